What follows belongs to an exercise in optimizing a design on an open flow for small area and a short achievable clock period; a production flow would make more cautious choices. At most, simulation tests tie the RTL to the original design; equivalence was not proved. Order is by start time. A run may have started before the one above it ended, and the first run may already hold edits. Some runs may be left out. An edit can pass the tests and still lose a function that they never use. Only the layout flow was run in runs 3, 4, 7 and 9; the RTL was not checked for function there. Power figures rest on the tool's default switching activity, not on a simulated workload.

[config.mk]
export PLATFORM = sky130hd
export DESIGN_NAME = sliding_window_maximum_core
export DESIGN_NICKNAME = sliding_window_maximum_core
export VERILOG_FILES = /design/flow/design.v
export SDC_FILE = /design/flow/constraint.sdc
export NUM_CORES = 4
export LEC_CHECK = 0
export CAP_MARGIN = 20
export CORE_MARGIN = 2
export CORE_UTILIZATION = 40
export SLEW_MARGIN = 20
[constraint.sdc]
create_clock -name core_clock -period 5.0 [get_ports {i_clk}]
set_input_delay 1.0000 -clock core_clock [delete_from_list [all_inputs] [get_ports {i_clk}]]
set_output_delay 1.0000 -clock core_clock [all_outputs]
set_load 0.01 [all_outputs]
[design.v]
package swm_pkg;
    localparam int WINDOW_MAX_DEF   = 64;
    localparam int SAMPLE_WIDTH_DEF = 16;
    localparam int CFG_W            = 7;
    localparam logic [CFG_W-1:0] WINDOW_RESET = CFG_W'(1);
endpackage
module swm_cell #(
    parameter int SAMPLE_WIDTH = swm_pkg::SAMPLE_WIDTH_DEF,
    parameter int AGE_W        = 7
) (
    input  logic                           i_clk,
    input  logic                           i_rst_n,
    input  logic                           i_head,
    input  logic                           i_ctl_advance,  
    input  logic                           i_ctl_drop,     
    input  logic                           i_ctl_flush,    
    input  logic                           i_ctl_clear,    
    input  logic signed [SAMPLE_WIDTH-1:0] i_sample,
    input  logic                           i_prev_keep,    
    input  logic                           i_up_keep,      
    input  logic signed [SAMPLE_WIDTH-1:0] i_up_value,
    input  logic        [AGE_W-1:0]        i_up_age,
    output logic                           o_valid,        
    output logic                           o_keep,         
    output logic signed [SAMPLE_WIDTH-1:0] o_value,
    output logic        [AGE_W-1:0]        o_age,
    output logic signed [SAMPLE_WIDTH-1:0] o_next_value
);
    logic                           r_valid;
    logic                           n_valid;
    logic signed [SAMPLE_WIDTH-1:0] r_value;
    logic signed [SAMPLE_WIDTH-1:0] n_value;
    logic        [AGE_W-1:0]        r_age;
    logic        [AGE_W-1:0]        n_age;
    logic                           kill;
    logic                           keep_raw;
    logic                           src_keep;
    logic signed [SAMPLE_WIDTH-1:0] src_value;
    logic        [AGE_W-1:0]        src_age;
    logic                           prev_ok;
    always_comb begin
        kill      = (r_value <= i_sample);
        keep_raw  = r_valid && !kill && !i_ctl_flush;
        src_keep  = i_ctl_drop ? i_up_keep  : keep_raw;
        src_value = i_ctl_drop ? i_up_value : r_value;
        src_age   = i_ctl_drop ? i_up_age   : r_age;
        prev_ok   = i_head || (i_ctl_drop ? keep_raw : i_prev_keep);
        n_valid = r_valid;
        n_value = r_value;
        n_age   = r_age;
        if (i_ctl_clear) begin
            n_valid = 1'b0;
        end else if (i_ctl_advance) begin
            n_valid = src_keep || prev_ok;
            if (src_keep) begin
                n_value = src_value;
                n_age   = (src_age == '1) ? src_age : src_age + 1'b1;
            end else begin
                n_value = i_sample;
                n_age   = AGE_W'(1);
            end
        end
    end
    always_ff @(posedge i_clk) begin
        if (!i_rst_n) begin
            r_valid <= 1'b0;
        end else begin
            r_valid <= n_valid;
        end
    end
    always_ff @(posedge i_clk) begin
        r_value <= n_value;
        r_age   <= n_age;
    end
    assign o_valid      = r_valid;
    assign o_keep       = keep_raw;
    assign o_value      = r_value;
    assign o_age        = r_age;
    assign o_next_value = n_value;
endmodule
module sliding_window_maximum_core #(
    parameter int WINDOW_MAX   = swm_pkg::WINDOW_MAX_DEF,
    parameter int SAMPLE_WIDTH = swm_pkg::SAMPLE_WIDTH_DEF,
    parameter int TDATA_W      = ((SAMPLE_WIDTH + 7) / 8) * 8
) (
    input  logic                      i_clk,
    input  logic                      i_rst_n,
    input  logic                      i_s_tvalid,
    output logic                      o_s_tready,
    input  logic [TDATA_W-1:0]        i_s_tdata,    
    input  logic                      i_s_tuser,    
    output logic                      o_m_tvalid,
    input  logic                      i_m_tready,
    output logic [TDATA_W-1:0]        o_m_tdata,    
    input  logic                      i_cfg_we,
    input  logic [swm_pkg::CFG_W-1:0] i_cfg_wdata
);
    localparam int AGE_W = $clog2(WINDOW_MAX + 1);
    logic [swm_pkg::CFG_W-1:0]      r_window;
    logic [AGE_W-1:0]               r_fill;
    logic [AGE_W-1:0]               n_fill;
    logic                           r_out_valid;
    logic signed [SAMPLE_WIDTH-1:0] r_out;
    logic                           accept;
    logic [AGE_W-1:0]               win_k;
    logic [AGE_W-1:0]               fill_base;
    logic                           emit;
    logic signed [SAMPLE_WIDTH-1:0] sample;
    logic                           ctl_advance;
    logic                           ctl_drop;
    logic                           ctl_flush;
    logic                           ctl_clear;
    logic [WINDOW_MAX-1:0]                  link_valid;
    logic [WINDOW_MAX-1:0]                  link_keep;
    logic [WINDOW_MAX-1:0][SAMPLE_WIDTH-1:0] value;
    logic [WINDOW_MAX-1:0][AGE_W-1:0]        age;
    logic [WINDOW_MAX-1:0][SAMPLE_WIDTH-1:0] next_value;
    assign o_s_tready = !r_out_valid || i_m_tready;
    assign accept     = i_s_tvalid && o_s_tready;
    assign sample     = $signed(i_s_tdata[SAMPLE_WIDTH-1:0]);
    always_comb begin
        if (r_window == '0) begin
            win_k = AGE_W'(1);
        end else if (32'(r_window) > 32'(WINDOW_MAX)) begin
            win_k = AGE_W'(WINDOW_MAX);
        end else begin
            win_k = AGE_W'(r_window);
        end
    end
    always_comb begin
        ctl_clear   = i_cfg_we;
        ctl_advance = accept && !i_cfg_we;
        ctl_flush   = i_s_tuser;
        ctl_drop    = accept && !i_cfg_we && !i_s_tuser && link_valid[0] && (age[0] >= win_k);
        fill_base = i_s_tuser ? '0 : r_fill;
        n_fill    = (32'(fill_base) < 32'(WINDOW_MAX)) ? fill_base + 1'b1 : fill_base;
        emit      = (n_fill >= win_k);
    end
    genvar gi;
    generate
        for (gi = 0; gi < WINDOW_MAX; gi++) begin : g_cell
            logic                           prev_keep;
            logic                           up_keep;
            logic signed [SAMPLE_WIDTH-1:0] up_value;
            logic        [AGE_W-1:0]        up_age;
            if (gi == 0) begin : g_head
                assign prev_keep = 1'b0;
            end else begin : g_body
                assign prev_keep = link_keep[gi-1];
            end
            if (gi == WINDOW_MAX - 1) begin : g_tail
                assign up_keep  = 1'b0;
                assign up_value = '0;
                assign up_age   = '0;
            end else begin : g_inner
                assign up_keep  = link_keep[gi+1];
                assign up_value = value[gi+1];
                assign up_age   = age[gi+1];
            end
            swm_cell #(
                .SAMPLE_WIDTH (SAMPLE_WIDTH),
                .AGE_W        (AGE_W)
            ) u_cell (
                .i_clk        (i_clk),
                .i_rst_n      (i_rst_n),
                .i_head       (gi == 0),
                .i_ctl_advance(ctl_advance),
                .i_ctl_drop   (ctl_drop),
                .i_ctl_flush  (ctl_flush),
                .i_ctl_clear  (ctl_clear),
                .i_sample     (sample),
                .i_prev_keep  (prev_keep),
                .i_up_keep    (up_keep),
                .i_up_value   (up_value),
                .i_up_age     (up_age),
                .o_valid      (link_valid[gi]),
                .o_keep       (link_keep[gi]),
                .o_value      (value[gi]),
                .o_age        (age[gi]),
                .o_next_value (next_value[gi])
            );
        end
    endgenerate
    always_ff @(posedge i_clk) begin
        if (!i_rst_n) begin
            r_window    <= swm_pkg::WINDOW_RESET;
            r_fill      <= '0;
            r_out_valid <= 1'b0;
        end else begin
            if (i_cfg_we) begin
                r_window <= i_cfg_wdata;
                r_fill   <= '0;
            end else if (accept) begin
                r_fill <= n_fill;
            end
            if (ctl_advance && emit) begin
                r_out_valid <= 1'b1;
            end else if (i_m_tready) begin
                r_out_valid <= 1'b0;
            end
        end
    end
    always_ff @(posedge i_clk) begin
        if (ctl_advance && emit) begin
            r_out <= next_value[0];
        end
    end
    assign o_m_tvalid = r_out_valid;
    assign o_m_tdata  = TDATA_W'($unsigned(r_out));
endmodule
[run.sh]
#!/bin/bash
# synth_recipe.tcl (not shown) runs the flow's synth.tcl, then flattens the netlist and writes it again
# the make line also repeats each setting of config.mk as NAME=value (left out here)
make -C /OpenROAD-flow-scripts/flow DESIGN_CONFIG=/design/flow/config.mk WORK_HOME=/design/flow/orfs CLKGATE_MAP_FILE= SYNTH_SCRIPT=/design/flow/synth_recipe.tcl finish
==> results of run 1 <==
[layer usage]
metal  routed length, um  GRT usage  part of all wire  vias up
li1                    -          -                 -    36310
met1              138400     0.3205              0.43    39280
met2              144800     0.3756              0.45     3101
met3               24360    0.03851             0.076      710
met4               11770    0.08535             0.037        2
met5                   8          0          0.000025        -
[cells by family after synthesis]
group,Yosys count,synth area share
simple gates,2796,0.1317
compound gates,1701,0.1062
flops,1567,0.4437
mux,1276,0.1350
fa+ha+maj,1103,0.1328
buf+inv,635,0.02772
xor+xnor,271,0.02284
[registers in the layout, indices dropped and copies added (netlist names)]
signal,cells
g_cell.u_cell.r_age,448
g_cell.u_cell.r_valid,64
g_cell.u_cell.r_value,1024
r_fill,7
r_out,16
r_out_valid,1
r_window,7
[area by class of cell]
| class | count | share of cell area |
|---|---|---|
| Multi-Input combinational cell | 7147 | 0.4730 |
| Sequential cell | 1567 | 0.3963 |
| Clock buffer | 255 | 0.04372 |
| Tap cell | 3402 | 0.03659 |
| Timing Repair Buffer | 432 | 0.03594 |
| Clock inverter | 93 | 0.008357 |
| Inverter | 169 | 0.005948 |
| Antenna cell | 4 | 0.00008605 |
[cells in the final DEF (no fill, tap or decap), drive strengths merged, types with 286 or more instances in the layout]
master and count:
a21oi 505, buf 403, edfxtp 1472, ha 1103
mux2 989, mux2i 286, nand2 813, nand4 309
nor2 578, o21ai 401
[through the flow]
stage | worst slack, ns | hold WS [ns] | util | cell area [um2]
CTS | 0.6007 | 0.4852 | 0.4491 | 116300
floorplan | 0.03046 | 0.4323 | - | 103900
global route | 0.2337 | 0.5012 | 0.4491 | 116300
global placement | 0.03567 | 0.4693 | 0.4257 | 110300
detailed placement | 0.02554 | 0.4758 | 0.4257 | 110300
finish | 0.5463 | 0.4837 | 0.4491 | 116300
[power by group through the flow]
stage | registers (mW) | clock network, mW | logic (mW)
after floorplan | 15.6 | 0 | 2.82
after global placement | 15.8 | 0 | 4.05
after detailed placement | 15.8 | 0 | 4.22
after CTS | 15.5 | 14.0 | 4.26
after global routing | 15.6 | 14.4 | 4.72
final | 15.5 | 13.8 | 4.30
[worst register-to-register path, stage by stage, from the launching register on]
cell       delay [ns]
dfxtp_1          0.34
nor3_1           0.19
a21oi_1          0.09
nor2_1           0.15
ha_1             0.26
nand2b_4         0.16
a2111oi_4        0.72
o21ai_4          0.19
nand2_8          0.26
buf_12           0.35
buf_4            0.38
nor2_1           0.18
nor2_2           0.19
buf_4            0.34
mux2_2           0.40
[final timing paths]
kind,startpoint,endpoint,slack (ns)
max reg2reg,r_window[2],g_cell[33].u_cell.r_value[15],0.55
min,r_fill[4],r_fill[4],0.48
min reg2reg,r_fill[4],r_fill[4],0.48
max,r_window[2],g_cell[33].u_cell.r_value[15],0.55
==> summary.txt, run 1 <==
root buffer cell = clkbuf_16
crit path max fanout = 46
# setup viols final = 0
starting density of the core = 0.4012
Syn Inst Count = 9349
synth top area cells = edfxtp_1 (43%), ha_1 (13%), mux2_2 (11%)
headroom to the max-slew limit = 0.2125
Final Net Count = 10630
WL final = 319300 um
Core Footprint = 259000 um2
combinational power share = 0.128
Levels on crit path = 14
# IOs = 47
Non-Filler Instances = 13070
Storage cell area = 46100 um2
synth warn = 2
PostCTS Resize Cnt = 0
layout cell share with drive strength beyond 1 = 0.1869
pwr dens = 288.8 nW/um2
CP required = 5.61 ns
GRT overflow = 0
WP data arrival = 5.06 ns
kind of critical path = flop to flop
Clock Skew = 0.03000 ns
crit path buf inv count = 3
Top delay family on crit path = simple AND/OR/NAND/NOR gates
Fin. Hold Viols = 0
RSZ-0062 raised after global routing = false
part of the Yosys area used for sequential elements = 0.4437
clk latency of the worst-skew pair = 0.87 ns
antenna violations before repair = 12
peak supply drop = 0.3017 mV
htree depth = 4
Post-synth top cells = edfxtp_1 (1472), ha_1 (1103), mux2_2 (977)
Row Count = 187
ys flop type = edfxtp_1
port bufs = 46
Multi-input gate area = 55020 um2
Clock Path Buffers = 3
total power = 33.60 mW
# DRC = 0
Fill cells = 23490
first-pass GRT wire length = 482500 um
Avg Cell Area, Syn = 11.11 um2
Slowest cell on crit path = a2111oi_4
fin crit share = 0.8907
clock slew at reported path FFs = 0.06 ns
Peak Freq = 224.5 MHz
Pre-antenna DRT Iters = 10
cell total after placement = 12720
Synth area leader = edfxtp_1
Die Footprint = 263900 um2
Seq cells post-synth = 1567
sw frac = 0.2647
Final min period = 4.454 ns
cts hold-fix bufs = 0
Vias/cell = 6.076
synthesized area = 103900 um2
status = no timing/DRC/antenna violations
fin. max-slew vios = 0
reg2reg path depth = 14
Seq pwr share = 0.462
Inserted Clock Buffers = 184
max_cap viols = 0
Int Pwr = 24.70 mW
Synth cell types = 107
Critical Path Start Type = flop
pin count of the biggest net entering global routing = 142
gp weighted congestion = 0.8975
Critical Path Sink Type = flop
most common cell in the netlist = edfxtp_1
Lkg Pwr = 44.46 nW
post-synth top area share = 0.4254
Clk pwr share = 0.410
GRT Overall Usage = 0.2352
Initial DRC Count = 7499
Worst Hold Class = flop to flop
vias in the first global route = 79300
clk sink count = 1567
CTS tree = built
post-detail-place hpwl = 215900 um
chip height = 513.7 um
per-cell routed wire length = 24.43 um
actual slew at the worst max-slew pin = 1.181 ns
slowest cell delay on critical path = 0.72 ns
Area Growth Syn to Fin = 11.95%
crit path cell chain = nor3_1 -> a21oi_1 -> nor2_1 -> ha_1 -> nand2b_4 -> a2111oi_4 -> o21ai_4 -> nand2_8 -> buf_12 -> buf_4 -> nor2_1 -> nor2_2 -> buf_4 -> mux2_2
post-route setup TNS = 0 ns
Vias = 79410
ys async rst share = 0
switching pwr = 8.893 mW
antenna-violating nets left = 0
Post-CTS Setup Inserts = 0
EDFF count, synth = 1472
WHS Path Cells = 2
Die W = 513.7 um
==> run 2, diff against run 1 <==
==> design.v (replaced) <==
package swm_pkg;
    localparam int WINDOW_MAX_DEF   = 64;
    localparam int SAMPLE_WIDTH_DEF = 16;
    localparam int CFG_W            = 7;
    localparam logic [CFG_W-1:0] WINDOW_RESET = CFG_W'(1);
endpackage
module swm_cell #(
    parameter int SAMPLE_WIDTH = swm_pkg::SAMPLE_WIDTH_DEF
) (
    input  logic                    i_clk,
    input  logic                    i_shift,       
    input  logic [SAMPLE_WIDTH-1:0] i_prev_value,  
    input  logic                    i_prev_cand,   
    input  logic                    i_in_window,   
    input  logic [SAMPLE_WIDTH-1:0] i_newest_n,    
    output logic [SAMPLE_WIDTH-1:0] o_value,
    output logic                    o_cand,        
    output logic                    o_next_cand    
);
    logic [SAMPLE_WIDTH-1:0] r_value;
    logic                    r_cand;
    logic                    not_above;
    swm_gt u_gt (.i_a(r_value), .i_b_n(i_newest_n), .o_ngt(not_above));
    assign o_next_cand = r_cand && !not_above;
    always_ff @(posedge i_clk) begin
        if (i_shift) begin
            r_value <= i_prev_value;
            r_cand  <= i_prev_cand && i_in_window;
        end
    end
    assign o_value = r_value;
    assign o_cand  = r_cand;
endmodule
module swm_group #(
    parameter int N            = 15,
    parameter int SAMPLE_WIDTH = swm_pkg::SAMPLE_WIDTH_DEF
) (
    input  logic                           i_clk,
    input  logic                           i_shift,
    input  logic [SAMPLE_WIDTH-1:0]        i_newest,      
    input  logic [SAMPLE_WIDTH-1:0]        i_prev_value,  
    input  logic                           i_prev_cand,   
    input  logic [N-1:0]                   i_in_window,
    output logic [N-1:0][SAMPLE_WIDTH-1:0] o_value,
    output logic [N-1:0]                   o_cand,
    output logic                           o_next_cand    
);
    logic [SAMPLE_WIDTH-1:0] r_newest_n;
    logic [N-1:0]            next_cand;
    always_ff @(posedge i_clk) begin
        if (i_shift) begin
            r_newest_n <= ~i_newest;
        end
    end
    logic [N-1:0][SAMPLE_WIDTH-1:0] prev_value;
    logic [N-1:0]                   prev_cand;
    assign prev_value = {o_value[N-2:0], i_prev_value};
    assign prev_cand  = {next_cand[N-2:0], i_prev_cand};
    genvar gi;
    generate
        for (gi = 0; gi < N; gi++) begin : g_cell
            swm_cell #(
                .SAMPLE_WIDTH (SAMPLE_WIDTH)
            ) u_cell (
                .i_clk        (i_clk),
                .i_shift      (i_shift),
                .i_prev_value (prev_value[gi]),
                .i_prev_cand  (prev_cand[gi]),
                .i_in_window  (i_in_window[gi]),
                .i_newest_n   (r_newest_n),
                .o_value      (o_value[gi]),
                .o_cand       (o_cand[gi]),
                .o_next_cand  (next_cand[gi])
            );
        end
    endgenerate
    assign o_next_cand = next_cand[N-1];
endmodule
module swm_nand2 (input logic a, input logic b, output logic y);
    assign y = !(a & b);
endmodule
module swm_nor2 (input logic a, input logic b, output logic y);
    assign y = !(a | b);
endmodule
module swm_nand3 (input logic a, input logic b, input logic c, output logic y);
    assign y = !(a & b & c);
endmodule
module swm_nand4 (input logic a, input logic b, input logic c, input logic d,
                  output logic y);
    assign y = !(a & b & c & d);
endmodule
module swm_nor3 (input logic a, input logic b, input logic c, output logic y);
    assign y = !(a | b | c);
endmodule
module swm_inv (input logic a, output logic y);
    assign y = !a;
endmodule
module swm_or2 (input logic a, input logic b, output logic y);
    assign y = a | b;
endmodule
module swm_o21ai (input logic a1, input logic a2, input logic b1, output logic y);
    assign y = !((a1 | a2) & b1);
endmodule
module swm_a21oi (input logic a1, input logic a2, input logic b1, output logic y);
    assign y = !((a1 & a2) | b1);
endmodule
module swm_gt (
    input  logic [15:0] i_a,
    input  logic [15:0] i_b_n,
    output logic        o_ngt
);
    logic [15:0] ng0, np0;    
    logic [7:0]  g1, p1;      
    logic [3:0]  ng2, np2;    
    logic [1:0]  g3;          
    logic        p3;          
    genvar i;
    generate
        for (i = 0; i < 16; i++) begin : g_b
            swm_nand2 u_g (.a(i_a[i]), .b(i_b_n[i]), .y(ng0[i]));
            if (i > 0) begin : g_p
                swm_nor2 u_p (.a(i_a[i]), .b(i_b_n[i]), .y(np0[i]));
            end else begin : g_nop
                assign np0[i] = 1'b0;
            end
        end
        for (i = 0; i < 8; i++) begin : g_l1
            swm_o21ai u_g (.a1(np0[2*i+1]), .a2(ng0[2*i]), .b1(ng0[2*i+1]), .y(g1[i]));
            if (i > 0) begin : g_p
                swm_nor2 u_p (.a(np0[2*i+1]), .b(np0[2*i]), .y(p1[i]));
            end else begin : g_nop
                assign p1[i] = 1'b0;
            end
        end
        for (i = 0; i < 4; i++) begin : g_l2
            swm_a21oi u_g (.a1(p1[2*i+1]), .a2(g1[2*i]), .b1(g1[2*i+1]), .y(ng2[i]));
            if (i > 0) begin : g_p
                swm_nand2 u_p (.a(p1[2*i+1]), .b(p1[2*i]), .y(np2[i]));
            end else begin : g_nop
                assign np2[i] = 1'b1;
            end
        end
        for (i = 0; i < 2; i++) begin : g_l3
            swm_o21ai u_g (.a1(np2[2*i+1]), .a2(ng2[2*i]), .b1(ng2[2*i+1]), .y(g3[i]));
        end
    endgenerate
    swm_nor2  u_p3  (.a(np2[3]), .b(np2[2]), .y(p3));
    swm_a21oi u_top (.a1(p3), .a2(g3[0]), .b1(g3[1]), .y(o_ngt));
endmodule
module swm_oldest4 (
    input  logic [3:0] i_flag,
    input  logic       i_older,
    output logic [3:0] o_oldest
);
    assign o_oldest[3] = i_flag[3] && !i_older;
    assign o_oldest[2] = i_flag[2] && !i_flag[3] && !i_older;
    assign o_oldest[1] = i_flag[1] && !(i_flag[2] || i_flag[3]) && !i_older;
    assign o_oldest[0] = i_flag[0] && !(i_flag[1] || i_flag[2] || i_flag[3]) && !i_older;
endmodule
module swm_oldest #(
    parameter int N = 60
) (
    input  logic [N-1:0] i_flag,
    output logic [N-1:0] o_oldest
);
    localparam int NG = N / 4;
    logic [NG-1:0] n01, n23, s0, ns1, s2, ns3, s4, older;
    genvar g;
    generate
        for (g = 0; g < NG; g++) begin : g_grp
            swm_nor2  u_n01 (.a(i_flag[4*g]),   .b(i_flag[4*g+1]), .y(n01[g]));
            swm_nor2  u_n23 (.a(i_flag[4*g+2]), .b(i_flag[4*g+3]), .y(n23[g]));
            swm_nand2 u_any (.a(n01[g]), .b(n23[g]), .y(s0[g]));
            if (g + 1 < NG) begin : g_l1
                swm_nor2 u (.a(s0[g]), .b(s0[g+1]), .y(ns1[g]));
            end else begin : g_l1i
                swm_inv u (.a(s0[g]), .y(ns1[g]));
            end
            if (g + 2 < NG) begin : g_l2
                swm_nand2 u (.a(ns1[g]), .b(ns1[g+2]), .y(s2[g]));
            end else begin : g_l2i
                swm_inv u (.a(ns1[g]), .y(s2[g]));
            end
            if (g + 4 < NG) begin : g_l3
                swm_nor2 u (.a(s2[g]), .b(s2[g+4]), .y(ns3[g]));
            end else begin : g_l3i
                swm_inv u (.a(s2[g]), .y(ns3[g]));
            end
            if (g + 8 < NG) begin : g_l4
                swm_nand2 u (.a(ns3[g]), .b(ns3[g+8]), .y(s4[g]));
            end else begin : g_l4i
                swm_inv u (.a(ns3[g]), .y(s4[g]));
            end
            if (g + 1 < NG) begin : g_older
                assign older[g] = s4[g+1];
            end else begin : g_oldest
                assign older[g] = 1'b0;
            end
            swm_oldest4 u_sel (
                .i_flag   (i_flag[4*g +: 4]),
                .i_older  (older[g]),
                .o_oldest (o_oldest[4*g +: 4])
            );
        end
    endgenerate
endmodule
module swm_pick #(
    parameter int W = 16
) (
    input  logic [59:0]        i_sel,
    input  logic [59:0][W-1:0] i_value,
    output logic [W-1:0]       o_value
);
    genvar b, i;
    generate
        for (b = 0; b < W; b++) begin : g_bit
            logic [59:0] t1;
            logic [14:0] t2;
            logic [4:0]  t3;
            logic [1:0]  t4;
            for (i = 0; i < 60; i++) begin : g_l1
                swm_nand2 u (.a(i_sel[i]), .b(i_value[i][b]), .y(t1[i]));
            end
            for (i = 0; i < 15; i++) begin : g_l2
                swm_nand4 u (.a(t1[4*i]), .b(t1[4*i+1]), .c(t1[4*i+2]), .d(t1[4*i+3]), .y(t2[i]));
            end
            for (i = 0; i < 5; i++) begin : g_l3
                swm_nor3 u (.a(t2[3*i]), .b(t2[3*i+1]), .c(t2[3*i+2]), .y(t3[i]));
            end
            swm_nand3 u_l4a (.a(t3[0]), .b(t3[1]), .c(t3[2]), .y(t4[0]));
            swm_nand2 u_l4b (.a(t3[3]), .b(t3[4]), .y(t4[1]));
            swm_or2   u_l5  (.a(t4[0]), .b(t4[1]), .y(o_value[b]));
        end
    endgenerate
endmodule
module sliding_window_maximum_core #(
    parameter int WINDOW_MAX   = swm_pkg::WINDOW_MAX_DEF,
    parameter int SAMPLE_WIDTH = swm_pkg::SAMPLE_WIDTH_DEF,
    parameter int TDATA_W      = ((SAMPLE_WIDTH + 7) / 8) * 8
) (
    input  logic                      i_clk,
    input  logic                      i_rst_n,
    input  logic                      i_s_tvalid,
    output logic                      o_s_tready,
    input  logic [TDATA_W-1:0]        i_s_tdata,    
    input  logic                      i_s_tuser,    
    output logic                      o_m_tvalid,
    input  logic                      i_m_tready,
    output logic [TDATA_W-1:0]        o_m_tdata,    
    input  logic                      i_cfg_we,
    input  logic [swm_pkg::CFG_W-1:0] i_cfg_wdata
);
    localparam int NFLAG  = WINDOW_MAX - 4;
    localparam int NSLOT  = NFLAG + 1;
    localparam int FILL_W = $clog2(WINDOW_MAX);    
    localparam logic [SAMPLE_WIDTH-1:0] SIGN = {1'b1, {(SAMPLE_WIDTH-1){1'b0}}};
    logic [swm_pkg::CFG_W-1:0] r_window;
    logic [FILL_W-1:0]         r_fill;
    logic                      r_out_valid;
    logic [SAMPLE_WIDTH-1:0]   r_out;       
    logic [SAMPLE_WIDTH-1:0]   r_new;       
    logic [SAMPLE_WIDTH-1:0]   r_pair;
    logic [SAMPLE_WIDTH-1:0]   r_recent;
    logic [SAMPLE_WIDTH-1:0]   r_part;
    logic [NFLAG-1:0]          r_oldest;
    logic                      accept;
    logic                      advance;
    logic                      emit;
    logic [SAMPLE_WIDTH-1:0]   sample;
    logic [6:0]                win_k;
    logic                      k_is1;
    logic                      k_is2;
    logic                      k_is3;
    logic                      k_ge5;
    logic [NFLAG-1:0]                   in_window;
    logic [NSLOT-1:0][SAMPLE_WIDTH-1:0] value;
    logic [NFLAG-1:0]                   cand;
    logic [NFLAG-1:0]                   oldest;
    logic [SAMPLE_WIDTH-1:0]            picked;
    assign o_s_tready = !r_out_valid || i_m_tready;
    assign accept     = i_s_tvalid && o_s_tready;
    assign advance    = accept && !i_cfg_we;
    assign sample     = i_s_tdata[SAMPLE_WIDTH-1:0] ^ SIGN;
    always_comb begin
        if (r_window == '0) begin
            win_k = 7'd1;
        end else if (32'(r_window) > 32'(WINDOW_MAX)) begin
            win_k = 7'(WINDOW_MAX);
        end else begin
            win_k = r_window;
        end
    end
    assign k_is1 = (win_k == 7'd1);
    assign k_is2 = (win_k == 7'd2);
    assign k_is3 = (win_k == 7'd3);
    assign k_ge5 = (win_k >= 7'd5);
    genvar gi;
    generate
        for (gi = 0; gi < NFLAG; gi++) begin : g_win
            assign in_window[gi] = (32'(win_k) >= gi + 5);
        end
    endgenerate
    assign emit = i_s_tuser ? k_is1 : (32'(r_fill) + 1 >= 32'(win_k));
    localparam int NGRP = 4;
    localparam int GSZ  = NFLAG / NGRP;
    logic [NGRP-1:0]                   grp_next_cand;
    logic [NGRP-1:0][SAMPLE_WIDTH-1:0] grp_prev_value;
    logic [NGRP-1:0]                   grp_prev_cand;
    generate
        for (gi = 0; gi < NGRP; gi++) begin : g_grp
            if (gi == 0) begin : g_first
                assign grp_prev_value[gi] = r_new;
                assign grp_prev_cand[gi]  = 1'b1;
            end else begin : g_next
                assign grp_prev_value[gi] = value[gi*GSZ-1];
                assign grp_prev_cand[gi]  = grp_next_cand[gi-1];
            end
            swm_group #(
                .N            (GSZ),
                .SAMPLE_WIDTH (SAMPLE_WIDTH)
            ) u_grp (
                .i_clk        (i_clk),
                .i_shift      (advance),
                .i_newest     (sample),
                .i_prev_value (grp_prev_value[gi]),
                .i_prev_cand  (grp_prev_cand[gi]),
                .i_in_window  (in_window[gi*GSZ +: GSZ]),
                .o_value      (value[gi*GSZ +: GSZ]),
                .o_cand       (cand[gi*GSZ +: GSZ]),
                .o_next_cand  (grp_next_cand[gi])
            );
        end
    endgenerate
    logic [SAMPLE_WIDTH-1:0] r_last;
    always_ff @(posedge i_clk) begin
        if (advance) begin
            r_last <= value[NFLAG-1];
        end
    end
    assign value[NSLOT-1] = r_last;
    swm_oldest #(
        .N (NFLAG)
    ) u_oldest (
        .i_flag   (cand),
        .o_oldest (oldest)
    );
    swm_pick #(
        .W (SAMPLE_WIDTH)
    ) u_pick (
        .i_sel   (r_oldest),
        .i_value (value[NSLOT-1:1]),
        .o_value (picked)
    );
    logic                    new_gt_sample;
    logic                    pair_gt_sample;
    logic                    recent_gt_sample;
    logic                    part_gt_sample;
    logic                    part_gt_recent;
    logic                    take_sample;
    logic                    take_part;
    logic [SAMPLE_WIDTH-1:0] result;
    logic [SAMPLE_WIDTH-1:0] pair_next;
    logic [SAMPLE_WIDTH-1:0] recent_next;
    logic new_ngt_sample, pair_ngt_sample, recent_ngt_sample, part_ngt_sample, part_ngt_recent;
    swm_gt u_new_s    (.i_a(r_new),    .i_b_n(~sample),   .o_ngt(new_ngt_sample));
    swm_gt u_pair_s   (.i_a(r_pair),   .i_b_n(~sample),   .o_ngt(pair_ngt_sample));
    swm_gt u_recent_s (.i_a(r_recent), .i_b_n(~sample),   .o_ngt(recent_ngt_sample));
    swm_gt u_part_s   (.i_a(r_part),   .i_b_n(~sample),   .o_ngt(part_ngt_sample));
    swm_gt u_part_r   (.i_a(r_part),   .i_b_n(~r_recent), .o_ngt(part_ngt_recent));
    assign new_gt_sample    = !new_ngt_sample;
    assign pair_gt_sample   = !pair_ngt_sample;
    assign recent_gt_sample = !recent_ngt_sample;
    assign part_gt_sample   = !part_ngt_sample;
    assign part_gt_recent   = !part_ngt_recent;
    always_comb begin
        take_sample = k_is1 || (!recent_gt_sample && (!k_ge5 || !part_gt_sample));
        take_part   = !take_sample && k_ge5 && part_gt_recent;
        result      = ({SAMPLE_WIDTH{take_sample}} & sample)
                    | ({SAMPLE_WIDTH{take_part}} & r_part)
                    | ({SAMPLE_WIDTH{!take_sample && !take_part}} & r_recent);
        pair_next   = new_gt_sample ? r_new : sample;
        recent_next = (k_is2 || !(k_is3 ? new_gt_sample : pair_gt_sample)) ? sample
                    : k_is3 ? r_new : r_pair;
    end
    always_ff @(posedge i_clk) begin
        if (!i_rst_n) begin
            r_window    <= swm_pkg::WINDOW_RESET;
            r_fill      <= '0;
            r_out_valid <= 1'b0;
        end else begin
            if (i_cfg_we) begin
                r_window <= i_cfg_wdata;
                r_fill   <= '0;
            end else if (accept) begin
                if (i_s_tuser) begin
                    r_fill <= FILL_W'(1);
                end else if (r_fill != '1) begin
                    r_fill <= r_fill + 1'b1;
                end
            end
            if (advance && emit) begin
                r_out_valid <= 1'b1;
            end else if (i_m_tready) begin
                r_out_valid <= 1'b0;
            end
        end
    end
    always_ff @(posedge i_clk) begin
        if (advance) begin
            r_new    <= sample;
            r_pair   <= pair_next;
            r_recent <= recent_next;
            r_oldest <= oldest;
            r_part   <= picked;
        end
        if (advance && emit) begin
            r_out <= result ^ SIGN;
        end
    end
    assign o_m_tvalid = r_out_valid;
    assign o_m_tdata  = TDATA_W'(r_out);
endmodule
--- a/config.mk
+++ b/config.mk
@@ -9,3 +9,5 @@
 export CORE_MARGIN = 2
-export CORE_UTILIZATION = 40
+export CORE_UTILIZATION = 45
+export SETUP_SLACK_MARGIN = 2.4
 export SLEW_MARGIN = 20
+export SYNTH_HIERARCHICAL = 1
==> run 2 against run 1 <==
Compared with the run above:
- still clean on timing, DRC and antenna
- worst hold slack got worse by 0.032 ns
- via count decreased by 35%
- synthesized cell count is 26% lower
- routed wire length decreased by 38%
==> summary.txt, run 2 <==
status = no timing/DRC/antenna violations
antenna-violating nets left = 0 (unchanged)
actual slew at the worst max-slew pin = 1.114 ns (-0.06694 ns)
Die Footprint = 146400 um2 (-45%)
Clock Path Buffers = 3 (unchanged)
Initial DRC Count = 5422 (-28%)
post-detail-place hpwl = 140100 um (-35%)
htree depth = 4 (unchanged)
vias in the first global route = 47160 (-41%)
Largest regs = g_grp.u_grp.g_cell.u_cell.r_value: 960 flops, g_grp.u_grp.r_newest_n: 64 flops
Peak Freq = 384.1 MHz (+71%)
Seq pwr share = 0.503 (+0.041)
per-cell routed wire length = 21.31 um (-13%)
switching pwr = 6.465 mW (-27%)
Area Growth Syn to Fin = 13.62%
post-layout util = 0.5165 (+0.06736)
synthesized area = 64520 um2 (-38%)
Syn Inst Count = 6951 (-26%)
# DRC = 0 (unchanged)
Critical Path Sink Type = flop
Pre-antenna DRT Iters = 6 (-4)
Worst Hold Class = flop to flop
GRT overflow = 0 (unchanged)
combinational power share = 0.095 (-0.033)
clk latency of the worst-skew pair = 0.79 ns (-0.08 ns)
Critical Path Start Type = input pin
clock slew at reported path FFs = 0.06 ns (about the same)
most common cell after layout, fill and taps aside = nand2_1
WL met2 = 91550 um (-37%)
# IOs = 47 (unchanged)
Reg with most FFs = g_grp.u_grp.g_cell.u_cell.r_value
Final min period = 2.603 ns (-1.851 ns)
fin. max-slew vios = 0 (unchanged)
pwr dens = 343.6 nW/um2 (+19%)
commonest cells after routing, fill and taps aside = nand2_1 (2271), nor2_1 (1549), edfxtp_1 (1240)
port bufs = 46 (unchanged)
Fin. Hold Viols = 0 (unchanged)
WL final = 197100 um (-38%)
first-pass GRT wire length = 292800 um (-39%)
RSZ-0062 raised after global routing = true
crit path max fanout = 9 (-80%)
uppermost routed layer = met5
gp weighted congestion = 0.9472 (+5.5%)
WHS = 0.4516 ns (-0.03216 ns)
Lkg Pwr = 26.86 nW (-40%)
starting density of the core = 0.4546 (+0.05343)
pin count of the biggest net entering global routing = 135 (-4.9%)
cts hold-fix bufs = 0 (unchanged)
clk sink count = 1254 (-20%)
root buffer cell = clkbuf_16
Slowest cell on crit path = dlygate4sd2_1
CP required = 5.52 ns (-0.09 ns)
Met3 Wirelength = 12810 um (-47%)
Final Net Count = 7292 (-31%)
CTS tree = built
max reg flops = 960 (-6.3%)
Vias = 51700 (-35%)
sw frac = 0.2567 (-0.008022)
Core Footprint = 141900 um2 (-45%)
post-route setup TNS = 0 ns (unchanged)
Clock Skew = 0.03845 ns (+0.008454 ns)
Row Count = 138 (-26%)
flop2flop setup slack = 2.42 ns (+1.87 ns)
synth warn = 9 (+7)
max_cap viols = 0 (unchanged)
peak supply drop = 0.3321 mV (+10%)
Int Pwr = 18.72 mW (-24%)
fin crit share = 0.5206 (-0.3701)
Die W = 382.7 um (-26%)
WP data arrival = 3.13 ns (-1.93 ns)
Inserted Clock Buffers = 143 (-22%)
slowest cell delay on critical path = 0.61 ns (-0.11 ns)
Clk pwr share = 0.401 (-0.009)
# setup viols final = 0 (unchanged)
Avg Cell Area, Syn = 9.282 um2 (-16%)
kind of critical path = input pin to flop
headroom to the max-slew limit = 0.2571 (+0.04463)
total power = 25.19 mW (-25%)
chip height = 382.7 um (-26%)
Vias/cell = 5.589 (-8.0%)
Met1 Wirelength = 83690 um (-40%)
crit path cell chain = dlygate4sd2_1 -> inv_2 -> nor2_1 -> nor2_1 -> a21oi_2 -> o21ai_2 -> a21oi_2 -> buf_4 -> buf_4 -> mux2_2
layout cell share with drive strength beyond 1 = 0.1213 (-0.06564)
antenna violations before repair = 9 (-3)
GRT Overall Usage = 0.2627 (+0.02748)
[run 2: final cells by class]
class | instances | area, um2
Clock buffer | 175 | 3784
Sequential cell | 1254 | 37540
Timing Repair inverter | 3 | 15.01
Multi-Input combinational cell | 5550 | 26540
Timing Repair Buffer | 180 | 1956
Tap cell | 1890 | 2365
Fill cell | 12910 | 68630
Clock inverter | 71 | 603.1
Antenna cell | 4 | 10.01
Inverter | 123 | 496.7
[run 2: what timing repair did]
item,in CTS,in global routing
resized for setup,68,65
setup buffers,26,24
gates cloned,2,3
pin swaps,3,11
setup endpoints to repair,866,494
[run 2: metrics by stage]
step,cells,setup slack (ns),instance area (um2)
after floorplan,6954,-14.68,64560
after global placement,8925,0.8434,67920
after detailed placement,8926,0.8147,67940
after CTS,9200,2.323,72600
after global routing,9246,2.350,73290
final,9250,2.397,73300
[run 2: final timing paths]
check | from | endpoint | cells after the start
max | i_s_tdata[2] | r_pair[9] | 10
min | g_grp[3].u_grp.g_cell[14].u_cell.r_value[15] | r_last[15] | 0
max reg2reg | r_oldest[23] | r_part[9] | 5
min reg2reg | g_grp[3].u_grp.g_cell[14].u_cell.r_value[15] | r_last[15] | 0
[run 2: critical path, delay by kind of cell]
family          cells  cell delay, ns
buf+inv             4            1.14
simple gates        2            0.21
compound gates      3            0.43
mux                 1            0.35
[run 2: power by group through the flow]
stage / Sequential [mW] / Clock (mW) / Combinational (mW)
final: 12.7 / 10.1 / 2.40
after global routing: 12.7 / 10.7 / 2.62
after CTS: 12.7 / 10.3 / 2.28
after detailed placement: 12.9 / 0 / 2.23
after global placement: 12.9 / 0 / 2.19
after floorplan: 13.0 / 0 / 1.51
[run 2: per-layer routing]
metal  vias up  GRT usage
li1      24650          -
met1     24940     0.3557
met2      1765     0.4229
met3       343    0.03792
met4         2     0.1113
met5         -          0
==> run 3, diff against run 2 <==
--- a/design.v
+++ b/design.v
@@ -48,7 +48,12 @@
     logic [SAMPLE_WIDTH-1:0] r_newest_n;
+    logic [SAMPLE_WIDTH-1:0] newest_n_next;
     logic [N-1:0]            next_cand;
+    swm_hold #(.W(SAMPLE_WIDTH)) u_hold (
+        .i_en (i_shift),
+        .i_d  (~i_newest),
+        .i_q  (r_newest_n),
+        .o_y  (newest_n_next)
+    );
     always_ff @(posedge i_clk) begin
-        if (i_shift) begin
-            r_newest_n <= ~i_newest;
-        end
+        r_newest_n <= newest_n_next;
     end
@@ -78,2 +83,20 @@
 endmodule
+module swm_hold #(
+    parameter int W = 16
+) (
+    input  logic         i_en,
+    input  logic [W-1:0] i_d,
+    input  logic [W-1:0] i_q,
+    output logic [W-1:0] o_y
+);
+    genvar i;
+    generate
+        for (i = 0; i < W; i++) begin : g_bit
+            swm_mux2 u (.s(i_en), .a1(i_d[i]), .a0(i_q[i]), .y(o_y[i]));
+        end
+    endgenerate
+endmodule
+module swm_mux2 (input logic s, input logic a1, input logic a0, output logic y);
+    assign y = s ? a1 : a0;
+endmodule
 module swm_nand2 (input logic a, input logic b, output logic y);
@@ -407,2 +430,16 @@
     end
+    logic [SAMPLE_WIDTH-1:0] out_next;
+    logic [NFLAG-1:0]        oldest_next;
+    swm_hold #(.W(SAMPLE_WIDTH)) u_out_hold (
+        .i_en (advance && emit),
+        .i_d  (result ^ SIGN),
+        .i_q  (r_out),
+        .o_y  (out_next)
+    );
+    swm_hold #(.W(NFLAG)) u_oldest_hold (
+        .i_en (advance),
+        .i_d  (oldest),
+        .i_q  (r_oldest),
+        .o_y  (oldest_next)
+    );
     always_ff @(posedge i_clk) begin
@@ -412,8 +449,6 @@
             r_recent <= recent_next;
-            r_oldest <= oldest;
             r_part   <= picked;
         end
-        if (advance && emit) begin
-            r_out <= result ^ SIGN;
-        end
+        r_out    <= out_next;
+        r_oldest <= oldest_next;
     end
==> flow/run.sh (new file) <==
#!/bin/bash
# Layout: the standard flow, with buf_4 as the port buffer cell instead of the
# cell buffer_ports picks by itself. ORFS's own logs stay under orfs/logs.
set -euo pipefail
export BUFFER_PORTS_ARGS="-buffer_cell sky130_fd_sc_hd__buf_4"
bash standard.sh > standard.log 2>&1
==> standard.sh (new file) <==
#!/bin/bash
# synth_recipe.tcl (not shown) runs the flow's synth.tcl, then flattens the netlist and writes it again
# the make line also repeats each setting of config.mk as NAME=value (left out here)
make -C /OpenROAD-flow-scripts/flow DESIGN_CONFIG=/design/flow/config.mk WORK_HOME=/design/flow/orfs CLKGATE_MAP_FILE= SYNTH_SCRIPT=/design/flow/synth_recipe.tcl "${@:-finish}"
--- a/config.mk
+++ b/config.mk
@@ -10,3 +10,3 @@
 export CORE_UTILIZATION = 45
-export SETUP_SLACK_MARGIN = 2.4
+export SETUP_SLACK_MARGIN = 2.5
 export SLEW_MARGIN = 20
removed: run.sh
==> run 3 against run 2 <==
Compared with the run above:
- count of clock-buffer cells in the layout rose by 31
- sequential power rose by 3%
- clock skew fell by 0.014 ns
- largest power group unchanged
==> summary.txt, run 3 <==
status = no timing/DRC/antenna violations
Largest regs = g_grp.u_grp.g_cell.u_cell.r_value: 960 flops, g_grp.u_grp.r_newest_n: 64 flops
crit path max fanout = 8 (-1)
Reg with most FFs = g_grp.u_grp.g_cell.u_cell.r_value
Non-Filler Instances = 9361 (+1.2%)
starting density of the core = 0.4543 (about the same)
Syn Inst Count = 7109 (+2.3%)
headroom to the max-slew limit = 0.1902 (-0.06691)
root buffer cell = clkbuf_16
RSZ-0062 raised after global routing = true
Final Net Count = 7376 (+1.2%)
# DRC = 0 (unchanged)
most common cell after layout, fill and taps aside = nand2_1
Avg Cell Area, Syn = 9.202 um2 (-0.86%)
Critical Path Sink Type = flop
pin count of the biggest net entering global routing = 170 (+26%)
Inserted Clock Buffers = 145 (+1.4%)
Core Footprint = 144000 um2 (+1.5%)
# setup viols final = 0 (unchanged)
layout cell share with drive strength beyond 1 = 0.1376 (+0.01631)
Area Growth Syn to Fin = 12.38%
clk sink count = 1254 (unchanged)
Finished Cell Area = 73520 um2 (+0.29%)
Row Count = 139 (+0.72%)
cell total after placement = 9079 (+1.7%)
htree depth = 4 (unchanged)
CP required = 5.65 ns (+0.13 ns)
Fill cells = 13180 (+2.1%)
# IOs = 47 (unchanged)
Slowest cell on crit path = or4_4
Clock Skew = 0.02438 ns (-0.01407 ns)
Fin. Hold Viols = 0 (unchanged)
antenna-violating nets left = 0 (unchanged)
GRT overflow = 0 (unchanged)
Die W = 385.3 um (+0.69%)
max_cap viols = 0 (unchanged)
GRT Overall Usage = 0.2597 (-0.003039)
WP data arrival = 3.57 ns (+0.44 ns)
CTS tree = built
Worst Hold Class = flop to flop
kind of critical path = flop to flop
port bufs = 46 (unchanged)
per-cell routed wire length = 20.89 um (-1.9%)
max reg flops = 960 (unchanged)
Critical Path Start Type = flop
antenna violations before repair = 7 (-2)
gp weighted congestion = 0.8715 (-8.0%)
post-detail-place hpwl = 141700 um (+1.2%)
synthesized area = 65420 um2 (+1.4%)
Vias = 51810 (+0.21%)
crit path cell chain = buf_12 -> or4_4 -> nor2_4 -> nor2_2 -> nor2_1 -> ha_1 -> nand2b_4 -> a2111oi_4 -> nor2b_4 -> o211a_4 -> mux2_4
fin. max-slew vios = 0 (unchanged)
diode count = 0 (-4)
chip height = 385.3 um (+0.69%)
fin crit share = 0.5832 (+0.06258)
synth warn = 9 (unchanged)
clock slew at reported path FFs = 0.06 ns (about the same)
Area after DPL = 68510 um2 (+0.85%)
Clock Path Buffers = 3 (unchanged)
Peak Freq = 342.9 MHz (-11%)
pwr dens = 386.7 nW/um2 (+13%)
vias in the first global route = 47910 (+1.6%)
first-pass GRT wire length = 294700 um (+0.64%)
post-route setup TNS = 0 ns (unchanged)
Die Footprint = 148400 um2 (+1.4%)
slowest cell delay on critical path = 0.51 ns (-0.10 ns)
clk latency of the worst-skew pair = 0.78 ns (about the same)
Pre-antenna DRT Iters = 6 (unchanged)
peak supply drop = 0.2929 mV (-12%)
Initial DRC Count = 4290 (-21%)
actual slew at the worst max-slew pin = 1.215 ns (+0.1004 ns)
WL final = 195600 um (-0.76%)
Final min period = 2.916 ns (+0.3129 ns)
commonest cells after routing, fill and taps aside = nand2_1 (2254), nor2_1 (1542), edfxtp_1 (1100)
Vias/cell = 5.535 (-0.98%)
cts hold-fix bufs = 0 (unchanged)
Lkg Pwr = 26.94 nW (+0.26%)
[run 3: worst max-delay path, delay by kind of cell (launching register included)]
family                   cells  cell delay, ns
flip-flops                   1            0.33
AO/OA/AOI/OAI                2            0.69
buffers and inverters        1            0.12
adder cells (fa/ha/maj)      1            0.24
multiplexers                 1            0.31
AND/OR/NAND/NOR              6            1.08
[run 3: worst paths after layout]
| kind | from | endpoint | slack [ns] | cells after the start |
|---|---|---|---|---|
| max | r_window[2] | r_out[9] | 2.08 | 11 |
| min | g_grp[3].u_grp.g_cell[14].u_cell.r_value[12] | r_last[12] | 0.44 | 0 |
| max reg2reg | r_window[2] | r_out[9] | 2.08 | 11 |
| min reg2reg | g_grp[3].u_grp.g_cell[14].u_cell.r_value[12] | r_last[12] | 0.44 | 0 |
[run 3: power breakdown]
part	internal (mW)	total [mW]	leakage, nW	switching [mW]
registers	12.1	13.1	11.6	1.06
clock network	6.11	10.5	2.28	4.41
logic	1.76	4.78	13.1	3.02
[run 3: repair_timing]
item | 4_1_cts | 5_1_grt
gates cloned | 2 | 0
pin swaps | 7 | 1
gates resized for setup | 27 | 11
setup buffers | 5 | 8
setup endpoints to repair | 45 | 124
[run 3: layout make-up]
cell class              instances  area, um2  area share
inverters                     144      544.3    0.007403
clock inverters                60      563.0    0.007659
clock buffers                 206       4108     0.05588
well taps                    1903       2381     0.03239
multi-input cells            5679      28710      0.3905
flip-flops and latches       1254      36150      0.4918
repair buffers                115       1056     0.01436
[run 3: routing by layer]
layer,part of all wire,vias to the layer above,track usage
met1,0.44,25070,0.3559
met4,0.025,8,0.07026
li1,-,25040,-
met3,0.060,237,0.04076
met5,0.00027,-,0
met2,0.47,1455,0.4278
[run 3: metrics by stage]
| stage | total power [mW] | utilization | worst slack (ns) | hold WS [ns] |
|---|---|---|---|---|
| 4_1_cts | 28.61 | 0.5094 | 2.115 | 0.4246 |
| 5_1_grt | 29.60 | 0.5105 | 2.052 | 0.4458 |
| 3_5_place_dp | 18.03 | 0.4758 | 1.230 | 0.4365 |
| 3_3_place_gp | 17.90 | 0.4758 | 1.332 | 0.4339 |
| 6_report | 28.43 | 0.5105 | 2.084 | 0.4380 |
| 2_1_floorplan | 16.61 | - | -17.27 | 0.4262 |
==> run 4, diff against run 3 <==
--- a/design.v
+++ b/design.v
@@ -279,3 +279,4 @@
     localparam logic [SAMPLE_WIDTH-1:0] SIGN = {1'b1, {(SAMPLE_WIDTH-1){1'b0}}};
-    logic [swm_pkg::CFG_W-1:0] r_window;
+    logic [6:0]                r_k;         
+    logic                      r_ready;     
     logic [FILL_W-1:0]         r_fill;
@@ -306,11 +307,13 @@
     assign sample     = i_s_tdata[SAMPLE_WIDTH-1:0] ^ SIGN;
+    logic [6:0] cfg_k;
     always_comb begin
-        if (r_window == '0) begin
-            win_k = 7'd1;
-        end else if (32'(r_window) > 32'(WINDOW_MAX)) begin
-            win_k = 7'(WINDOW_MAX);
+        if (i_cfg_wdata == '0) begin
+            cfg_k = 7'd1;
+        end else if (32'(i_cfg_wdata) > 32'(WINDOW_MAX)) begin
+            cfg_k = 7'(WINDOW_MAX);
         end else begin
-            win_k = r_window;
+            cfg_k = 7'(i_cfg_wdata);
         end
     end
+    assign win_k = r_k;
     assign k_is1 = (win_k == 7'd1);
@@ -325,3 +328,13 @@
     endgenerate
-    assign emit = i_s_tuser ? k_is1 : (32'(r_fill) + 1 >= 32'(win_k));
+    assign emit = i_s_tuser ? k_is1 : r_ready;
+    logic [FILL_W-1:0] fill_next;
+    always_comb begin
+        if (i_s_tuser) begin
+            fill_next = FILL_W'(1);
+        end else if (r_fill != '1) begin
+            fill_next = r_fill + 1'b1;
+        end else begin
+            fill_next = r_fill;
+        end
+    end
     localparam int NGRP = 4;
@@ -409,4 +422,5 @@
         if (!i_rst_n) begin
-            r_window    <= swm_pkg::WINDOW_RESET;
+            r_k         <= 7'(swm_pkg::WINDOW_RESET);
             r_fill      <= '0;
+            r_ready     <= 1'b1;
             r_out_valid <= 1'b0;
@@ -414,10 +428,8 @@
             if (i_cfg_we) begin
-                r_window <= i_cfg_wdata;
-                r_fill   <= '0;
+                r_k     <= cfg_k;
+                r_fill  <= '0;
+                r_ready <= (cfg_k == 7'd1);
             end else if (accept) begin
-                if (i_s_tuser) begin
-                    r_fill <= FILL_W'(1);
-                end else if (r_fill != '1) begin
-                    r_fill <= r_fill + 1'b1;
-                end
+                r_fill  <= fill_next;
+                r_ready <= (32'(fill_next) + 1 >= 32'(r_k));
             end
--- a/config.mk
+++ b/config.mk
@@ -10,3 +10,4 @@
 export CORE_UTILIZATION = 45
-export SETUP_SLACK_MARGIN = 2.5
+export CTS_CLUSTER_SIZE = 24
+export SETUP_SLACK_MARGIN = 2.55
 export SLEW_MARGIN = 20
==> run 4 against run 3 <==
Compared with the run above:
- still clean on timing, DRC and antenna
- non-clock buffer count is 30 higher
- sequential power hardly changed
- maximum frequency is 19% higher
- count of clock-buffer cells in the layout is 11 lower
- core utilization is 0.32 points higher
- critical path depth is 1 higher
- sequential cell count is 1 higher
- worst hold slack better by 0.0068 ns
- cell area is 0.51% higher
- clock power hardly changed
- register-to-register slack better by 0.46 ns
- critical path type unchanged
==> summary.txt, run 4 <==
post-layout util = 0.5137 (+0.003227)
post-layout worst setup margin = 2.540 ns (+0.4557 ns)
headroom to the max-slew limit = 0.2484 (+0.05814)
Reg with most FFs = g_grp.u_grp.g_cell.u_cell.r_value
most common cell after layout, fill and taps aside = nand2_1
WL final = 199900 um (+2.2%)
actual slew at the worst max-slew pin = 1.126 ns (-0.08876 ns)
post-detail-place hpwl = 145400 um (+2.6%)
Row Count = 139 (unchanged)
Storage cell area = 36230 um2 (+0.20%)
pin count of the biggest net entering global routing = 113 (-34%)
peak supply drop = 0.3208 mV (+9.5%)
CTS tree = built
max_cap viols = 0 (unchanged)
synthesized area = 65290 um2 (-0.20%)
Finished Cell Area = 73890 um2 (+0.51%)
pre-CTS WS = 1.561 ns (+0.3314 ns)
GRT overflow = 0 (unchanged)
root buffer cell = clkbuf_16
layout cell share with drive strength beyond 1 = 0.1473 (+0.009708)
status = no timing/DRC/antenna violations
cts hold-fix bufs = 0 (unchanged)
pwr dens = 381.6 nW/um2 (-1.3%)
Worst Hold Class = flop to flop
clk latency of the worst-skew pair = 0.81 ns (+0.03 ns)
Initial DRC Count = 5440 (+27%)
Peak Freq = 406.4 MHz (+19%)
Critical Path Sink Type = flop
Avg Cell Area, Syn = 9.170 um2 (-0.36%)
Die W = 384.9 um (about the same)
Fill cells = 12930 (-1.9%)
Fin. Hold Viols = 0 (unchanged)
htree depth = 4 (unchanged)
antenna violations before repair = 10 (+3)
flop2flop setup slack = 2.54 ns (+0.46 ns)
post-route setup TNS = 0 ns (unchanged)
Final min period = 2.460 ns (-0.4557 ns)
Clock Skew = 0.02740 ns (+0.003019 ns)
reg2reg path depth = 12 (+1)
Largest regs = g_grp.u_grp.g_cell.u_cell.r_value: 960 flops, g_grp.u_grp.r_newest_n: 64 flops
# DRC = 0 (unchanged)
first-pass GRT wire length = 301500 um (+2.3%)
Vias/cell = 5.613 (+1.4%)
Syn Inst Count = 7120 (+0.15%)
synth warn = 9 (unchanged)
Area after DPL = 68690 um2 (+0.26%)
CP required = 5.74 ns (+0.09 ns)
Worst R2R End = r_ready
Die Footprint = 148100 um2 (-0.20%)
fin crit share = 0.4921 (-0.09114)
Pre-antenna DRT Iters = 7 (+1)
WP data arrival = 3.20 ns (-0.37 ns)
vias in the first global route = 48540 (+1.3%)
antenna-violating nets left = 0 (unchanged)
per-cell routed wire length = 21.27 um (+1.8%)
Worst Min Path Start = g_grp[3].u_grp.g_cell[14].u_cell.r_value[11]
GRT Overall Usage = 0.2665 (+0.006797)
Lkg Pwr = 26.93 nW (about the same)
Clock Path Buffers = 3 (unchanged)
clk sink count = 1255 (+0.080%)
Core Footprint = 143800 um2 (-0.12%)
# setup viols final = 0 (unchanged)
max reg flops = 960 (unchanged)
Non-Filler Instances = 9399 (+0.41%)
reg2reg start = r_fill[1]
Endpoint, Worst Hold = r_last[11]
RSZ-0062 raised after global routing = true
Vias = 52750 (+1.8%)
gp weighted congestion = 0.9039 (+3.7%)
Inserted Clock Buffers = 144 (-0.69%)
cell total after placement = 9110 (+0.34%)
clock slew at reported path FFs = 0.06 ns (about the same)
chip height = 384.9 um (about the same)
WHS Path Cells = 0 (unchanged)
Final Net Count = 7416 (+0.54%)
kind of critical path = flop to flop
fin. max-slew vios = 0 (unchanged)
total power = 28.20 mW (-0.83%)
Area Growth Syn to Fin = 13.18%
crit path max fanout = 3 (-5)
port bufs = 46 (unchanged)
# IOs = 47 (unchanged)
Multi-input gate area = 28770 um2 (+0.22%)
commonest cells after routing, fill and taps aside = nand2_1 (2255), nor2_1 (1569), edfxtp_1 (1100)
starting density of the core = 0.4539 (about the same)
diode count = 0 (unchanged)
WHS = 0.4448 ns (+0.006785 ns)
Critical Path Start Type = flop
## run 4: report_power, final
| group | total, mW | internal [mW] | switching (mW) |
|---|---|---|---|
| sequential | 13.1 | 12.0 | 1.03 |
| clock | 10.6 | 6.10 | 4.47 |
| combinational | 4.54 | 1.66 | 2.88 |
| total | 28.2 | 19.8 | 8.38 |
## run 4: area by class of cell
cell class | count | share of cell area
clock inverter | 69 | 0.008873
clock buffer | 195 | 0.05415
multi-input combinational | 5711 | 0.3894
sequential | 1255 | 0.4903
timing repair buffer | 145 | 0.01822
tap | 1903 | 0.03222
inverter | 121 | 0.006858
## run 4: timing repair
action | CTS | global route
setup endpoints to repair | 57 | 41
endpoints found under the hold margin | 0 | 0
pin swaps | 2 | 12
setup buffers | 6 | 19
cloned | 0 | 0
resized for setup | 50 | 47
## run 4: worst max path at each step
stage                      start                            to  slack [ns]  depth (start not counted)
floorplan             i_m_tready  g_grp[0].u_grp.r_newest_n[0]      -16.68                          4
global placement    i_s_tdata[1]                  r_recent[15]        1.58                         11
detailed placement  i_s_tdata[1]                  r_recent[15]        1.56                         11
CTS                    r_fill[0]                       r_ready        2.36                         12
global route           r_fill[1]                       r_ready        2.40                         13
finish                 r_fill[1]                       r_ready        2.54                         12
## run 4: metal layers
| metal | global-route usage | up-vias | share of wire |
|---|---|---|---|
| li1 | - | 25150 | - |
| met1 | 0.3739 | 25570 | 0.44 |
| met2 | 0.4302 | 1717 | 0.46 |
| met3 | 0.03406 | 316 | 0.062 |
| met4 | 0.08247 | 4 | 0.030 |
| met5 | 0 | - | 0.00013 |
## run 4: worst max-delay path, stage by stage (launching register included)
cell and delay (ns):
dfxtp_4 0.37, ha_4 0.14, nand2_2 0.04, or2_4 0.25
xnor2_1 0.14, nand2b_1 0.10, ha_2 0.20, and4b_1 0.19
and3_4 0.19, ha_4 0.26, a211oi_2 0.06, or3_1 0.37
nand4_1 0.10
==> run 5, diff against run 4 <==
--- a/design.v
+++ b/design.v
@@ -329,2 +329,6 @@
     assign emit = i_s_tuser ? k_is1 : r_ready;
+    logic ready_next;
+    logic fill_reaches;
+    assign fill_reaches = (32'(r_fill) + 2 >= 32'(r_k));
+    assign ready_next   = i_s_tuser ? (r_k <= 7'd2) : fill_reaches;
     logic [FILL_W-1:0] fill_next;
@@ -433,3 +437,3 @@
                 r_fill  <= fill_next;
-                r_ready <= (32'(fill_next) + 1 >= 32'(r_k));
+                r_ready <= ready_next;
             end
--- a/config.mk
+++ b/config.mk
@@ -10,4 +10,3 @@
 export CORE_UTILIZATION = 45
-export CTS_CLUSTER_SIZE = 24
-export SETUP_SLACK_MARGIN = 2.55
+export SETUP_SLACK_MARGIN = 2.6
 export SLEW_MARGIN = 20
==> run 5 against run 4 <==
Compared with the run above:
- die area about the same
- combinational power about the same
- register-to-register slack improved by 0.05 ns
- sequential power about the same
- non-clock buffer count increased by 9
- clock skew increased by 0.0011 ns
- first-iteration DRC count decreased by 19%
- sequential cell count unchanged
- largest power group unchanged
- power decreased by 0.69%
- cell count decreased by 0.21%
==> summary.txt, run 5 <==
Syn Inst Count = 7078 (-0.59%)
actual slew at the worst max-slew pin = 0.8986 ns (-0.2273 ns)
WL met2 = 90420 um (-2.5%)
Clock Skew = 0.02849 ns (+0.001092 ns)
Fin. Hold Viols = 0 (unchanged)
pwr dens = 379.0 nW/um2 (-0.67%)
vias in the first global route = 48070 (-0.98%)
starting density of the core = 0.4538 (about the same)
htree depth = 4 (unchanged)
slowest cell delay on critical path = 0.44 ns (+0.07 ns)
Top delay family on crit path = simple AND/OR/NAND/NOR gates
antenna-violating nets left = 0 (unchanged)
Final Net Count = 7393 (-0.31%)
Initial DRC Count = 4417 (-19%)
Die W = 384.8 um (about the same)
post-layout util = 0.5136 (about the same)
Vias = 51900 (-1.6%)
# DRC = 0 (unchanged)
status = no timing/DRC/antenna violations
crit path buf inv count = 2 (+2)
reg2reg path depth = 6 (-6)
Area Growth Syn to Fin = 13.19% (about the same)
Peak Freq = 414.3 MHz (+1.9%)
Die Footprint = 148100 um2 (about the same)
RSZ-0062 raised after global routing = true
Area after DPL = 68610 um2 (-0.12%)
clk latency of the worst-skew pair = 0.78 ns (-0.03 ns)
Core Footprint = 143800 um2 (unchanged)
Met1 Wirelength = 85440 um (-3.9%)
WHS = 0.4352 ns (-0.009610 ns)
WP data arrival = 3.06 ns (-0.14 ns)
WL final = 194700 um (-2.6%)
Worst R2R End = r_out[3]
worst setup path endpoint = r_out[3]
Multi-input gate area = 28670 um2 (-0.38%)
Setup crit start = r_k[4]
Lkg Pwr = 27.04 nW (+0.41%)
Reg with most FFs = g_grp.u_grp.g_cell.u_cell.r_value
# setup viols final = 0 (unchanged)
Clock Path Buffers = 3 (unchanged)
max_cap viols = 0 (unchanged)
synth warn = 9 (unchanged)
Pre-antenna DRT Iters = 8 (+1)
Levels on crit path = 6 (-6)
chip height = 384.8 um (about the same)
gp weighted congestion = 0.9162 (+1.4%)
Critical Path Sink Type = flop
port bufs = 46 (unchanged)
clk sink count = 1255 (unchanged)
Worst Hold Class = flop to flop
first-pass GRT wire length = 293700 um (-2.6%)
Critical Path Start Type = flop
max reg flops = 960 (unchanged)
WHS Path Cells = 0 (unchanged)
fin. max-slew vios = 0 (unchanged)
reg2reg start = r_k[4]
Met3 Wirelength = 12100 um (-2.1%)
GRT overflow = 0 (unchanged)
kind of critical path = flop to flop
pin count of the biggest net entering global routing = 136 (+20%)
crit path cell chain = nor4_4 -> buf_4 -> a41oi_1 -> nor3_4 -> buf_6 -> mux2_4
Finished Cell Area = 73870 um2 (about the same)
Fill cells = 12980 (+0.43%)
post-route setup TNS = 0 ns (unchanged)
headroom to the max-slew limit = 0.3946 (+0.1463)
Slowest cell on crit path = dfxtp_2
antenna violations before repair = 4 (-6)
layout cell share with drive strength beyond 1 = 0.1477 (+0.0003940)
crit path max fanout = 16 (+13)
fin crit share = 0.4828 (-0.009288)
commonest cells after routing, fill and taps aside = nand2_1 (2265), nor2_1 (1530), edfxtp_1 (1100)
CP required = 5.65 ns (-0.09 ns)
GRT Overall Usage = 0.2593 (-0.007203)
peak supply drop = 0.3454 mV (+7.7%)
per-cell routed wire length = 20.76 um (-2.4%)
Vias/cell = 5.534 (-1.4%)
Largest regs = g_grp.u_grp.g_cell.u_cell.r_value: 960 flops, g_grp.u_grp.r_newest_n: 64 flops
root buffer cell = clkbuf_16
uppermost routed layer = met5
Row Count = 139 (unchanged)
diode count = 0 (unchanged)
synthesized area = 65270 um2 (about the same)
Avg Cell Area, Syn = 9.221 um2 (+0.56%)
flop2flop setup slack = 2.59 ns (+0.05 ns)
cell total after placement = 9072 (-0.42%)
Final min period = 2.414 ns (-0.04644 ns)
post-detail-place hpwl = 140900 um (-3.1%)
CTS tree = built
Storage cell area = 36210 um2 (about the same)
cts hold-fix bufs = 0 (unchanged)
Inserted Clock Buffers = 144 (unchanged)
most common cell after layout, fill and taps aside = nand2_1
Non-Filler Instances = 9379 (-0.21%)
# IOs = 47 (unchanged)
clock slew at reported path FFs = 0.06 ns (about the same)
-- run 5: cell count changes in the layout (fill, tap and decap cells not counted), sizes merged, moves of 3 or more --
cell / delta
mux2i: +42
a21oi: -31
nor2: -31
a211oi: -16
clkinv: +15
nand2: +10
buf: +7
nand2b: -4
nand4: -4
nor3: -3
o2111ai: +3
o21ai: +3
-- run 5: timing repair --
item / in CTS / in global routing
gates resized for setup: 46 / 47
setup buffers: 9 / 28
endpoints found under the setup margin: 659 / 48
pin swaps: 2 / 6
cloned: 0 / 3
-- run 5: worst min path at each step --
stage	start	endpoint	slack [ns]
floorplan	g_grp[3].u_grp.g_cell[14].u_cell.r_value[0]	r_last[0]	0.43
global placement	g_grp[3].u_grp.g_cell[14].u_cell.r_value[7]	r_last[7]	0.43
detailed placement	g_grp[3].u_grp.g_cell[14].u_cell.r_value[3]	r_last[3]	0.44
CTS	i_s_tdata[14]	r_new[14]	0.41
global route	i_s_tdata[14]	r_new[14]	0.45
finish	g_grp[3].u_grp.g_cell[14].u_cell.r_value[3]	r_last[3]	0.44
-- run 5: area by class of cell --
| cell class | count | area share |
|---|---|---|
| Sequential cell | 1255 | 0.4902 |
| Multi-Input combinational cell | 5674 | 0.3880 |
| Timing Repair Buffer | 154 | 0.01963 |
| Inverter | 124 | 0.007063 |
| Clock inverter | 76 | 0.008418 |
| Clock buffer | 191 | 0.05425 |
| Timing Repair inverter | 2 | 0.0001355 |
| Tap cell | 1903 | 0.03223 |
-- run 5: stage by stage --
step           power [mW]  worst slack (ns)
2_1_floorplan       16.29            -16.71
3_3_place_gp        17.52             1.609
3_5_place_dp        17.64             1.570
4_1_cts             28.15             2.567
5_1_grt             29.16             2.564
6_report            28.00             2.586
-- run 5: routing by layer --
metal	global-route usage	up-vias
met5	0	-
met4	0.08999	6
met3	0.04352	283
met2	0.4204	1562
met1	0.3517	25010
li1	-	25040
-- run 5: power by group --
group          switching (mW)  internal, mW
clock network            4.42          6.02
logic                    2.87          1.68
registers               0.964          12.0
total                    8.25          19.7
-- run 5: worst register-to-register path: stages (launching register included) --
cell	delay, ns
dfxtp_2	0.44
nor4_4	0.40
buf_4	0.18
a41oi_1	0.18
nor3_4	0.40
buf_6	0.35
mux2_4	0.35
==> run 6, diff against run 5 <==
--- a/config.mk
+++ b/config.mk
@@ -10,2 +10,4 @@
 export CORE_UTILIZATION = 45
+export CTS_CLUSTER_DIAMETER = 110
+export CTS_CLUSTER_SIZE = 22
 export SETUP_SLACK_MARGIN = 2.6
==> run 6 against run 5 <==
Compared with the run above:
- still clean on timing, DRC and antenna
- via count is 1.3% lower
- die area unchanged
- routed wire length is 0.70% lower
- global-route usage fell by 0.36 points
- count of clock-buffer cells in the layout decreased by 80
- critical endpoint is now r_out[5]
- largest power group unchanged
- highest routed layer unchanged
==> summary.txt, run 6 <==
status = no timing/DRC/antenna violations
# IOs = 47 (unchanged)
actual slew at the worst max-slew pin = 1.075 ns (+0.1765 ns)
clk sink count = 1255 (unchanged)
Row Count = 139 (unchanged)
pin count of the biggest net entering global routing = 136 (unchanged)
Final Net Count = 7326 (-0.91%)
Pre-antenna DRT Iters = 6 (-2)
post-route setup TNS = 0 ns (unchanged)
kind of critical path = input pin to flop
peak supply drop = 0.2300 mV (-33%)
post-detail-place hpwl = 140900 um (unchanged)
clock slew at reported path FFs = 0.10 ns (+0.04 ns)
Top delay family on crit path = compound AO/OA/AOI/OAI gates
headroom to the max-slew limit = 0.2823 (-0.1123)
pre-CTS WS = 1.570 ns (unchanged)
Die Footprint = 148100 um2 (unchanged)
htree depth = 3 (-1)
Worst Hold Class = flop to flop
CP most frequent cell = a21oi_2
synthesized area = 65270 um2 (unchanged)
Non-Filler Instances = 9237 (-1.5%)
first-pass GRT wire length = 290300 um (-1.2%)
fin. max-slew vios = 0 (unchanged)
GRT overflow = 0 (unchanged)
per-cell routed wire length = 20.93 um (+0.82%)
Largest regs = g_grp.u_grp.g_cell.u_cell.r_value: 960 flops, g_grp.u_grp.r_newest_n: 64 flops
fin crit share = 0.4977 (+0.01496)
starting density of the core = 0.4538 (unchanged)
WHS = 0.4385 ns (+0.003317 ns)
root buffer cell = clkbuf_16
Critical Path Start Type = input pin
Initial DRC Count = 4478 (+1.4%)
Avg Cell Area, Syn = 9.221 um2 (unchanged)
vias in the first global route = 47070 (-2.1%)
Reg with most FFs = g_grp.u_grp.g_cell.u_cell.r_value
WP data arrival = 3.08 ns (+0.02 ns)
# DRC = 0 (unchanged)
# setup viols final = 0 (unchanged)
Critical Path Sink Type = flop
antenna violations before repair = 4 (unchanged)
slowest cell delay on critical path = 0.37 ns (-0.07 ns)
Clock Skew = 0.03498 ns (+0.006493 ns)
Die W = 384.8 um (unchanged)
max reg flops = 960 (unchanged)
Inserted Clock Buffers = 67 (-53%)
GRT Overall Usage = 0.2557 (-0.003573)
crit path cell chain = buf_12 -> clkinvlp_4 -> nor2_4 -> nor2_1 -> a21oi_2 -> o21ai_2 -> a21oi_2 -> a21oi_2 -> o31a_1 -> buf_12 -> mux2i_4 -> mux2_4
WL final = 193300 um (-0.70%)
pwr dens = 332.0 nW/um2 (-12%)
Finished Cell Area = 71380 um2 (-3.4%)
port bufs = 46 (unchanged)
clk latency of the worst-skew pair = 0.71 ns (-0.07 ns)
cell total after placement = 9072 (unchanged)
Clock Path Buffers = 3 (unchanged)
Final min period = 2.489 ns (+0.07478 ns)
crit path buf inv count = 3 (+1)
Peak Freq = 401.8 MHz (-3.0%)
CP required = 5.59 ns (-0.06 ns)
Slowest cell on crit path = o31a_1
layout cell share with drive strength beyond 1 = 0.1357 (-0.01198)
post-layout worst setup margin = 2.511 ns (-0.07478 ns)
Multi-input gate area = 28760 um2 (+0.34%)
post-layout util = 0.4963 (-0.01734)
Area Growth Syn to Fin = 9.367%
crit path max fanout = 8 (-8)
Fin. Hold Viols = 0 (unchanged)
most common cell after layout, fill and taps aside = nand2_1
Vias/cell = 5.548 (+0.26%)
max_cap viols = 0 (unchanged)
Area after DPL = 68610 um2 (unchanged)
Syn Inst Count = 7078 (unchanged)
Core Footprint = 143800 um2 (unchanged)
commonest cells after routing, fill and taps aside = nand2_1 (2265), nor2_1 (1522), edfxtp_1 (1100)
Fill cells = 13220 (+1.8%)
gp weighted congestion = 0.9162 (unchanged)
Lkg Pwr = 25.75 nW (-4.8%)
RSZ-0062 raised after global routing = true
total power = 23.70 mW (-15%)
CTS tree = built
chip height = 384.8 um (unchanged)
synth warn = 9 (unchanged)
Storage cell area = 36200 um2 (about the same)
antenna-violating nets left = 0 (unchanged)
Vias = 51250 (-1.3%)
run 6: timing repair:
action,4_1_cts,5_1_grt
setup buffers,12,34
hold endpoints to repair,0,0
pin swaps,2,23
endpoints found under the setup margin,751,55
gates resized for setup,45,81
hold buffers,0,0
cloned,1,3
run 6: worst reg2reg max path, cell delays in order (launching register included):
cell and delay [ns]:
dfxtp_1 0.59, nand2_1 0.21, nand4_1 0.18, nor3_2 0.69, nand3_1 0.23, or2_1 0.31
run 6: area by class of cell:
type	count	share of cell area
Timing Repair inverter	3	0.0002103
Multi-Input combinational cell	5674	0.4030
Timing Repair Buffer	163	0.02191
Tap cell	1903	0.03336
Inverter	124	0.007292
Antenna cell	1	0.00003506
Clock buffer	111	0.02654
Sequential cell	1255	0.5071
Clock inverter	3	0.0005785
run 6: report_power, final:
part | switching (mW) | leakage (nW) | total (mW) | internal, mW
Combinational | 2.89 | 13.2 | 4.58 | 1.70
Sequential | 0.964 | 11.6 | 13.0 | 12.0
Clock | 3.51 | 0.925 | 6.14 | 2.64
run 6: path summary, 6_finish.rpt:
check / slack [ns] / endpoint / from / depth (start not counted)
max: 2.51 / r_out[5] / i_s_tdata[3] / 12
min: 0.44 / r_last[8] / g_grp[3].u_grp.g_cell[14].u_cell.r_value[8] / 0
max reg2reg: 2.57 / r_part[4] / r_oldest[4] / 5
min reg2reg: 0.44 / r_last[8] / g_grp[3].u_grp.g_cell[14].u_cell.r_value[8] / 0
run 6: per-layer routing:
layer	GRT usage	share of wire	wire length, um	vias up
met5	0	0.00011	22	-
met4	0.06438	0.026	5115	4
met3	0.03563	0.055	10680	209
met2	0.4243	0.47	91230	1395
met1	0.3529	0.45	86310	24850
li1	-	-	-	24790
==> run 7, diff against run 6 <==
--- a/design.v
+++ b/design.v
@@ -129,3 +129,5 @@
 endmodule
-module swm_gt (
+module swm_gt #(
+    parameter bit CIN = 1'b0
+) (
     input  logic [15:0] i_a,
@@ -142,3 +144,7 @@
         for (i = 0; i < 16; i++) begin : g_b
-            swm_nand2 u_g (.a(i_a[i]), .b(i_b_n[i]), .y(ng0[i]));
+            if (i == 0 && CIN) begin : g_c
+                swm_nor2 u_g (.a(i_a[i]), .b(i_b_n[i]), .y(ng0[i]));
+            end else begin : g_g
+                swm_nand2 u_g (.a(i_a[i]), .b(i_b_n[i]), .y(ng0[i]));
+            end
             if (i > 0) begin : g_p
@@ -234,3 +240,3 @@
     input  logic [59:0][W-1:0] i_value,
-    output logic [W-1:0]       o_value
+    output logic [W-1:0]       o_value_n
 );
@@ -254,3 +260,3 @@
             swm_nand2 u_l4b (.a(t3[3]), .b(t3[4]), .y(t4[1]));
-            swm_or2   u_l5  (.a(t4[0]), .b(t4[1]), .y(o_value[b]));
+            swm_nor2  u_l5  (.a(t4[0]), .b(t4[1]), .y(o_value_n[b]));
         end
@@ -287,3 +293,3 @@
     logic [SAMPLE_WIDTH-1:0]   r_recent;
-    logic [SAMPLE_WIDTH-1:0]   r_part;
+    logic [SAMPLE_WIDTH-1:0]   r_part_n;    
     logic [NFLAG-1:0]          r_oldest;
@@ -302,3 +308,3 @@
     logic [NFLAG-1:0]                   oldest;
-    logic [SAMPLE_WIDTH-1:0]            picked;
+    logic [SAMPLE_WIDTH-1:0]            picked_n;
     assign o_s_tready = !r_out_valid || i_m_tready;
@@ -391,3 +397,3 @@
         .i_value (value[NSLOT-1:1]),
-        .o_value (picked)
+        .o_value_n (picked_n)
     );
@@ -403,19 +409,18 @@
     logic [SAMPLE_WIDTH-1:0] recent_next;
-    logic new_ngt_sample, pair_ngt_sample, recent_ngt_sample, part_ngt_sample, part_ngt_recent;
-    swm_gt u_new_s    (.i_a(r_new),    .i_b_n(~sample),   .o_ngt(new_ngt_sample));
-    swm_gt u_pair_s   (.i_a(r_pair),   .i_b_n(~sample),   .o_ngt(pair_ngt_sample));
-    swm_gt u_recent_s (.i_a(r_recent), .i_b_n(~sample),   .o_ngt(recent_ngt_sample));
-    swm_gt u_part_s   (.i_a(r_part),   .i_b_n(~sample),   .o_ngt(part_ngt_sample));
-    swm_gt u_part_r   (.i_a(r_part),   .i_b_n(~r_recent), .o_ngt(part_ngt_recent));
-    assign new_gt_sample    = !new_ngt_sample;
-    assign pair_gt_sample   = !pair_ngt_sample;
-    assign recent_gt_sample = !recent_ngt_sample;
-    assign part_gt_sample   = !part_ngt_sample;
-    assign part_gt_recent   = !part_ngt_recent;
+    swm_gt #(.CIN(1'b1)) u_new_s    (.i_a(sample),   .i_b_n(~r_new),    .o_ngt(new_gt_sample));
+    swm_gt #(.CIN(1'b1)) u_pair_s   (.i_a(sample),   .i_b_n(~r_pair),   .o_ngt(pair_gt_sample));
+    swm_gt #(.CIN(1'b1)) u_recent_s (.i_a(sample),   .i_b_n(~r_recent), .o_ngt(recent_gt_sample));
+    swm_gt #(.CIN(1'b1)) u_part_s   (.i_a(sample),   .i_b_n(r_part_n),  .o_ngt(part_gt_sample));
+    swm_gt #(.CIN(1'b1)) u_part_r   (.i_a(r_recent), .i_b_n(r_part_n),  .o_ngt(part_gt_recent));
+    logic                    load_out;
+    logic                    load_sample;
+    logic [SAMPLE_WIDTH-1:0] older_max;
+    logic [SAMPLE_WIDTH-1:0] older_tc;    
+    logic [SAMPLE_WIDTH-1:0] out_keep;
+    logic [SAMPLE_WIDTH-1:0] out_next;
     always_comb begin
         take_sample = k_is1 || (!recent_gt_sample && (!k_ge5 || !part_gt_sample));
-        take_part   = !take_sample && k_ge5 && part_gt_recent;
-        result      = ({SAMPLE_WIDTH{take_sample}} & sample)
-                    | ({SAMPLE_WIDTH{take_part}} & r_part)
-                    | ({SAMPLE_WIDTH{!take_sample && !take_part}} & r_recent);
+        take_part   = k_ge5 && part_gt_recent;
+        load_out    = advance && emit;
+        load_sample = load_out && take_sample;
         pair_next   = new_gt_sample ? r_new : sample;
@@ -424,2 +429,11 @@
     end
+    assign older_tc = older_max ^ SIGN;
+    genvar bi;
+    generate
+        for (bi = 0; bi < SAMPLE_WIDTH; bi++) begin : g_out
+            swm_mux2 u_older (.s(take_part),   .a1(!r_part_n[bi]), .a0(r_recent[bi]),  .y(older_max[bi]));
+            swm_mux2 u_keep  (.s(load_out),    .a1(older_tc[bi]),  .a0(r_out[bi]),     .y(out_keep[bi]));
+            swm_mux2 u_next  (.s(load_sample), .a1(i_s_tdata[bi]), .a0(out_keep[bi]),  .y(out_next[bi]));
+        end
+    endgenerate
     always_ff @(posedge i_clk) begin
@@ -446,10 +460,3 @@
     end
-    logic [SAMPLE_WIDTH-1:0] out_next;
-    logic [NFLAG-1:0]        oldest_next;
-    swm_hold #(.W(SAMPLE_WIDTH)) u_out_hold (
-        .i_en (advance && emit),
-        .i_d  (result ^ SIGN),
-        .i_q  (r_out),
-        .o_y  (out_next)
-    );
+    logic [NFLAG-1:0] oldest_next;
     swm_hold #(.W(NFLAG)) u_oldest_hold (
@@ -465,3 +472,3 @@
             r_recent <= recent_next;
-            r_part   <= picked;
+            r_part_n <= picked_n;
         end
--- a/config.mk
+++ b/config.mk
@@ -10,5 +10,3 @@
 export CORE_UTILIZATION = 45
-export CTS_CLUSTER_DIAMETER = 110
-export CTS_CLUSTER_SIZE = 22
-export SETUP_SLACK_MARGIN = 2.6
+export SETUP_SLACK_MARGIN = 2.65
 export SLEW_MARGIN = 20
==> run 7 against run 6 <==
Compared with the run above:
- core utilization is 1.5 points higher
- register-to-register slack improved by 0.07 ns
- area after synthesis rose by 0.39%
- largest cell class unchanged
- clock skew shrank 0.0012 ns
- sequential power is essentially flat
- still clean on timing, DRC and antenna
- cell area rose by 3.9%
==> summary.txt, run 7 <==
max_cap viols = 0 (unchanged)
post-layout worst setup margin = 2.454 ns (-0.05754 ns)
synthesized area = 65520 um2 (+0.39%)
RSZ-0062 raised after global routing = true
root buffer cell = clkbuf_16
Critical Path Start Type = flop
commonest cells after routing, fill and taps aside = nand2_1 (2256), nor2_1 (1548), edfxtp_1 (1100)
combinational power share = 0.163 (-0.030)
antenna-violating nets left = 0 (unchanged)
Storage cell area = 36200 um2 (about the same)
Die Footprint = 148700 um2 (+0.39%)
Setup crit start = r_out_valid
port bufs = 46 (unchanged)
cts hold-fix bufs = 0 (unchanged)
Clock Skew = 0.03383 ns (-0.001154 ns)
Area Growth Syn to Fin = 13.17%
Clk pwr share = 0.372 (+0.113)
Avg Cell Area, Syn = 9.223 um2 (about the same)
GRT Overall Usage = 0.2564 (+0.0006783)
flop2flop setup slack = 2.64 ns (+0.07 ns)
GRT overflow = 0 (unchanged)
Die W = 385.6 um (+0.19%)
Inserted Clock Buffers = 144 (+110%)
antenna violations before repair = 3 (-1)
Clock Path Buffers = 3 (unchanged)
first-pass GRT wire length = 292900 um (+0.90%)
Row Count = 140 (+0.72%)
switching pwr = 8.080 mW (+9.8%)
Fin. Hold Viols = 0 (unchanged)
CP required = 4.00 ns (-1.59 ns)
WP data arrival = 1.55 ns (-1.53 ns)
max reg flops = 960 (unchanged)
Fill cells = 13140 (-0.58%)
# DRC = 0 (unchanged)
status = no timing/DRC/antenna violations
clk sink count = 1255 (unchanged)
layout cell share with drive strength beyond 1 = 0.1539 (+0.01819)
peak supply drop = 0.3218 mV (+40%)
# setup viols final = 0 (unchanged)
Largest regs = g_grp.u_grp.g_cell.u_cell.r_value: 960 flops, g_grp.u_grp.r_newest_n: 64 flops
Seq pwr share = 0.465 (-0.082)
kind of critical path = flop to output pin
most common cell after layout, fill and taps aside = nand2_1
# IOs = 47 (unchanged)
Final Net Count = 7430 (+1.4%)
headroom to the max-slew limit = 0.3201 (+0.03781)
diode count = 0 (-1)
Int Pwr = 19.72 mW (+21%)
CTS tree = built
pwr dens = 375.0 nW/um2 (+13%)
Vias/cell = 5.511 (-0.67%)
post-route setup TNS = 0 ns (unchanged)
worst setup path endpoint = o_s_tready
fin. max-slew vios = 0 (unchanged)
pre-CTS WS = 1.121 ns (-0.4493 ns)
starting density of the core = 0.4517 (-0.002034)
Core Footprint = 145000 um2 (+0.84%)
Reg with most FFs = g_grp.u_grp.g_cell.u_cell.r_value
per-cell routed wire length = 20.44 um (-2.4%)
Peak Freq = 392.7 MHz (-2.3%)
pin count of the biggest net entering global routing = 164 (+21%)
Syn Inst Count = 7104 (+0.37%)
post-detail-place hpwl = 140200 um (-0.51%)
reg2reg path depth = 10 (+5)
Initial DRC Count = 4817 (+7.6%)
sw frac = 0.2906 (-0.01984)
Vias = 51930 (+1.3%)
actual slew at the worst max-slew pin = 1.018 ns (-0.05663 ns)
Pre-antenna DRT Iters = 5 (-1)
crit path max fanout = 2 (-6)
WL final = 192600 um (-0.39%)
chip height = 385.6 um (+0.19%)
clk latency of the worst-skew pair = 0.77 ns (+0.06 ns)
clock slew at reported path FFs = 0.06 ns (-0.04 ns)
reg2reg start = r_part_n[15]
Final min period = 2.546 ns (+0.05754 ns)
Multi-input gate area = 28920 um2 (+0.54%)
Worst Hold Class = flop to flop
gp weighted congestion = 0.9128 (-0.37%)
synth warn = 9 (unchanged)
vias in the first global route = 47770 (+1.5%)
fin crit share = 0.5093 (+0.01151)
htree depth = 4 (+1)
Worst R2R End = r_out[5]
Lkg Pwr = 27.46 nW (+6.6%)
Critical Path Sink Type = output pin
## run 7: stage by stage
step	hold WS, ns	total power, mW	std cells	area (um2)	utilization
detailed placement	0.4382	17.54	9114	68870	0.4748
global placement	0.4311	17.42	9114	68860	0.4748
finish	0.4523	27.80	9423	74150	0.5112
floorplan	0.4262	16.31	7107	65570	-
global route	0.4637	28.97	9423	74150	0.5112
CTS	0.4519	27.93	9401	73850	0.5092
## run 7: what timing repair did
action,in CTS,in global routing
gates resized for setup,62,42
setup endpoints to repair,902,67
cloned,0,1
pin swaps,14,13
setup buffers,27,21
## run 7: power groups by stage
stage | Sequential (mW) | Clock [mW] | Combinational (mW)
2_1_floorplan | 13.3 | 0 | 3.04
6_report | 12.9 | 10.3 | 4.53
3_5_place_dp | 13.1 | 0 | 4.42
4_1_cts | 12.9 | 10.5 | 4.48
5_1_grt | 13.0 | 10.9 | 4.97
3_3_place_gp | 13.1 | 0 | 4.31
## run 7: area by class of cell
| class | instances | share of cell area |
|---|---|---|
| Timing Repair inverter | 1 | 0.00006750 |
| Inverter | 159 | 0.008184 |
| Sequential cell | 1255 | 0.4883 |
| Tap cell | 1917 | 0.03235 |
| Multi-Input combinational cell | 5669 | 0.3900 |
| Timing Repair Buffer | 162 | 0.01996 |
| Clock inverter | 57 | 0.006682 |
| Clock buffer | 203 | 0.05447 |
## run 7: worst min-delay path by stage
stage / start / endpoint / slack, ns / cells after the start
CTS: g_grp[3].u_grp.g_cell[14].u_cell.r_value[5] / r_last[5] / 0.45 / 0
finish: g_grp[3].u_grp.g_cell[14].u_cell.r_value[5] / r_last[5] / 0.45 / 0
detailed placement: g_grp[3].u_grp.g_cell[14].u_cell.r_value[5] / r_last[5] / 0.44 / 0
floorplan: g_grp[3].u_grp.g_cell[14].u_cell.r_value[0] / r_last[0] / 0.43 / 0
global route: g_grp[3].u_grp.g_cell[14].u_cell.r_value[1] / r_last[1] / 0.46 / 0
global placement: g_grp[3].u_grp.g_cell[14].u_cell.r_value[8] / r_last[8] / 0.43 / 0
## run 7: critical path, stage by stage, from the launching register on
cell and delay [ns]:
dfxtp_2 0.32, nor2b_4 0.26, inv_4 0.05, buf_6 0.14
## run 7: per-layer routing
layer / routed length (um) / vias up / track usage
met4: 6958 / 6 / 0.09331
met1: 86680 / 25070 / 0.3601
met5: 35 / - / 0
met2: 87500 / 1493 / 0.4034
met3: 11410 / 273 / 0.03752
li1: - / 25090 / -
==> run 8, diff against run 7 <==
--- a/design.v
+++ b/design.v
@@ -309,4 +309,5 @@
     logic [SAMPLE_WIDTH-1:0]            picked_n;
-    assign o_s_tready = !r_out_valid || i_m_tready;
-    assign accept     = i_s_tvalid && o_s_tready;
+    logic r_out_empty;
+    swm_or2 u_s_tready (.a(r_out_empty), .b(i_m_tready), .y(o_s_tready));
+    assign accept     = i_s_tvalid && (r_out_empty || i_m_tready);
     assign advance    = accept && !i_cfg_we;
@@ -444,2 +445,3 @@
             r_out_valid <= 1'b0;
+            r_out_empty <= 1'b1;
         end else begin
@@ -455,4 +457,6 @@
                 r_out_valid <= 1'b1;
+                r_out_empty <= 1'b0;
             end else if (i_m_tready) begin
                 r_out_valid <= 1'b0;
+                r_out_empty <= 1'b1;
             end
--- a/config.mk
+++ b/config.mk
@@ -10,3 +10,5 @@
 export CORE_UTILIZATION = 45
-export SETUP_SLACK_MARGIN = 2.65
+export CTS_CLUSTER_DIAMETER = 110
+export CTS_CLUSTER_SIZE = 22
+export SETUP_SLACK_MARGIN = 2.7
 export SLEW_MARGIN = 20
==> run 8 against run 7 <==
Compared with the run above:
- clock skew increased by 0.012 ns
- worst setup slack improved by 0.070 ns
- highest routed layer unchanged
- clock power decreased by 41%
- critical endpoint is now r_out[1]
- first-iteration DRC count increased by 1.4%
- sequential share of layout area increased by 1.7 points
- count of clock-buffer cells in the layout decreased by 96
- cell count decreased by 1.5%
- register-to-register slack got worse by 0.12 ns
- maximum frequency increased by 2.8%
- still clean on timing, DRC and antenna
==> summary.txt, run 8 <==
htree depth = 3 (-1)
Peak Freq = 403.8 MHz (+2.8%)
cell total after placement = 9109 (-0.055%)
synthesized area = 65540 um2 (about the same)
fin crit share = 0.4952 (-0.01401)
Critical Path Start Type = flop
Vias/cell = 5.511 (about the same)
most common cell after layout, fill and taps aside = nand2_1
clk sink count = 1256 (+0.080%)
GRT overflow = 0 (unchanged)
crit path max fanout = 5 (+3)
Pre-antenna DRT Iters = 6 (+1)
Clock Skew = 0.04613 ns (+0.01230 ns)
status = no timing/DRC/antenna violations
pwr dens = 328.9 nW/um2 (-12%)
cts hold-fix bufs = 0 (unchanged)
antenna violations before repair = 5 (+2)
combinational power share = 0.192 (+0.029)
pin count of the biggest net entering global routing = 166 (+1.2%)
WL final = 188900 um (-1.9%)
post-route setup TNS = 0 ns (unchanged)
WP data arrival = 3.06 ns (+1.51 ns)
first-pass GRT wire length = 283900 um (-3.1%)
Row Count = 140 (unchanged)
fin. max-slew vios = 0 (unchanged)
Clk pwr share = 0.259 (-0.113)
Lkg Pwr = 26.26 nW (-4.4%)
Final Net Count = 7360 (-0.94%)
chip height = 385.6 um (about the same)
peak supply drop = 0.2494 mV (-22%)
layout cell share with drive strength beyond 1 = 0.1384 (-0.01552)
# IOs = 47 (unchanged)
Area Growth Syn to Fin = 9.328%
Clock Path Buffers = 3 (unchanged)
Syn Inst Count = 7112 (+0.11%)
Vias = 51160 (-1.5%)
Int Pwr = 16.32 mW (-17%)
Seq pwr share = 0.549 (+0.084)
GRT Overall Usage = 0.2482 (-0.008186)
gp weighted congestion = 0.9095 (-0.36%)
Critical Path Sink Type = flop
synth warn = 9 (unchanged)
# DRC = 0 (unchanged)
switching pwr = 7.250 mW (-10%)
Reg with most FFs = g_grp.u_grp.g_cell.u_cell.r_value
max reg flops = 960 (unchanged)
max_cap viols = 0 (unchanged)
port bufs = 46 (unchanged)
Die Footprint = 148700 um2 (about the same)
# setup viols final = 0 (unchanged)
clk latency of the worst-skew pair = 0.70 ns (-0.07 ns)
flop2flop setup slack = 2.52 ns (-0.12 ns)
post-detail-place hpwl = 136900 um (-2.3%)
CTS tree = built
sw frac = 0.3076 (+0.01701)
Largest regs = g_grp.u_grp.g_cell.u_cell.r_value: 960 flops, g_grp.u_grp.r_newest_n: 64 flops
kind of critical path = flop to flop
root buffer cell = clkbuf_16
RSZ-0062 raised after global routing = true
actual slew at the worst max-slew pin = 1.189 ns (+0.1702 ns)
Avg Cell Area, Syn = 9.215 um2 (about the same)
clock slew at reported path FFs = 0.09 ns (+0.03 ns)
per-cell routed wire length = 20.35 um (-0.44%)
Die W = 385.6 um (about the same)
starting density of the core = 0.4519 (about the same)
Inserted Clock Buffers = 67 (-53%)
Worst Hold Class = flop to flop
vias in the first global route = 46570 (-2.5%)
Final min period = 2.476 ns (-0.07005 ns)
CP required = 5.59 ns (+1.59 ns)
Fin. Hold Viols = 0 (unchanged)
antenna-violating nets left = 0 (unchanged)
Initial DRC Count = 4883 (+1.4%)
Non-Filler Instances = 9283 (-1.5%)
Core Footprint = 145000 um2 (unchanged)
headroom to the max-slew limit = 0.2015 (-0.1186)
commonest cells after routing, fill and taps aside = nand2_1 (2259), nor2_1 (1547), edfxtp_1 (1100)
run 8: cell count changes in the layout (fill, tap and decap cells not counted), moves of 8 or more:
cell       before  now
buf_6           5   13
clkbuf_8       15    0
clkbuf_16     147   69
clkinv_1       16    1
clkinv_2       25    1
buf_4         137  129
run 8: cell type report:
cell class,instances,area (um2)
clock inverter,5,55.05
clock buffer,107,1848
sequential,1256,36220
fill,13330,73390
timing repair buffer,162,1538
multi-input combinational,5677,28990
antenna,1,2.502
inverter,158,599.3
tap,1917,2399
run 8: through the flow:
step	area (um2)	setup WS [ns]	util	power (mW)	hold slack, ns
finish	71650	2.524	0.4940	23.57	0.4530
global route	71650	2.453	0.4940	24.61	0.4710
CTS	71410	2.539	0.4923	23.69	0.4600
detailed placement	68750	1.263	0.4740	17.56	0.4388
global placement	68740	1.338	0.4740	17.44	0.4301
floorplan	65590	-16.71	-	16.32	0.4262
run 8: power by group through the flow:
stage	Sequential (mW)	Combinational, mW	Clock [mW]
6_report	12.9	4.52	6.09
5_1_grt	13.1	4.97	6.57
4_1_cts	12.9	4.49	6.26
3_5_place_dp	13.2	4.39	0
3_3_place_gp	13.1	4.29	0
2_1_floorplan	13.3	3.04	0
run 8: timing repair:
action,CTS,global route
pin swaps,18,15
cloned,2,0
setup endpoints to repair,697,73
setup buffers,43,16
gates resized for setup,92,39
run 8: per-layer routing:
metal	global-route usage	routed length (um)	up-vias
met5	0	38	-
li1	-	-	24850
met2	0.4105	88890	1420
met4	0.07494	6006	6
met1	0.3436	84040	24650
met3	0.02694	9898	229
run 8: path summary, 6_finish.rpt:
kind,startpoint,endpoint,cells after the start
worst max register to register,r_recent[1],r_out[1],11
worst min-delay path,g_grp[3].u_grp.g_cell[14].u_cell.r_value[11],r_last[11],0
worst min register to register,g_grp[3].u_grp.g_cell[14].u_cell.r_value[11],r_last[11],0
worst max-delay path,r_recent[1],r_out[1],11
run 8: worst max-delay path, stage by stage, from the launching register on:
cell	delay, ns
edfxtp_1	0.43
nor2_1	0.16
o21ai_1	0.09
a21oi_2	0.22
o21ai_2	0.11
a21oi_2	0.12
and2_4	0.19
buf_12	0.11
buf_12	0.12
mux2_4	0.29
mux2_4	0.26
mux2_4	0.27
==> run 9, diff against run 8 <==
--- a/design.v
+++ b/design.v
@@ -120,2 +120,15 @@
 endmodule
+module swm_a22oi (input logic a1, input logic a2, input logic b1, input logic b2,
+                  output logic y);
+    assign y = !((a1 & a2) | (b1 & b2));
+endmodule
+module swm_recent_sel (
+    input  logic k_is2,
+    input  logic k_is3,
+    input  logic new_gt,
+    input  logic pair_gt,
+    output logic y
+);
+    assign y = k_is2 || (k_is3 ? !new_gt : !pair_gt);
+endmodule
 module swm_or2 (input logic a, input logic b, output logic y);
@@ -416,6 +429,6 @@
     logic                    load_out;
-    logic                    load_sample;
-    logic [SAMPLE_WIDTH-1:0] older_max;
-    logic [SAMPLE_WIDTH-1:0] older_tc;    
-    logic [SAMPLE_WIDTH-1:0] out_keep;
+    logic                    sel_x, sel_p, sel_r, sel_h;
+    logic                    recent_sel;
+    logic [SAMPLE_WIDTH-1:0] part_tc;
+    logic [SAMPLE_WIDTH-1:0] recent_tc;
     logic [SAMPLE_WIDTH-1:0] out_next;
@@ -425,8 +438,18 @@
         load_out    = advance && emit;
-        load_sample = load_out && take_sample;
+        sel_x       = load_out && take_sample;
+        sel_p       = load_out && !take_sample && take_part;
+        sel_r       = load_out && !take_sample && !take_part;
+        sel_h       = !load_out;
         pair_next   = new_gt_sample ? r_new : sample;
-        recent_next = (k_is2 || !(k_is3 ? new_gt_sample : pair_gt_sample)) ? sample
-                    : k_is3 ? r_new : r_pair;
+        recent_next = recent_sel ? sample : (k_is3 ? r_new : r_pair);
     end
-    assign older_tc = older_max ^ SIGN;
+    swm_recent_sel u_recent_sel (
+        .k_is2   (k_is2),
+        .k_is3   (k_is3),
+        .new_gt  (new_gt_sample),
+        .pair_gt (pair_gt_sample),
+        .y       (recent_sel)
+    );
+    assign part_tc   = ~r_part_n ^ SIGN;
+    assign recent_tc = r_recent ^ SIGN;
     genvar bi;
@@ -434,5 +457,6 @@
         for (bi = 0; bi < SAMPLE_WIDTH; bi++) begin : g_out
-            swm_mux2 u_older (.s(take_part),   .a1(!r_part_n[bi]), .a0(r_recent[bi]),  .y(older_max[bi]));
-            swm_mux2 u_keep  (.s(load_out),    .a1(older_tc[bi]),  .a0(r_out[bi]),     .y(out_keep[bi]));
-            swm_mux2 u_next  (.s(load_sample), .a1(i_s_tdata[bi]), .a0(out_keep[bi]),  .y(out_next[bi]));
+            logic t_xp, t_rh;
+            swm_a22oi u_xp (.a1(sel_x), .a2(i_s_tdata[bi]), .b1(sel_p), .b2(part_tc[bi]),   .y(t_xp));
+            swm_a22oi u_rh (.a1(sel_r), .a2(recent_tc[bi]), .b1(sel_h), .b2(r_out[bi]),     .y(t_rh));
+            swm_nand2 u_or (.a(t_xp), .b(t_rh), .y(out_next[bi]));
         end
==> run 9 against run 8 <==
Compared with the run above:
- critical path depth fell by 8
- power about the same
- synthesized cell count grew 0.30%
- sequential power is essentially flat
- count of clock-buffer cells in the layout decreased by 3
- sequential share of layout area rose by 0.33 points
- via count increased by 0.18%
- core utilization increased by 0.12 points
- clock skew fell by 0.0032 ns
- highest routed layer unchanged
==> summary.txt, run 9 <==
antenna-violating nets left = 0 (unchanged)
Initial DRC Count = 4828 (-1.1%)
post-detail-place hpwl = 138500 um (+1.1%)
Reg with most FFs = g_grp.u_grp.g_cell.u_cell.r_value
# setup viols final = 0 (unchanged)
Slowest cell on crit path = or2_1
pwr dens = 330.8 nW/um2 (+0.56%)
post-layout worst setup margin = 2.541 ns (+0.01701 ns)
commonest cells after routing, fill and taps aside = nand2_1 (2288), nor2_1 (1556), edfxtp_1 (1100)
cts hold-fix bufs = 0 (unchanged)
post-route setup TNS = 0 ns (unchanged)
Final Net Count = 7347 (-0.18%)
Peak Freq = 406.6 MHz (+0.69%)
Syn Inst Count = 7133 (+0.30%)
WP data arrival = 1.46 ns (-1.60 ns)
Vias/cell = 5.538 (+0.48%)
actual slew at the worst max-slew pin = 1.048 ns (-0.1402 ns)
synth warn = 9 (unchanged)
clk latency of the worst-skew pair = 0.71 ns (about the same)
Vias = 51250 (+0.18%)
most common cell after layout, fill and taps aside = nand2_1
gp weighted congestion = 0.8791 (-3.3%)
clock slew at reported path FFs = 0.08 ns (about the same)
clk sink count = 1256 (unchanged)
Core Footprint = 143800 um2 (-0.83%)
kind of critical path = input pin to output pin
# DRC = 0 (unchanged)
Pre-antenna DRT Iters = 6 (unchanged)
headroom to the max-slew limit = 0.3001 (+0.09858)
layout cell share with drive strength beyond 1 = 0.1302 (-0.008171)
Row Count = 139 (-0.71%)
first-pass GRT wire length = 289900 um (+2.1%)
crit path cell chain = buf_6 -> or2_1 -> buf_6
CP most frequent cell = buf_6
slowest cell delay on critical path = 0.23 ns (-0.20 ns)
status = no timing/DRC/antenna violations
Worst Hold Class = flop to flop
Final min period = 2.459 ns (-0.01701 ns)
peak supply drop = 0.2629 mV (+5.4%)
WL final = 192000 um (+1.7%)
pin count of the biggest net entering global routing = 104 (-37%)
Clock Skew = 0.04292 ns (-0.003206 ns)
max reg flops = 960 (unchanged)
GRT overflow = 0 (unchanged)
Inserted Clock Buffers = 67 (unchanged)
htree depth = 3 (unchanged)
crit path buf inv count = 2 (unchanged)
Critical Path Start Type = input pin
GRT Overall Usage = 0.2547 (+0.006501)
RSZ-0062 raised after global routing = true
CP required = 4.00 ns (-1.59 ns)
antenna violations before repair = 3 (-2)
port bufs = 46 (unchanged)
Die W = 384.9 um (-0.19%)
Fin. Hold Viols = 0 (unchanged)
Critical Path Sink Type = output pin
chip height = 384.9 um (-0.19%)
crit path max fanout = 5 (unchanged)
root buffer cell = clkbuf_16
synthesized area = 65280 um2 (-0.39%)
starting density of the core = 0.4539 (+0.002018)
per-cell routed wire length = 20.75 um (+2.0%)
Area Growth Syn to Fin = 9.106%
vias in the first global route = 46840 (+0.59%)
fin. max-slew vios = 0 (unchanged)
pre-CTS WS = 1.223 ns (-0.03965 ns)
# IOs = 47 (unchanged)
Avg Cell Area, Syn = 9.152 um2 (-0.68%)
Top delay family on crit path = simple AND/OR/NAND/NOR gates
CTS tree = built
Largest regs = g_grp.u_grp.g_cell.u_cell.r_value: 960 flops, g_grp.u_grp.r_newest_n: 64 flops
Die Footprint = 148100 um2 (-0.39%)
Lkg Pwr = 25.79 nW (-1.8%)
fin crit share = 0.4918 (-0.003402)
Clock Path Buffers = 3 (unchanged)
max_cap viols = 0 (unchanged)
==> run 9: metal layers <==
metal | vias up | track usage | wire, um
met1 | 24750 | 0.3672 | 86930
li1 | 24900 | - | -
met2 | 1427 | 0.4131 | 89470
met3 | 171 | 0.02560 | 11130
met4 | 2 | 0.06134 | 4479
met5 | - | 0 | 12
==> run 9: per-stage QoR <==
step	instance area, um2	hold WS (ns)	cells	utilization	power (mW)
final	71230	0.4564	9255	0.4952	23.56
after global routing	71220	0.4660	9254	0.4952	24.60
after CTS	70990	0.4582	9243	0.4936	23.69
after detailed placement	68420	0.4375	9108	0.4757	17.49
after global placement	68420	0.4301	9108	0.4757	17.37
after floorplan	65340	0.4262	7136	-	16.23
==> run 9: where the power goes <==
part	total [mW]	internal [mW]	switching (mW)	leakage (nW)
clock network	6.17	2.64	3.53	0.939
logic	4.46	1.60	2.87	13.2
registers	12.9	12.0	0.913	11.6
==> run 9: final timing paths <==
check	startpoint	slack, ns	endpoint	cells after the start
max reg2reg	r_oldest[33]	2.66	r_part_n[5]	5
min reg2reg	g_grp[3].u_grp.g_cell[14].u_cell.r_value[13]	0.46	r_last[13]	0
min	g_grp[3].u_grp.g_cell[14].u_cell.r_value[13]	0.46	r_last[13]	0
max	i_m_tready	2.54	o_s_tready	3
==> run 9: cell type report <==
class	count	area (um2)
fill	13150	72600
sequential	1256	36240
multi-input combinational	5702	28660
tap	1903	2381
clock buffer	104	1879
timing repair buffer	126	1385
inverter	155	589.3
clock inverter	7	77.57
timing repair inverter	1	5.005
antenna	1	2.502
==> run 9: timing repair <==
| action | in CTS | in global routing |
|---|---|---|
| setup buffers | 15 | 9 |
| pin swaps | 6 | 5 |
| gates resized for setup | 70 | 48 |
| gates cloned | 9 | 2 |
| hold endpoints to repair | 0 | 0 |
| endpoints found under the setup margin | 1041 | 67 |
==> run 10, diff against run 9 <==
--- a/design.v
+++ b/design.v
@@ -323,3 +323,5 @@
     logic r_out_empty;
-    swm_or2 u_s_tready (.a(r_out_empty), .b(i_m_tready), .y(o_s_tready));
+    logic s_tready_n;
+    swm_nor2 u_s_tready_n (.a(r_out_empty), .b(i_m_tready), .y(s_tready_n));
+    swm_inv  u_s_tready   (.a(s_tready_n), .y(o_s_tready));
     assign accept     = i_s_tvalid && (r_out_empty || i_m_tready);
==> run 10 against run 9 <==
Compared with the run above:
- maximum frequency is 3.3% higher
- critical endpoint unchanged
- first-iteration DRC count decreased by 6.7%
- critical path depth up 1
- synthesized cell count about the same
- sequential cell count unchanged
- non-clock buffer count is 3 lower
- cell area hardly changed
- combinational power about the same
- via count barely moved
- critical path type unchanged
- sequential power about the same
- cell count increased by 0.14%
- sequential share of layout area about the same
==> summary.txt, run 10 <==
Lkg Pwr = 25.76 nW (about the same)
slowest cell delay on critical path = 0.13 ns (-0.10 ns)
synthesized area = 65280 um2 (about the same)
port bufs = 46 (unchanged)
Worst Hold Class = flop to flop
Final min period = 2.380 ns (-0.07884 ns)
first-pass GRT wire length = 286400 um (-1.2%)
Slowest cell on crit path = buf_4
max_cap viols = 0 (unchanged)
total power = 23.69 mW (+0.54%)
antenna-violating nets left = 0 (unchanged)
gp weighted congestion = 0.9006 (+2.4%)
vias in the first global route = 47280 (+0.95%)
Critical Path Sink Type = output pin
cell total after placement = 9114 (+0.066%)
GRT Overall Usage = 0.2511 (-0.003544)
Clock Skew = 0.04808 ns (+0.005154 ns)
uppermost routed layer = met5
root buffer cell = clkbuf_16
Peak Freq = 420.1 MHz (+3.3%)
Fin. Hold Viols = 0 (unchanged)
Final Net Count = 7345 (-0.027%)
Inserted Clock Buffers = 67 (unchanged)
RSZ-0062 raised after global routing = true
pre-CTS WS = 1.250 ns (+0.02690 ns)
Pre-antenna DRT Iters = 7 (+1)
per-cell routed wire length = 20.56 um (-0.89%)
WL final = 190600 um (-0.75%)
Critical Path Start Type = input pin
Met3 Wirelength = 11540 um (+3.7%)
actual slew at the worst max-slew pin = 1.178 ns (+0.1300 ns)
Non-Filler Instances = 9268 (+0.14%)
Worst Min Path Start = g_grp[3].u_grp.g_cell[14].u_cell.r_value[0]
Vias/cell = 5.534 (about the same)
Avg Cell Area, Syn = 9.151 um2 (about the same)
fin. max-slew vios = 0 (unchanged)
post-route setup TNS = 0 ns (unchanged)
Setup crit start = i_m_tready
WP data arrival = 1.38 ns (-0.08 ns)
headroom to the max-slew limit = 0.2083 (-0.09176)
crit path cell chain = buf_4 -> nor2_1 -> inv_1 -> buf_6
# setup viols final = 0 (unchanged)
Fill cells = 13200 (+0.36%)
post-layout worst setup margin = 2.620 ns (+0.07884 ns)
crit path max fanout = 5 (unchanged)
Met1 Wirelength = 85590 um (-1.5%)
# IOs = 47 (unchanged)
Vias = 51290 (+0.076%)
most common cell after layout, fill and taps aside = nand2_1
max reg flops = 960 (unchanged)
Die W = 384.9 um (about the same)
CP required = 4.00 ns (about the same)
Syn Inst Count = 7134 (+0.014%)
commonest cells after routing, fill and taps aside = nand2_1 (2291), nor2_1 (1561), edfxtp_1 (1100)
post-detail-place hpwl = 138700 um (+0.17%)
cts hold-fix bufs = 0 (unchanged)
htree depth = 3 (unchanged)
Clock Path Buffers = 3 (unchanged)
Initial DRC Count = 4505 (-6.7%)
CTS tree = built
kind of critical path = input pin to output pin
antenna violations before repair = 5 (+2)
clk sink count = 1256 (unchanged)
Finished Cell Area = 71200 um2 (about the same)
WL met2 = 88380 um (-1.2%)
# DRC = 0 (unchanged)
synth warn = 9 (unchanged)
GRT overflow = 0 (unchanged)
Reg with most FFs = g_grp.u_grp.g_cell.u_cell.r_value
status = no timing/DRC/antenna violations
Die Footprint = 148100 um2 (about the same)
Area after DPL = 68450 um2 (about the same)
layout cell share with drive strength beyond 1 = 0.1279 (-0.002298)
Multi-input gate area = 28630 um2 (-0.10%)
chip height = 384.9 um (about the same)
Storage cell area = 36250 um2 (about the same)
starting density of the core = 0.4539 (about the same)
reg2reg start = r_oldest[24]
clk latency of the worst-skew pair = 0.72 ns (about the same)
pwr dens = 332.7 nW/um2 (+0.58%)
Core Footprint = 143800 um2 (unchanged)
pin count of the biggest net entering global routing = 121 (+16%)
fin crit share = 0.4761 (-0.01577)
peak supply drop = 0.2304 mV (-12%)
Largest regs = g_grp.u_grp.g_cell.u_cell.r_value: 960 flops, g_grp.u_grp.r_newest_n: 64 flops
Row Count = 139 (unchanged)
clock slew at reported path FFs = 0.09 ns (about the same)
Area Growth Syn to Fin = 9.067% (about the same)
[run 10: timing repair]
action                     4_1_cts  5_1_grt
resized for setup               82       36
setup endpoints to repair      883      373
setup buffers                    6       12
cloned                           5        4
pin swaps                        5        8
[run 10: critical path: cells and delay by family]
kind	cells	cell delay [ns]
buf+inv	3	0.29
simple gates	1	0.08
[run 10: layer usage]
metal | up-vias | GRT usage
met4 | 2 | 0.07002
met2 | 1351 | 0.4104
li1 | 24890 | -
met3 | 216 | 0.02954
met1 | 24840 | 0.3527
met5 | - | 0
[run 10: layout make-up]
class                   instances  share of cell area
multi-input cells            5702              0.4021
well taps                    1903             0.03344
repair inverters                1          0.00007029
diodes                          7           0.0002460
inverters                     156            0.008329
repair buffers                123             0.01799
clock inverters                 6            0.001476
flip-flops and latches       1256              0.5091
clock buffers                 114             0.02722
[run 10: final timing paths]
check                           slack, ns     endpoint  cells past startpoint
worst max-delay path                 2.62   o_s_tready                      4
worst min-delay path                 0.46    r_last[0]                      0
worst min register to register       0.46    r_last[0]                      0
worst max register to register       2.68  r_part_n[8]                      5
[run 10: per-stage QoR]
| stage | util | hold WS, ns |
|---|---|---|
| after global placement | 0.4759 | 0.4289 |
| after floorplan | - | 0.4262 |
| after detailed placement | 0.4759 | 0.4335 |
| after global routing | 0.4949 | 0.4658 |
| final | 0.4950 | 0.4581 |
| after CTS | 0.4932 | 0.4546 |
[run 10: where the power goes]
group | leakage (nW) | internal (mW) | switching (mW)
combinational | 13.2 | 1.58 | 2.86
sequential | 11.6 | 12.0 | 0.914
clock | 0.975 | 2.76 | 3.56
total | 25.8 | 16.3 | 7.34
==> run 11, diff against run 10 <==
--- a/config.mk
+++ b/config.mk
@@ -9,3 +9,3 @@
 export CORE_MARGIN = 2
-export CORE_UTILIZATION = 45
+export CORE_UTILIZATION = 50
 export CTS_CLUSTER_DIAMETER = 110
==> run 11 against run 10 <==
Compared with the run above:
- clock skew down 0.016 ns
- critical path type unchanged
- synthesized cell count stayed put
- combinational power hardly changed
- global-route usage grew 3.3 points
- sequential share of layout area grew 0.17 points
- clock power is 0.8% lower
- via count up 0.43%
- critical path depth stayed put
- count of clock-buffer cells in the layout is 1 lower
- worst hold slack lost 0.013 ns
==> summary.txt, run 11 <==
chip height = 365.3 um (-5.1%)
post-detail-place hpwl = 138000 um (-0.54%)
Fill cells = 11560 (-12%)
WL final = 194700 um (+2.2%)
GRT Overall Usage = 0.2838 (+0.03270)
# IOs = 47 (unchanged)
status = no timing/DRC/antenna violations
WP data arrival = 1.35 ns (-0.03 ns)
Slowest cell on crit path = buf_6
CP required = 4.00 ns (about the same)
fin. max-slew vios = 0 (unchanged)
# setup viols final = 0 (unchanged)
Area after DPL = 68200 um2 (-0.36%)
Final Net Count = 7338 (-0.095%)
Vias = 51510 (+0.43%)
clk sink count = 1256 (unchanged)
flop2flop setup slack = 2.68 ns (about the same)
Int Pwr = 16.33 mW (-0.15%)
GRT overflow = 0 (unchanged)
Row Count = 132 (-5.0%)
Clock Skew = 0.03159 ns (-0.01648 ns)
reg2reg path depth = 5 (unchanged)
Largest regs = g_grp.u_grp.g_cell.u_cell.r_value: 960 flops, g_grp.u_grp.r_newest_n: 64 flops
Seq pwr share = 0.547 (about the same)
reg2reg start = r_oldest[32]
Critical Path Sink Type = output pin
Clk pwr share = 0.265 (-0.002)
Core Footprint = 129500 um2 (-10%)
layout cell share with drive strength beyond 1 = 0.1289 (+0.001026)
synth warn = 9 (unchanged)
most common cell after layout, fill and taps aside = nand2_1
post-route setup TNS = 0 ns (unchanged)
Area Growth Syn to Fin = 8.703%
antenna violations before repair = 2 (-3)
peak supply drop = 0.2277 mV (-1.1%)
htree depth = 3 (unchanged)
Pre-antenna DRT Iters = 6 (-1)
Peak Freq = 426.0 MHz (+1.4%)
Setup crit start = i_m_tready
CTS tree = built
actual slew at the worst max-slew pin = 1.074 ns (-0.1041 ns)
Endpoint, Worst Hold = r_last[15]
Avg Cell Area, Syn = 9.151 um2 (unchanged)
WHS = 0.4446 ns (-0.01342 ns)
Non-Filler Instances = 9091 (-1.9%)
commonest cells after routing, fill and taps aside = nand2_1 (2288), nor2_1 (1555), edfxtp_1 (1100)
starting density of the core = 0.5042 (+0.05028)
gp weighted congestion = 0.9050 (+0.49%)
per-cell routed wire length = 21.42 um (+4.2%)
max reg flops = 960 (unchanged)
clock slew at reported path FFs = 0.10 ns (about the same)
total power = 23.65 mW (-0.15%)
crit path max fanout = 5 (unchanged)
headroom to the max-slew limit = 0.2828 (+0.07447)
kind of critical path = input pin to output pin
WHS Path Cells = 0 (unchanged)
Worst R2R End = r_part_n[7]
Lkg Pwr = 25.75 nW (about the same)
Fin. Hold Viols = 0 (unchanged)
Clock Path Buffers = 3 (unchanged)
combinational power share = 0.188 (about the same)
fin crit share = 0.4695 (-0.006568)
CP most frequent cell = buf_6
Initial DRC Count = 5021 (+11%)
cell total after placement = 8945 (-1.9%)
pin count of the biggest net entering global routing = 145 (+20%)
Final min period = 2.348 ns (-0.03284 ns)
Die W = 365.3 um (-5.1%)
sw frac = 0.3097 (about the same)
RSZ-0062 raised after global routing = true
pwr dens = 333.3 nW/um2 (+0.19%)
first-pass GRT wire length = 288400 um (+0.72%)
Die Footprint = 133500 um2 (-9.9%)
Worst Min Path Start = g_grp[3].u_grp.g_cell[14].u_cell.r_value[15]
port bufs = 46 (unchanged)
clk latency of the worst-skew pair = 0.70 ns (-0.02 ns)
Vias/cell = 5.666 (+2.4%)
root buffer cell = clkbuf_16
synthesized area = 65280 um2 (unchanged)
max_cap viols = 0 (unchanged)
crit path cell chain = buf_6 -> nor2_2 -> inv_1 -> buf_6
slowest cell delay on critical path = 0.11 ns (-0.02 ns)
Finished Cell Area = 70960 um2 (-0.33%)
cts hold-fix bufs = 0 (unchanged)
antenna-violating nets left = 0 (unchanged)
switching pwr = 7.326 mW (-0.15%)
Critical Path Start Type = input pin
Syn Inst Count = 7134 (unchanged)
vias in the first global route = 46650 (-1.3%)
Worst Hold Class = flop to flop
Reg with most FFs = g_grp.u_grp.g_cell.u_cell.r_value
Inserted Clock Buffers = 67 (unchanged)
# DRC = 0 (unchanged)
-- run 11: per-stage QoR --
step,utilization,setup slack (ns)
2_1_floorplan,-,-23.88
3_3_place_gp,0.5267,1.273
3_5_place_dp,0.5267,1.192
4_1_cts,0.5457,2.616
5_1_grt,0.5480,2.581
6_report,0.5481,2.652
-- run 11: worst max-delay path: cells and delay by family --
family	cells	cell delay (ns)
AND/OR/NAND/NOR	1	0.07
buffers and inverters	3	0.27
-- run 11: final cells by class --
type / count / area [um2] / share of cell area
antenna: 3 / 7.507 / 0.0001058
clock buffer: 113 / 1977 / 0.02786
clock inverter: 2 / 23.77 / 0.0003350
inverter: 156 / 589.3 / 0.008304
multi-input combinational: 5702 / 28690 / 0.4042
sequential: 1256 / 36250 / 0.5108
tap: 1742 / 2180 / 0.03071
timing repair buffer: 117 / 1251 / 0.01763
-- run 11: routing by layer --
| metal | vias to the layer above | track usage | wire length, um |
|---|---|---|---|
| li1 | 24880 | - | - |
| met5 | - | 0 | 12 |
| met2 | 1510 | 0.4630 | 90700 |
| met3 | 225 | 0.03381 | 11420 |
| met1 | 24900 | 0.3990 | 86390 |
| met4 | 2 | 0.08255 | 6207 |
-- run 11: power by group through the flow --
stage,logic (mW),clock network (mW),registers [mW]
CTS,4.39,6.43,12.9
global route,4.88,6.76,13.1
finish,4.44,6.27,12.9
detailed placement,4.34,0,13.2
global placement,4.24,0,13.1
floorplan,2.94,0,13.3
-- run 11: how the worst max path moves through the flow --
stage	to	slack (ns)	depth (start not counted)
floorplan	r_out[0]	-23.88	6
global placement	r_out[1]	1.27	12
detailed placement	r_out[9]	1.19	12
CTS	o_s_tready	2.62	3
global route	o_s_tready	2.58	3
finish	o_s_tready	2.65	4
-- run 11: repair_timing --
action / in CTS / in global routing
pin swaps: 10 / 5
gates resized for setup: 84 / 35
cloned: 3 / 10
endpoints found under the setup margin: 1041 / 872
setup buffers: 15 / 0
==> run 12, diff against run 11 <==
--- a/config.mk
+++ b/config.mk
@@ -9,3 +9,3 @@
 export CORE_MARGIN = 2
-export CORE_UTILIZATION = 50
+export CORE_UTILIZATION = 55
 export CTS_CLUSTER_DIAMETER = 110
==> run 12 against run 11 <==
Compared with the run above:
- still clean on timing, DRC and antenna
- cell count shrank 2.1%
- first-iteration DRC count grew 7.2%
- clock skew shrank 0.0092 ns
- area after synthesis is the same
- non-clock buffer count grew 15
- core utilization grew 5.1 points
- maximum frequency shrank 1.5%
- sequential power is essentially flat
- combinational power grew 2%
- sequential cell count is the same
- via count grew 0.94%
- synthesized cell count is the same
- critical endpoint is now r_part_n[1]
- highest routed layer unchanged
==> summary.txt, run 12 <==
clk latency of the worst-skew pair = 0.69 ns (about the same)
layer with the highest usage = met2
commonest cells after routing, fill and taps aside = nand2_1 (2290), nor2_1 (1554), edfxtp_1 (1100)
peak supply drop = 0.3150 mV (+38%)
Fin. Hold Viols = 0 (unchanged)
fin crit share = 0.4769 (+0.007350)
crit path cell chain = nand2_1 -> nand4_1 -> nor3_2 -> nand3_1 -> nor2_1
# IOs = 47 (unchanged)
GRT overflow = 0 (unchanged)
actual slew at the worst max-slew pin = 1.088 ns (+0.01378 ns)
RSZ-0062 raised after global routing = true
Final Net Count = 7354 (+0.22%)
GRT Overall Usage = 0.3113 (+0.02742)
Inserted Clock Buffers = 67 (unchanged)
reg2reg path depth = 5 (unchanged)
global routing met3 resource utilization = 0.03874 (+0.004938)
Final min period = 2.384 ns (+0.03675 ns)
post-layout util = 0.5991 (+0.05104)
synthesized area = 65280 um2 (unchanged)
post-route setup TNS = 0 ns (unchanged)
slowest cell delay on critical path = 0.55 ns (+0.44 ns)
per-cell routed wire length = 21.72 um (+1.4%)
flop2flop setup slack = 2.62 ns (-0.06 ns)
Vias = 51990 (+0.94%)
Lkg Pwr = 25.75 nW (about the same)
Largest regs = g_grp.u_grp.g_cell.u_cell.r_value: 960 flops, g_grp.u_grp.r_newest_n: 64 flops
layout cell share with drive strength beyond 1 = 0.1296 (+0.0006707)
clk sink count = 1256 (unchanged)
starting density of the core = 0.5536 (+0.04943)
chip height = 348.5 um (-4.6%)
htree depth = 3 (unchanged)
Levels on crit path = 5 (+1)
Critical Path Sink Type = flop
# DRC = 0 (unchanged)
Worst Hold Class = flop to flop
reg2reg start = r_oldest[2]
pin count of the biggest net entering global routing = 188 (+30%)
Top delay family on crit path = simple AND/OR/NAND/NOR gates
antenna-violating nets left = 0 (unchanged)
crit path buf inv count = 0 (-3)
CP required = 5.49 ns (+1.49 ns)
Syn Inst Count = 7134 (unchanged)
Avg Cell Area, Syn = 9.151 um2 (unchanged)
WL final = 193200 um (-0.77%)
Initial DRC Count = 5383 (+7.2%)
met1 Use GR = 0.4298 (+0.03081)
cell total after placement = 8752 (-2.2%)
# setup viols final = 0 (unchanged)
Clock Path Buffers = 3 (unchanged)
synth warn = 9 (unchanged)
Fill cells = 10120 (-12%)
max_cap viols = 0 (unchanged)
diode count = 0 (-3)
WHS = 0.4567 ns (+0.01210 ns)
gp weighted congestion = 0.9409 (+4.0%)
GR met2 Demand/Resource = 0.5039 (+0.04087)
antenna violations before repair = 1 (-1)
Pre-antenna DRT Iters = 7 (+1)
WP data arrival = 2.88 ns (+1.53 ns)
Reg with most FFs = g_grp.u_grp.g_cell.u_cell.r_value
headroom to the max-slew limit = 0.2736 (-0.009196)
Area Growth Syn to Fin = 8.216%
CTS tree = built
Critical Path Start Type = flop
fin. max-slew vios = 0 (unchanged)
Storage cell area = 36230 um2 (about the same)
Clock Skew = 0.02242 ns (-0.009172 ns)
Vias/cell = 5.843 (+3.1%)
Die Footprint = 121500 um2 (-9.0%)
Multi-input gate area = 28650 um2 (-0.14%)
Core Footprint = 117900 um2 (-8.9%)
port bufs = 46 (unchanged)
Setup crit start = r_oldest[2]
status = no timing/DRC/antenna violations
pwr dens = 332.3 nW/um2 (-0.30%)
clock slew at reported path FFs = 0.10 ns (about the same)
worst setup path endpoint = r_part_n[1]
kind of critical path = flop to flop
max reg flops = 960 (unchanged)
first-pass GRT wire length = 290100 um (+0.60%)
Row Count = 126 (-4.5%)
Worst R2R End = r_part_n[1]
vias in the first global route = 47640 (+2.1%)
Peak Freq = 419.4 MHz (-1.5%)
Slowest cell on crit path = dfxtp_1
most common cell after layout, fill and taps aside = nand2_1
crit path max fanout = 17 (+12)
root buffer cell = clkbuf_16
post-detail-place hpwl = 138900 um (+0.65%)
Non-Filler Instances = 8898 (-2.1%)
Die W = 348.5 um (-4.6%)
## run 12: cell types whose count changed in the layout (fill, tap and decap cells not counted), sizes merged
cell | before | now
buf | 110 | 128
bufbuf | 0 | 3
clkbuf | 120 | 108
clkinvlp | 2 | 3
diode | 3 | 0
inv | 156 | 162
## run 12: layout make-up
class	count	share of cell area
repair inverters	1	0.00007084
repair buffers	132	0.01881
inverters	156	0.008395
clock buffers	107	0.02600
well taps	1536	0.02720
flip-flops and latches	1256	0.5129
clock inverters	8	0.001151
multi-input cells	5702	0.4055
## run 12: metal layers
metal | up-vias | wire [um]
li1 | 24890 | -
met4 | 2 | 8167
met1 | 25100 | 83430
met3 | 293 | 12130
met2 | 1704 | 89480
met5 | - | 12
## run 12: per-stage QoR
step                      setup slack, ns  power (mW)  cell area [um2]
after floorplan                    -23.88       16.23            65340
after global placement              1.262       17.38            68010
after detailed placement            1.179       17.50            68020
after CTS                           2.671       23.56            70490
after global routing                2.645       24.45            70650
final                               2.616       23.47            70650
## run 12: worst min-delay path by stage
stage,start,to,slack [ns],cells past startpoint
6_report,g_grp[3].u_grp.g_cell[14].u_cell.r_value[15],r_last[15],0.46,0
3_5_place_dp,g_grp[3].u_grp.g_cell[14].u_cell.r_value[1],r_last[1],0.43,0
3_3_place_gp,g_grp[3].u_grp.g_cell[14].u_cell.r_value[7],r_last[7],0.43,0
4_1_cts,g_grp[3].u_grp.g_cell[14].u_cell.r_value[7],r_last[7],0.46,0
5_1_grt,g_grp[3].u_grp.g_cell[14].u_cell.r_value[7],r_last[7],0.46,0
2_1_floorplan,g_grp[3].u_grp.g_cell[14].u_cell.r_value[0],r_last[0],0.43,0
## run 12: what timing repair did
item / CTS / global route
gates cloned: 7 / 2
pin swaps: 7 / 6
hold buffers: 0 / 0
endpoints found under the hold margin: 0 / 0
resized for setup: 74 / 40
endpoints found under the setup margin: 668 / 308
setup buffers: 21 / 1
## run 12: power by group
group	switching, mW	total, mW	internal, mW
combinational	2.94	4.53	1.59
sequential	0.852	12.9	12.0
clock	3.50	6.08	2.58

==> separate check: timing with driven ports <==
How much do the figures lean on ideal ports? The routed layouts below were timed once more, with nothing changed but the port constraints.
Step 1: set_driving_cell puts a clkbuf_16 on i_clk and a buf_2 on each other input, an assumption about the parent block.
Step 2 times the ports against the registers' clock, not the clock port: input delays grow and output delays shrink by t, the midpoint of the rising clock arrivals with the driver on.
Three values: ideal, step 1, step 2; two values: the first two.
run | t (ns) | slack for setup (ns) | latest minus earliest clock arrival (ns) | worst register clock-pin slew, ns | worst data-port slew with drivers (ns)
run 1 | 0.959 | 0.546 / 0.546 / -0.065 | 0.031 / 0.032 | 0.07 / 0.07 | 0.15
run 2 | 0.843 | 2.397 / 2.321 / 1.602 | 0.042 / 0.041 | 0.06 / 0.06 | 0.13
run 3 | 0.847 | 2.084 / 2.084 / 1.367 | 0.029 / 0.029 | 0.07 / 0.07 | 0.17
run 4 | 0.884 | 2.540 / 2.509 / 1.817 | 0.034 / 0.034 | 0.07 / 0.07 | 0.22
run 5 | 0.861 | 2.586 / 2.528 / 1.820 | 0.028 / 0.029 | 0.07 / 0.07 | 0.13
run 6 | 0.770 | 2.511 / 2.534 / 1.764 | 0.037 / 0.037 | 0.10 / 0.10 | 0.13
run 7 | 0.837 | 2.454 / 2.371 / 1.864 | 0.038 / 0.038 | 0.06 / 0.06 | 0.16
run 8 | 0.766 | 2.524 / 2.510 / 1.862 | 0.052 / 0.051 | 0.10 / 0.10 | 0.16
run 9 | 0.774 | 2.541 / 2.486 / 2.030 | 0.048 / 0.049 | 0.10 / 0.10 | 0.18
run 10 | 0.786 | 2.620 / 2.567 / 1.975 | 0.051 / 0.051 | 0.11 / 0.11 | 0.20
run 11 | 0.770 | 2.652 / 2.586 / 2.035 | 0.035 / 0.035 | 0.10 / 0.10 | 0.17
run 12 | 0.750 | 2.616 / 2.616 / 2.020 | 0.026 / 0.026 | 0.10 / 0.10 | 0.14
With both steps, setup timing fails in run 1, where it was met with ideal ports. The setup slack of run 2, which loses most, moves by -0.076 ns with the drivers and by -0.795 ns with both steps.
